What follows belongs to an exercise in optimizing a design on an open flow for a short achievable clock period and few clock cycles; a production flow would make more cautious choices.
Only simulation tests tie the RTL to the original design; equivalence was not proved.
Runs are listed by start time; runs that overlapped did not see each other's results, and the first one shown may already differ from the original design.
Not every run is shown, and edits may drop behaviour that the tests do not exercise.
No activity file was given, so power comes from the tool's default toggle rates.

## design/flow/config.mk

```make
export PLATFORM = sky130hd
export DESIGN_NAME = rv_core
export DESIGN_NICKNAME = rv_core
export VERILOG_FILES = /design/flow/design.v
export SDC_FILE = /design/flow/constraint.sdc
export NUM_CORES = 4
export LEC_CHECK = 0
export CAP_MARGIN = 20
export CORE_MARGIN = 2
export CORE_UTILIZATION = 40
export SLEW_MARGIN = 20
```

## design/flow/constraint.sdc

```tcl
create_clock -name core_clock -period 10.5 [get_ports {clk}]
set_input_delay 2.1000 -clock core_clock [delete_from_list [all_inputs] [get_ports {clk}]]
set_output_delay 2.1000 -clock core_clock [all_outputs]
set_load 0.01 [all_outputs]
```

## design/flow/design.v

```verilog
package rv_pkg;
  localparam int XLEN = 32;
  typedef logic [XLEN-1:0] word_t;   
  typedef logic [4:0]      reg_idx_t;
  localparam word_t RESET_PC     = 32'h0000_0000;
  localparam word_t NOP_INSTR    = 32'h0000_0013;   
  localparam word_t EBREAK_INSTR = 32'h0010_0073;
  localparam logic [6:0] OPC_LOAD   = 7'b000_0011;
  localparam logic [6:0] OPC_STORE  = 7'b010_0011;
  localparam logic [6:0] OPC_OP_IMM = 7'b001_0011;
  localparam logic [6:0] OPC_OP     = 7'b011_0011;
  localparam logic [6:0] OPC_LUI    = 7'b011_0111;
  localparam logic [6:0] OPC_AUIPC  = 7'b001_0111;
  localparam logic [6:0] OPC_BRANCH = 7'b110_0011;
  localparam logic [6:0] OPC_JAL    = 7'b110_1111;
  localparam logic [6:0] OPC_JALR   = 7'b110_0111;
  localparam logic [6:0] OPC_SYSTEM = 7'b111_0011;
  localparam logic [1:0] FWD_REG = 2'd0;   
  localparam logic [1:0] FWD_MEM = 2'd1;   
  localparam logic [1:0] FWD_WB  = 2'd2;   
  typedef enum logic [3:0] {
    ALU_ADD, ALU_SUB, ALU_SLL, ALU_SLT, ALU_SLTU,
    ALU_XOR, ALU_SRL, ALU_SRA, ALU_OR, ALU_AND
  } alu_op_e;
  typedef enum logic [1:0] {
    RES_ALU,     
    RES_PC4,     
    RES_PCIMM,   
    RES_IMM      
  } result_sel_e;
  typedef struct packed {
    logic        valid;
    logic        reg_write;
    logic        mem_read;
    logic        mem_write;
    logic        is_branch;
    logic        is_jal;
    logic        is_jalr;
    logic        is_ebreak;
    logic        illegal;
    logic        use_imm;    
    logic        rs1_read;
    logic        rs2_read;
    alu_op_e     alu_op;
    result_sel_e result_sel;
    logic [2:0]  funct3;     
  } dec_ctrl_t;
  typedef struct packed {
    logic     valid;
    logic     reg_write;
    logic     mem_read;
    logic     mem_write;
    reg_idx_t rd;
    word_t    result;       
    word_t    store_data;
  } ex_mem_t;
  typedef struct packed {
    logic     valid;
    logic     reg_write;
    logic     mem_read;     
    reg_idx_t rd;
    word_t    result;
  } mem_wb_t;
endpackage
`timescale 1ns/1ps
module reg_file (
  input  logic             clk,
  input  rv_pkg::reg_idx_t rs1_idx,
  input  rv_pkg::reg_idx_t rs2_idx,
  input  rv_pkg::reg_idx_t rd_idx,
  input  logic             rd_we,
  input  rv_pkg::word_t    rd_data,
  output rv_pkg::word_t    rs1_data,
  output rv_pkg::word_t    rs2_data
);
  rv_pkg::word_t regs [1:31];   
  always_ff @(posedge clk) begin
    if (rd_we && rd_idx != '0)
      regs[rd_idx] <= rd_data;
  end
  assign rs1_data = (rs1_idx == '0)                  ? '0 :
                    (rd_we && rd_idx == rs1_idx)     ? rd_data :
                                                       regs[rs1_idx];
  assign rs2_data = (rs2_idx == '0)                  ? '0 :
                    (rd_we && rd_idx == rs2_idx)     ? rd_data :
                                                       regs[rs2_idx];
endmodule
`timescale 1ns/1ps
module inst_decoder (
  input  rv_pkg::word_t     instr,
  input  logic              instr_valid,
  output rv_pkg::dec_ctrl_t ctrl,
  output rv_pkg::word_t     imm,
  output rv_pkg::reg_idx_t  rs1_idx,
  output rv_pkg::reg_idx_t  rs2_idx,
  output rv_pkg::reg_idx_t  rd_idx
);
  logic [6:0] opcode;
  logic [2:0] funct3;
  logic [6:0] funct7;
  logic       alt;   
  assign opcode  = instr[6:0];
  assign funct3  = instr[14:12];
  assign funct7  = instr[31:25];
  assign rd_idx  = instr[11:7];
  assign rs1_idx = instr[19:15];
  assign rs2_idx = instr[24:20];
  assign alt     = (funct7 == 7'b010_0000);
  function automatic rv_pkg::alu_op_e arith_op(input logic [2:0] f3, input logic sub_sra);
    case (f3)
      3'b000:  arith_op = sub_sra ? rv_pkg::ALU_SUB : rv_pkg::ALU_ADD;
      3'b001:  arith_op = rv_pkg::ALU_SLL;
      3'b010:  arith_op = rv_pkg::ALU_SLT;
      3'b011:  arith_op = rv_pkg::ALU_SLTU;
      3'b100:  arith_op = rv_pkg::ALU_XOR;
      3'b101:  arith_op = sub_sra ? rv_pkg::ALU_SRA : rv_pkg::ALU_SRL;
      3'b110:  arith_op = rv_pkg::ALU_OR;
      default: arith_op = rv_pkg::ALU_AND;
    endcase
  endfunction
  always_comb begin
    case (opcode)
      rv_pkg::OPC_STORE:  imm = {{21{instr[31]}}, instr[30:25], instr[11:7]};
      rv_pkg::OPC_BRANCH: imm = {{20{instr[31]}}, instr[7], instr[30:25], instr[11:8], 1'b0};
      rv_pkg::OPC_LUI,
      rv_pkg::OPC_AUIPC:  imm = {instr[31:12], 12'b0};
      rv_pkg::OPC_JAL:    imm = {{12{instr[31]}}, instr[19:12], instr[20], instr[30:21], 1'b0};
      default:            imm = {{21{instr[31]}}, instr[30:20]};   
    endcase
  end
  always_comb begin
    ctrl        = '0;
    ctrl.funct3 = funct3;
    case (opcode)
      rv_pkg::OPC_OP_IMM: begin
        ctrl.reg_write = 1'b1;
        ctrl.rs1_read  = 1'b1;
        ctrl.use_imm   = 1'b1;
        ctrl.alu_op    = arith_op(funct3, funct3 == 3'b101 && alt);   
        if (funct3 == 3'b001)
          ctrl.illegal = (funct7 != 7'b0);
        else if (funct3 == 3'b101)
          ctrl.illegal = (funct7 != 7'b0) && !alt;
      end
      rv_pkg::OPC_OP: begin
        ctrl.reg_write = 1'b1;
        ctrl.rs1_read  = 1'b1;
        ctrl.rs2_read  = 1'b1;
        ctrl.alu_op    = arith_op(funct3, alt);
        ctrl.illegal   = (funct7 != 7'b0) && !(alt && (funct3 == 3'b000 || funct3 == 3'b101));
      end
      rv_pkg::OPC_LUI: begin
        ctrl.reg_write  = 1'b1;
        ctrl.result_sel = rv_pkg::RES_IMM;
      end
      rv_pkg::OPC_AUIPC: begin
        ctrl.reg_write  = 1'b1;
        ctrl.result_sel = rv_pkg::RES_PCIMM;
      end
      rv_pkg::OPC_JAL: begin
        ctrl.reg_write  = 1'b1;
        ctrl.is_jal     = 1'b1;
        ctrl.result_sel = rv_pkg::RES_PC4;
      end
      rv_pkg::OPC_JALR: begin
        ctrl.reg_write  = 1'b1;
        ctrl.is_jalr    = 1'b1;
        ctrl.rs1_read   = 1'b1;
        ctrl.use_imm    = 1'b1;   
        ctrl.result_sel = rv_pkg::RES_PC4;
        ctrl.illegal    = (funct3 != 3'b000);
      end
      rv_pkg::OPC_BRANCH: begin
        ctrl.is_branch = 1'b1;
        ctrl.rs1_read  = 1'b1;
        ctrl.rs2_read  = 1'b1;
        ctrl.alu_op    = rv_pkg::ALU_SUB;
        ctrl.illegal   = (funct3[2:1] == 2'b01);   
      end
      rv_pkg::OPC_LOAD: begin
        ctrl.reg_write = 1'b1;
        ctrl.mem_read  = 1'b1;
        ctrl.rs1_read  = 1'b1;
        ctrl.use_imm   = 1'b1;
        ctrl.illegal   = (funct3 != 3'b010);   
      end
      rv_pkg::OPC_STORE: begin
        ctrl.mem_write = 1'b1;
        ctrl.rs1_read  = 1'b1;
        ctrl.rs2_read  = 1'b1;
        ctrl.use_imm   = 1'b1;
        ctrl.illegal   = (funct3 != 3'b010);   
      end
      rv_pkg::OPC_SYSTEM: begin
        ctrl.is_ebreak = (instr == rv_pkg::EBREAK_INSTR);
        ctrl.illegal   = (instr != rv_pkg::EBREAK_INSTR);
      end
      default: ctrl.illegal = 1'b1;
    endcase
    if (ctrl.illegal) begin
      ctrl         = '0;
      ctrl.illegal = 1'b1;
    end
    if (rd_idx == '0)
      ctrl.reg_write = 1'b0;   
    if (!instr_valid)
      ctrl = '0;               
    else
      ctrl.valid = 1'b1;
  end
endmodule
`timescale 1ns/1ps
module alu (
  input  rv_pkg::alu_op_e op,
  input  rv_pkg::word_t   a,
  input  rv_pkg::word_t   b,
  input  logic [2:0]      funct3,
  output rv_pkg::word_t   result,
  output logic            branch_taken
);
  logic [rv_pkg::XLEN:0] diff;   
  logic [4:0]            shamt;
  logic                  eq;
  logic                  lt_s;
  logic                  lt_u;
  assign diff  = {1'b0, a} - {1'b0, b};
  assign shamt = b[4:0];
  assign eq    = (diff[rv_pkg::XLEN-1:0] == '0);
  assign lt_u  = diff[rv_pkg::XLEN];   
  assign lt_s  = (a[rv_pkg::XLEN-1] != b[rv_pkg::XLEN-1]) ? a[rv_pkg::XLEN-1]
                                                          : diff[rv_pkg::XLEN-1];
  always_comb begin
    case (op)
      rv_pkg::ALU_ADD:  result = a + b;
      rv_pkg::ALU_SUB:  result = diff[rv_pkg::XLEN-1:0];
      rv_pkg::ALU_SLL:  result = a << shamt;
      rv_pkg::ALU_SLT:  result = {{(rv_pkg::XLEN-1){1'b0}}, lt_s};
      rv_pkg::ALU_SLTU: result = {{(rv_pkg::XLEN-1){1'b0}}, lt_u};
      rv_pkg::ALU_XOR:  result = a ^ b;
      rv_pkg::ALU_SRL:  result = a >> shamt;
      rv_pkg::ALU_SRA:  result = rv_pkg::word_t'($signed(a) >>> shamt);
      rv_pkg::ALU_OR:   result = a | b;
      rv_pkg::ALU_AND:  result = a & b;
      default:          result = '0;
    endcase
  end
  always_comb begin
    case (funct3)
      3'b000:  branch_taken = eq;
      3'b001:  branch_taken = !eq;
      3'b100:  branch_taken = lt_s;
      3'b101:  branch_taken = !lt_s;
      3'b110:  branch_taken = lt_u;
      3'b111:  branch_taken = !lt_u;
      default: branch_taken = 1'b0;
    endcase
  end
endmodule
`timescale 1ns/1ps
module hazard_unit (
  input  rv_pkg::reg_idx_t rs1_idx,
  input  rv_pkg::reg_idx_t rs2_idx,
  input  logic             rs1_read,
  input  logic             rs2_read,
  input  rv_pkg::reg_idx_t ex_rd,
  input  rv_pkg::reg_idx_t mem_rd,
  input  logic             ex_reg_write,
  input  logic             ex_mem_read,
  input  logic             mem_reg_write,
  input  logic             redirect,
  output logic [1:0]       fwd_rs1,
  output logic [1:0]       fwd_rs2,
  output logic             load_stall,
  output logic             flush
);
  logic rs1_ex;
  logic rs2_ex;
  logic rs1_mem;
  logic rs2_mem;
  assign rs1_ex  = rs1_read && ex_reg_write && (rs1_idx == ex_rd);
  assign rs2_ex  = rs2_read && ex_reg_write && (rs2_idx == ex_rd);
  assign rs1_mem = rs1_read && mem_reg_write && (rs1_idx == mem_rd);
  assign rs2_mem = rs2_read && mem_reg_write && (rs2_idx == mem_rd);
  assign fwd_rs1 = rs1_ex ? rv_pkg::FWD_MEM : (rs1_mem ? rv_pkg::FWD_WB : rv_pkg::FWD_REG);
  assign fwd_rs2 = rs2_ex ? rv_pkg::FWD_MEM : (rs2_mem ? rv_pkg::FWD_WB : rv_pkg::FWD_REG);
  assign load_stall = ex_mem_read && (rs1_ex || rs2_ex);   
  assign flush      = redirect || load_stall;              
endmodule
`timescale 1ns/1ps
module rv_core (
  input  logic          clk,
  input  logic          rst,
  output rv_pkg::word_t instr_addr,
  input  rv_pkg::word_t instr_data,
  output rv_pkg::word_t mem_addr,
  output rv_pkg::word_t mem_wdata,
  output logic          mem_read,
  output logic          mem_write,
  input  rv_pkg::word_t mem_rdata,
  output logic          halted,
  output logic          error
);
  rv_pkg::word_t     pc, fd_pc, d_instr, d_imm, d_rs1_data, d_rs2_data;
  logic              fd_valid;
  rv_pkg::dec_ctrl_t d_ctrl, de_ctrl;
  rv_pkg::reg_idx_t  d_rs1, d_rs2, d_rd, de_rd;
  logic [1:0]        d_fwd_rs1, d_fwd_rs2, de_fwd_rs1, de_fwd_rs2;
  logic              load_stall, flush, redirect, halt_now, hold, e_taken;
  rv_pkg::word_t     de_pc, de_imm, de_rs1_data, de_rs2_data;
  rv_pkg::word_t     e_rs1, e_rs2, e_alu_b, e_alu_res, e_pc_imm, e_result, e_target;
  rv_pkg::ex_mem_t   ex_mem;
  rv_pkg::mem_wb_t   mem_wb;
  rv_pkg::word_t     wb_data;
  function automatic rv_pkg::word_t fwd_pick(input logic [1:0] sel, input rv_pkg::word_t rf_val,
                                             input rv_pkg::word_t mem_val,
                                             input rv_pkg::word_t wb_val);
    case (sel)
      rv_pkg::FWD_MEM: fwd_pick = mem_val;
      rv_pkg::FWD_WB:  fwd_pick = wb_val;
      default:         fwd_pick = rf_val;
    endcase
  endfunction
  assign halt_now = de_ctrl.valid && (de_ctrl.is_ebreak || de_ctrl.illegal);
  assign hold     = load_stall || halt_now;   
  assign instr_addr = hold ? fd_pc : pc;
  always_ff @(posedge clk) begin
    if (redirect) begin
      pc       <= e_target;
      fd_valid <= 1'b0;   
    end else if (!hold) begin
      pc       <= pc + 32'd4;
      fd_valid <= 1'b1;
    end
    if (!hold)
      fd_pc <= pc;
    if (rst) begin
      pc       <= rv_pkg::RESET_PC;
      fd_valid <= 1'b0;
    end
  end
  assign d_instr = fd_valid ? instr_data : rv_pkg::NOP_INSTR;
  inst_decoder i_decoder (
    .instr(d_instr), .instr_valid(fd_valid), .ctrl(d_ctrl), .imm(d_imm),
    .rs1_idx(d_rs1), .rs2_idx(d_rs2), .rd_idx(d_rd)
  );
  reg_file i_regs (
    .clk(clk), .rs1_idx(d_rs1), .rs2_idx(d_rs2), .rd_idx(mem_wb.rd),
    .rd_we(mem_wb.valid && mem_wb.reg_write), .rd_data(wb_data),
    .rs1_data(d_rs1_data), .rs2_data(d_rs2_data)
  );
  hazard_unit i_hazard (
    .rs1_idx(d_rs1), .rs2_idx(d_rs2), .rs1_read(d_ctrl.rs1_read), .rs2_read(d_ctrl.rs2_read),
    .ex_rd(de_rd), .mem_rd(ex_mem.rd), .ex_reg_write(de_ctrl.reg_write),
    .ex_mem_read(de_ctrl.mem_read), .mem_reg_write(ex_mem.reg_write), .redirect(redirect),
    .fwd_rs1(d_fwd_rs1), .fwd_rs2(d_fwd_rs2), .load_stall(load_stall), .flush(flush)
  );
  always_ff @(posedge clk) begin
    if (!halt_now) begin
      if (flush)
        de_ctrl <= '0;
      else
        de_ctrl <= d_ctrl;
      de_pc       <= fd_pc;
      de_imm      <= d_imm;
      de_rd       <= d_rd;
      de_rs1_data <= d_rs1_data;
      de_rs2_data <= d_rs2_data;
      de_fwd_rs1  <= d_fwd_rs1;
      de_fwd_rs2  <= d_fwd_rs2;
    end
    if (rst)
      de_ctrl <= '0;
  end
  assign e_rs1   = fwd_pick(de_fwd_rs1, de_rs1_data, ex_mem.result, wb_data);
  assign e_rs2   = fwd_pick(de_fwd_rs2, de_rs2_data, ex_mem.result, wb_data);
  assign e_alu_b = de_ctrl.use_imm ? de_imm : e_rs2;
  alu i_alu (
    .op(de_ctrl.alu_op), .a(e_rs1), .b(e_alu_b), .funct3(de_ctrl.funct3),
    .result(e_alu_res), .branch_taken(e_taken)
  );
  assign e_pc_imm = de_pc + de_imm;   
  assign e_target = de_ctrl.is_jalr ? {e_alu_res[rv_pkg::XLEN-1:1], 1'b0} : e_pc_imm;
  assign redirect = de_ctrl.valid &&
                    (de_ctrl.is_jal || de_ctrl.is_jalr || (de_ctrl.is_branch && e_taken));
  always_comb begin
    case (de_ctrl.result_sel)
      rv_pkg::RES_PC4:   e_result = de_pc + 32'd4;
      rv_pkg::RES_PCIMM: e_result = e_pc_imm;
      rv_pkg::RES_IMM:   e_result = de_imm;
      default:           e_result = e_alu_res;
    endcase
  end
  always_ff @(posedge clk) begin
    ex_mem.valid      <= de_ctrl.valid && !halt_now;   
    ex_mem.reg_write  <= de_ctrl.reg_write;
    ex_mem.mem_read   <= de_ctrl.mem_read;
    ex_mem.mem_write  <= de_ctrl.mem_write;
    ex_mem.rd         <= de_rd;
    ex_mem.result     <= e_result;
    ex_mem.store_data <= e_rs2;
    if (rst) begin
      ex_mem.valid     <= 1'b0;
      ex_mem.reg_write <= 1'b0;
      ex_mem.mem_read  <= 1'b0;
      ex_mem.mem_write <= 1'b0;
    end
  end
  assign mem_addr  = {ex_mem.result[rv_pkg::XLEN-1:2], 2'b00};   
  assign mem_wdata = ex_mem.store_data;
  assign mem_read  = ex_mem.valid && ex_mem.mem_read;
  assign mem_write = ex_mem.valid && ex_mem.mem_write;
  always_ff @(posedge clk) begin
    mem_wb.valid     <= ex_mem.valid;
    mem_wb.reg_write <= ex_mem.reg_write;
    mem_wb.mem_read  <= ex_mem.mem_read;
    mem_wb.rd        <= ex_mem.rd;
    mem_wb.result    <= ex_mem.result;
    if (rst) begin
      mem_wb.valid     <= 1'b0;
      mem_wb.reg_write <= 1'b0;
      mem_wb.mem_read  <= 1'b0;
    end
  end
  assign wb_data = mem_wb.mem_read ? mem_rdata : mem_wb.result;
  always_ff @(posedge clk) begin
    if (rst) begin
      halted <= 1'b0;
      error  <= 1'b0;
    end else begin
      if (halt_now && de_ctrl.is_ebreak)
        halted <= 1'b1;
      if (halt_now && de_ctrl.illegal)
        error <= 1'b1;
    end
  end
endmodule
```

## design/flow/run.sh

```bash
#!/bin/bash
# synth_recipe.tcl (not shown) runs the flow's synth.tcl, then flattens the netlist and writes it again
# the make line also repeats each setting of config.mk as NAME=value (left out here)
make -C /OpenROAD-flow-scripts/flow DESIGN_CONFIG=/design/flow/config.mk WORK_HOME=/design/flow/orfs CLKGATE_MAP_FILE= SYNTH_SCRIPT=/design/flow/synth_recipe.tcl finish
```

==> flow_results.org, run 1 <==
** Run status
- The run finished with no timing, DRC or antenna violations.

** Critical path
- The worst setup path is launched from an input pin.
- For the worst setup path, the data arrival time is 10.76 ns.
- Top fanout value on the critical path :: 15
- Broken down by cell family, the worst path's largest delay share belongs to compound AO/OA/AOI/OAI gates.
- Category of the worst setup path capture point :: register
- At the worst endpoint, the required time is 11.25 ns.
- The number of buffers and inverters on the critical path is 1.
- Critical-path top delay cell :: sky130_fd_sc_hd__clkdlybuf4s50_1
- On the worst path, the slowest cell contributes a delay of 0.66 ns.
- Start-to-end type of the worst setup path :: input pin to register

** Final layout
- Counting the fill cells in the layout gives 17100.
- Share of the core filled with cells :: 45.4%
- Final net count :: 7121
- Relative to the synthesized area, the layout overhead comes to 13.1%.
- The library cell used most frequently in the layout, excluding fill and tap cells, is sky130_fd_sc_hd__edfxtp_1.
- The multi-input combinational cells in the finished layout cover a total of 33400 sq um.
- Fin area :: 83900 sq um
- Share of layout cells above drive strength 1 :: 14.9%
- The sequential cells in the finished layout cover a total of 37900 sq um.
- Commonest non-fill, non-tap cells in the layout :: 1129 x sky130_fd_sc_hd__edfxtp_1, 676 x sky130_fd_sc_hd__nand2_1, 462 x sky130_fd_sc_hd__a21oi_1, 438 x sky130_fd_sc_hd__o21ai_0, 398 x sky130_fd_sc_hd__nor2_1

** Routing
- Wire length after detailed routing :: 344 mm
- Dividing the detail-routed wire length by the instance count gives 36.1 um.
- In this run the remaining antenna-violating nets after routing total 0.
- First-pass iteration count of the detailed router :: 8
- The first routing iteration left 10700 violations.
- Routed via count :: 64900
- In the routed design, unresolved DRC markers number 0.
- Dividing the detail-routed via count by the number of cells gives 6.80.

** Timing
- Actual slew at the worst max-slew pin :: 1.27 ns
- Number of setup violations in the final report :: 0
- Across all hold checks on the routed design, the worst slack comes to 0.374 ns.
- Final worst path period share :: ~95%
- Final min period :: around 10 ns
- Final Max Tran Viols :: 0
- For this run, the top clock speed supported by timing is 0.0999 GHz.
- Largest clock skew in the final design :: around 0.059 ns
- Setup repair after global routing left no endpoint under its margin.
- The number of endpoints with negative hold slack in the final report is 0.
- Max-slew headroom :: 14.8%
- Final setup margin :: 0.485 ns

** Hold path
- In this run the worst hold path is classified as register to register.

** Floorplanning
- The die covers between 150000 and 200000 sq um.
- 166 I/O pins were placed.
- Area of the placeable core :: around 180000 sq um
- In this run the horizontal extent of the chip is 435 um.
- After floorplanning, the core was divided into approximately 160 placement rows.
- Die H :: about 430 um
- For this configuration, the core starts out at a cell density of 40.1%.

** Placed design
- After detailed placement, the total cell area comes to ~80000 sq um.
- At the end of routability-driven placement, the weighted congestion stood at 1.07.
- Count of port buffers added during placement :: 163
- After legalization and detailed placement, the total HPWL measured 224 mm.
- Place WS :: -0.0144 ns

** Logic synthesis
- The synthesized netlist occupies a cell area of 74200 sq um.
- Total of warnings raised by yosys :: 4
- FFs w/ async S/R, synth :: 0%
- In the synthesized netlist the dominant register cell turns out to be sky130_fd_sc_hd__edfxtp_1.
- The average instance in the mapped netlist occupies 10.7 sq um.
- Summed over all instances, the cell type with the most area after synthesis is sky130_fd_sc_hd__edfxtp_1.
- EDFF count, synth :: about 1100
- Sorting the synthesized cells by area gives the leading types as sky130_fd_sc_hd__edfxtp_1 46%, sky130_fd_sc_hd__mux2_2 5.6%, sky130_fd_sc_hd__dfxtp_1 5.4%, sky130_fd_sc_hd__mux2i_1 3.6%, sky130_fd_sc_hd__nand2_1 3.5%.
- The synthesized design contains 1328 register bits.
- Share of Yosys cell area claimed by the top area cell type :: around 46%
- Count of unique library cells instantiated by Yosys :: 95
- Mapped Cells :: slightly below 7000
- Sequential cells were found to cover 51.1% of the synthesized design area.

** Flow run
- Max-cap violation count :: 0

** Clocking
- Number of buffers inserted during clock tree synthesis :: 149
- For this design, the CTS-stage hold fixing added 0 buffers.
- Cell at the root of the clock tree :: sky130_fd_sc_hd__clkbuf_16
- # resized after CTS :: 0
- Buffers added to address setup during post-CTS repair amount to 0.
- Clock tree from TritonCTS :: done
- Clk sink count :: 1328
- Maximum clock insertion buffer count :: 3
- Clock-pin transition on the worst setup and hold timing paths :: ~0.070 ns
- Number of H-tree levels :: 4
- Worst-Skew Late Latency :: 0.83 ns

** Power
- The design draws 16500 uW.
- Worst supply voltage drop on vdd :: about 0.16 mV
- In this run the power density over the cells is slightly below 200 nW/um^2.
- Leakage power :: 0.0293 uW

** Global routing
- GRT Residual Overflow :: 0
- In the global route stage, overall resource usage came out at 35.0%.
- Number of global-route vias before repair :: 60700
- Antenna violations before repair :: 25
- The first global-routing pass estimated approximately 470 mm of wire.
- Maximum number of pins on one net before global-route repair :: around 150
==> per-stage QoR <==
step	instances	TNS, ns
detailed placement	9244	-0.0255
finish	9538	0
CTS	9520	0
global placement	9243	0
global route	9528	0
floorplan	6944	0
==> area by class of cell <==
class                           count  share of cell area (%)
Inverter                          202                   0.903
Sequential cell                  1328                    45.1
Antenna cell                       17                  0.0507
Tap cell                         2480                    3.70
Timing Repair Buffer              445                    4.57
Clock buffer                      185                    4.65
Multi-Input combinational cell   4790                    39.8
Clock inverter                     91                    1.17
==> flip-flops by register name, indices dropped and copies added (netlist names) <==
signal,cells
mem_wb,40
de_imm,32
de_fwd_rs1,2
error,1
de_ctrl,19
fd_pc,32
ex_mem,73
fd_valid,1
de_rd,5
de_rs1_data,32
i_regs.regs,992
de_fwd_rs2,2
pc,32
halted,1
de_pc,32
de_rs2_data,32
==> layer usage <==
layer	up-vias	global-route usage [%]	wire, um
met5	-	0	216
met4	22	24.1	27800
met3	1160	8.03	39900
met2	4989	52.3	148000
met1	32100	45.1	127000
li1	26600	-	-
==> synthesized netlist by cell type (29+ instances only) <==
cell type                      n
sky130_fd_sc_hd__edfxtp_1   1129
sky130_fd_sc_hd__nand2_1     689
sky130_fd_sc_hd__a21oi_1     462
sky130_fd_sc_hd__o21ai_0     441
sky130_fd_sc_hd__clkbuf_1    440
sky130_fd_sc_hd__nor2_1      435
sky130_fd_sc_hd__mux2_2      370
sky130_fd_sc_hd__mux2i_1     270
sky130_fd_sc_hd__a221oi_1    221
sky130_fd_sc_hd__dfxtp_1     199
sky130_fd_sc_hd__inv_1       194
sky130_fd_sc_hd__a22oi_1     139
sky130_fd_sc_hd__a211oi_1    135
sky130_fd_sc_hd__ha_1        135
sky130_fd_sc_hd__o22ai_1     122
sky130_fd_sc_hd__nand3_1     117
sky130_fd_sc_hd__nor3_1      115
sky130_fd_sc_hd__a22o_1      110
sky130_fd_sc_hd__buf_1        96
sky130_fd_sc_hd__xnor2_1      87
sky130_fd_sc_hd__a311oi_1     73
sky130_fd_sc_hd__buf_4        68
sky130_fd_sc_hd__nor2b_1      63
sky130_fd_sc_hd__a31oi_1      62
sky130_fd_sc_hd__o211ai_1     50
sky130_fd_sc_hd__mux4_2       46
sky130_fd_sc_hd__xor2_1       46
sky130_fd_sc_hd__and3_1       45
sky130_fd_sc_hd__a21o_1       38
sky130_fd_sc_hd__o221ai_1     31
sky130_fd_sc_hd__a2111oi_0    29
==> worst register-to-register path: cells and delay by family (launching register included) <==
kind	cells	cell delay, ns
AO/OA/AOI/OAI	14	4.47
AND/OR/NAND/NOR	11	2.70
adder cells (fa/ha/maj)	3	0.92
buffers and inverters	2	0.77
flip-flops	1	0.40
==> power breakdown <==
| group | leakage [uW] | internal, uW | switching, uW |
|---|---|---|---|
| logic | 0.0148 | 1260 | 3130 |
| registers | 0.0121 | 6450 | 334 |
| clock network | 0.00237 | 3000 | 2310 |
| total | 0.0293 | 10700 | 5770 |
==> worst paths after layout <==
check	end	start	cells past startpoint	slack, ns
max reg2reg	de_ctrl[7]$_SDFFE_PP0N_	de_fwd_rs1[1]$_SDFFCE_PP0N_	30	1.18
min reg2reg	mem_wb[0]$_DFF_P_	ex_mem[32]$_DFF_P_	0	0.37
min	mem_wb[0]$_DFF_P_	ex_mem[32]$_DFF_P_	0	0.37
max	de_ctrl[7]$_SDFFE_PP0N_	mem_rdata[6]	32	0.49
==> cell families (layout without fill, tap and decap cells) <==
kind of cell	Yosys count	after routing	synth area share, %
muxes	686	686	10.7
adders and majority gates	139	139	2.38
xor gates and xnor gates	133	133	1.57
AOI/OAI and AO/OA	2168	2168	19.7
DFF	1328	1328	51.1
and+or+nand+nor	1662	1662	10.0
buffers and inverters	826	923	4.57
other	1	19	0.00505
Testbench counts, summed over its fixed seeds: cycles 168,050.
==> run 2: changes to the inputs <==
==> design/flow/design.v (replaced) <==
package rv_pkg;
  localparam int XLEN = 32;
  typedef logic [XLEN-1:0] word_t;   
  typedef logic [4:0]      reg_idx_t;
  localparam word_t RESET_PC     = 32'h0000_0000;
  localparam word_t EBREAK_INSTR = 32'h0010_0073;
  localparam logic [6:0] OPC_LOAD   = 7'b000_0011;
  localparam logic [6:0] OPC_STORE  = 7'b010_0011;
  localparam logic [6:0] OPC_OP_IMM = 7'b001_0011;
  localparam logic [6:0] OPC_OP     = 7'b011_0011;
  localparam logic [6:0] OPC_LUI    = 7'b011_0111;
  localparam logic [6:0] OPC_AUIPC  = 7'b001_0111;
  localparam logic [6:0] OPC_BRANCH = 7'b110_0011;
  localparam logic [6:0] OPC_JAL    = 7'b110_1111;
  localparam logic [6:0] OPC_JALR   = 7'b110_0111;
  localparam logic [6:0] OPC_SYSTEM = 7'b111_0011;
  localparam int A_ADD = 9, A_SUB = 8, A_SLL = 7, A_SLT = 6, A_SLTU = 5,
                 A_XOR = 4, A_SRL = 3, A_SRA = 2, A_OR = 1, A_AND = 0;
  typedef logic [9:0] alu_sel_t;
  localparam int B_EQ = 5, B_NE = 4, B_LT = 3, B_GE = 2, B_LTU = 1, B_GEU = 0;
  typedef logic [5:0] br_sel_t;
  typedef enum logic [1:0] {
    C_IMM,     
    C_PCIMM,   
    C_PC4      
  } c_sel_e;
  typedef struct packed {
    logic     reg_write;   
    logic     rs1_read;
    logic     rs2_read;
    logic     use_imm;     
    alu_sel_t alu;
    logic     use_c;       
    c_sel_e   c_sel;
    logic     is_load;
    logic     is_store;
    logic     is_branch;
    br_sel_t  br;
    logic     is_jal;
    logic     is_jalr;
    logic     is_ebreak;
    logic     illegal;
  } dec_ctrl_t;
  typedef struct packed {
    word_t instr;
    word_t pc;
    word_t pnpc;     
    logic  ptaken;   
  } fq_ent_t;
endpackage
`timescale 1ns/1ps
module reg_file (
  input  logic             clk,
  input  rv_pkg::reg_idx_t rs1_idx,
  input  rv_pkg::reg_idx_t rs2_idx,
  input  rv_pkg::reg_idx_t rd_idx,
  input  logic             rd_we,
  input  rv_pkg::word_t    rd_data,
  input  rv_pkg::word_t    rd_fast_data,   
  output rv_pkg::word_t    rs1_data,
  output rv_pkg::word_t    rs2_data,
  output rv_pkg::word_t    rs1_fast         
);
  rv_pkg::word_t regs [1:31];   
  rv_pkg::word_t rs1_raw;
  always_ff @(posedge clk) begin
    if (rd_we && rd_idx != '0)
      regs[rd_idx] <= rd_data;
  end
  assign rs1_raw = (rs1_idx == '0) ? '0 : regs[rs1_idx];
  assign rs1_data = (rd_we && rd_idx == rs1_idx && rs1_idx != '0) ? rd_data : rs1_raw;
  assign rs1_fast = (rd_we && rd_idx == rs1_idx && rs1_idx != '0) ? rd_fast_data : rs1_raw;
  assign rs2_data = (rs2_idx == '0)                  ? '0 :
                    (rd_we && rd_idx == rs2_idx)     ? rd_data :
                                                       regs[rs2_idx];
endmodule
`timescale 1ns/1ps
module inst_decoder (
  input  rv_pkg::word_t     instr,
  output rv_pkg::dec_ctrl_t ctrl,
  output rv_pkg::word_t     imm,
  output rv_pkg::reg_idx_t  rs1_idx,
  output rv_pkg::reg_idx_t  rs2_idx,
  output rv_pkg::reg_idx_t  rd_idx
);
  logic [6:0] opcode;
  logic [2:0] funct3;
  logic [6:0] funct7;
  logic       alt;   
  assign opcode  = instr[6:0];
  assign funct3  = instr[14:12];
  assign funct7  = instr[31:25];
  assign rd_idx  = instr[11:7];
  assign rs1_idx = instr[19:15];
  assign rs2_idx = instr[24:20];
  assign alt     = (funct7 == 7'b010_0000);
  function automatic logic [9:0] arith_op(input logic [2:0] f3, input logic sub_sra);
    case (f3)
      3'b000:  arith_op = sub_sra ? 10'b01_0000_0000 : 10'b10_0000_0000;
      3'b001:  arith_op = 10'b00_1000_0000;
      3'b010:  arith_op = 10'b00_0100_0000;
      3'b011:  arith_op = 10'b00_0010_0000;
      3'b100:  arith_op = 10'b00_0001_0000;
      3'b101:  arith_op = sub_sra ? 10'b00_0000_0100 : 10'b00_0000_1000;
      3'b110:  arith_op = 10'b00_0000_0010;
      default: arith_op = 10'b00_0000_0001;
    endcase
  endfunction
  always_comb begin
    case (opcode)
      rv_pkg::OPC_STORE:  imm = {{21{instr[31]}}, instr[30:25], instr[11:7]};
      rv_pkg::OPC_BRANCH: imm = {{20{instr[31]}}, instr[7], instr[30:25], instr[11:8], 1'b0};
      rv_pkg::OPC_LUI,
      rv_pkg::OPC_AUIPC:  imm = {instr[31:12], 12'b0};
      rv_pkg::OPC_JAL:    imm = {{12{instr[31]}}, instr[19:12], instr[20], instr[30:21], 1'b0};
      default:            imm = {{21{instr[31]}}, instr[30:20]};   
    endcase
  end
  always_comb begin
    ctrl = '0;
    case (opcode)
      rv_pkg::OPC_OP_IMM: begin
        ctrl.reg_write = 1'b1;
        ctrl.rs1_read  = 1'b1;
        ctrl.use_imm   = 1'b1;
        ctrl.alu       = arith_op(funct3, funct3 == 3'b101 && alt);   
        if (funct3 == 3'b001)
          ctrl.illegal = (funct7 != 7'b0);
        else if (funct3 == 3'b101)
          ctrl.illegal = (funct7 != 7'b0) && !alt;
      end
      rv_pkg::OPC_OP: begin
        ctrl.reg_write = 1'b1;
        ctrl.rs1_read  = 1'b1;
        ctrl.rs2_read  = 1'b1;
        ctrl.alu       = arith_op(funct3, alt);
        ctrl.illegal   = (funct7 != 7'b0) && !(alt && (funct3 == 3'b000 || funct3 == 3'b101));
      end
      rv_pkg::OPC_LUI: begin
        ctrl.reg_write = 1'b1;
        ctrl.use_c     = 1'b1;
        ctrl.c_sel     = rv_pkg::C_IMM;
      end
      rv_pkg::OPC_AUIPC: begin
        ctrl.reg_write = 1'b1;
        ctrl.use_c     = 1'b1;
        ctrl.c_sel     = rv_pkg::C_PCIMM;
      end
      rv_pkg::OPC_JAL: begin
        ctrl.reg_write = 1'b1;
        ctrl.is_jal    = 1'b1;
        ctrl.use_c     = 1'b1;
        ctrl.c_sel     = rv_pkg::C_PC4;
      end
      rv_pkg::OPC_JALR: begin
        ctrl.reg_write = 1'b1;
        ctrl.is_jalr   = 1'b1;
        ctrl.rs1_read  = 1'b1;
        ctrl.use_imm   = 1'b1;   
        ctrl.alu[rv_pkg::A_ADD] = 1'b1;
        ctrl.use_c     = 1'b1;
        ctrl.c_sel     = rv_pkg::C_PC4;
        ctrl.illegal   = (funct3 != 3'b000);
      end
      rv_pkg::OPC_BRANCH: begin
        ctrl.is_branch = 1'b1;
        ctrl.rs1_read  = 1'b1;
        ctrl.rs2_read  = 1'b1;
        ctrl.br[rv_pkg::B_EQ]  = (funct3 == 3'b000);
        ctrl.br[rv_pkg::B_NE]  = (funct3 == 3'b001);
        ctrl.br[rv_pkg::B_LT]  = (funct3 == 3'b100);
        ctrl.br[rv_pkg::B_GE]  = (funct3 == 3'b101);
        ctrl.br[rv_pkg::B_LTU] = (funct3 == 3'b110);
        ctrl.br[rv_pkg::B_GEU] = (funct3 == 3'b111);
        ctrl.illegal   = (funct3[2:1] == 2'b01);   
      end
      rv_pkg::OPC_LOAD: begin
        ctrl.reg_write = 1'b1;
        ctrl.is_load   = 1'b1;
        ctrl.rs1_read  = 1'b1;
        ctrl.use_imm   = 1'b1;
        ctrl.alu[rv_pkg::A_ADD] = 1'b1;
        ctrl.illegal   = (funct3 != 3'b010);   
      end
      rv_pkg::OPC_STORE: begin
        ctrl.is_store  = 1'b1;
        ctrl.rs1_read  = 1'b1;
        ctrl.rs2_read  = 1'b1;
        ctrl.use_imm   = 1'b1;
        ctrl.alu[rv_pkg::A_ADD] = 1'b1;
        ctrl.illegal   = (funct3 != 3'b010);   
      end
      rv_pkg::OPC_SYSTEM: begin
        ctrl.is_ebreak = (instr == rv_pkg::EBREAK_INSTR);
        ctrl.illegal   = (instr != rv_pkg::EBREAK_INSTR);
      end
      default: ctrl.illegal = 1'b1;
    endcase
    if (ctrl.illegal) begin
      ctrl         = '0;
      ctrl.illegal = 1'b1;
    end
    if (rd_idx == '0)
      ctrl.reg_write = 1'b0;   
  end
endmodule
`timescale 1ns/1ps
module alu (
  input  rv_pkg::alu_sel_t op,
  input  rv_pkg::word_t    a,
  input  rv_pkg::word_t    b,
  output rv_pkg::word_t    result,
  output rv_pkg::word_t    sum            
);
  rv_pkg::word_t         diff;
  logic                  no_borrow;
  logic [4:0]            shamt;
  logic                  lt_s;
  logic                  lt_u;
  rv_add #(.W(rv_pkg::XLEN)) i_add (.a(a), .b(b), .cin(1'b0), .s(sum), .cout());
  rv_add #(.W(rv_pkg::XLEN)) i_sub (.a(a), .b(~b), .cin(1'b1), .s(diff), .cout(no_borrow));
  assign shamt  = b[4:0];
  assign lt_u   = !no_borrow;
  assign lt_s   = (a[rv_pkg::XLEN-1] != b[rv_pkg::XLEN-1]) ? a[rv_pkg::XLEN-1]
                                                           : diff[rv_pkg::XLEN-1];
  always_comb begin
    result = '0;
    if (op[rv_pkg::A_ADD])  result = result | sum;
    if (op[rv_pkg::A_SUB])  result = result | diff;
    if (op[rv_pkg::A_SLL])  result = result | (a << shamt);
    if (op[rv_pkg::A_SLT])  result = result | {{(rv_pkg::XLEN-1){1'b0}}, lt_s};
    if (op[rv_pkg::A_SLTU]) result = result | {{(rv_pkg::XLEN-1){1'b0}}, lt_u};
    if (op[rv_pkg::A_XOR]) result = result | (a ^ b);
    if (op[rv_pkg::A_SRL])  result = result | (a >> shamt);
    if (op[rv_pkg::A_SRA])  result = result | rv_pkg::word_t'($signed(a) >>> shamt);
    if (op[rv_pkg::A_OR])  result = result | (a | b);
    if (op[rv_pkg::A_AND]) result = result | (a & b);
  end
endmodule
module br_cond (
  input  rv_pkg::br_sel_t br,
  input  rv_pkg::word_t   a,
  input  rv_pkg::word_t   b,
  output logic            taken
);
  logic eq, lt_s, lt_u, no_borrow;
  rv_add #(.W(rv_pkg::XLEN)) i_cmp (.a(a), .b(~b), .cin(1'b1), .s(), .cout(no_borrow));
  assign eq   = (a == b);
  assign lt_u = !no_borrow;
  assign lt_s = (a[rv_pkg::XLEN-1] != b[rv_pkg::XLEN-1]) ? a[rv_pkg::XLEN-1] : lt_u;
  assign taken = (br[rv_pkg::B_EQ]  &&  eq)   || (br[rv_pkg::B_NE]  && !eq) ||
                 (br[rv_pkg::B_LT]  &&  lt_s) || (br[rv_pkg::B_GE]  && !lt_s) ||
                 (br[rv_pkg::B_LTU] &&  lt_u) || (br[rv_pkg::B_GEU] && !lt_u);
endmodule
module rv_add #(
  parameter int W = 32
) (
  input  logic [W-1:0] a,
  input  logic [W-1:0] b,
  input  logic         cin,
  output logic [W-1:0] s,
  output logic         cout
);
  localparam int L = (W <= 2) ? 1 : (W <= 4) ? 2 : (W <= 8) ? 3 : (W <= 16) ? 4 :
                     (W <= 32) ? 5 : 6;
  logic [W-1:0]     hp;        
  logic [L:0][W-1:0] g, p;     
  assign hp   = a ^ b;
  assign g[0] = (a & b) | {{(W-1){1'b0}}, hp[0] & cin};
  assign p[0] = hp;
  for (genvar l = 0; l < L; l++) begin : g_lvl
    for (genvar i = 0; i < W; i++) begin : g_bit
      if (i >= (1 << l)) begin : g_op
        assign g[l+1][i] = g[l][i] | (p[l][i] & g[l][i-(1<<l)]);
        assign p[l+1][i] = p[l][i] & p[l][i-(1<<l)];
      end else begin : g_pass
        assign g[l+1][i] = g[l][i];
        assign p[l+1][i] = p[l][i];
      end
    end
  end
  assign s    = hp ^ {g[L][W-2:0], cin};
  assign cout = g[L][W-1];
endmodule
`timescale 1ns/1ps
module hazard_unit (
  input  rv_pkg::reg_idx_t rs1_idx,
  input  rv_pkg::reg_idx_t rs2_idx,
  input  logic             rs1_read,
  input  logic             rs2_read,
  input  logic             agu,            
  input  rv_pkg::reg_idx_t ex_rd,
  input  logic             ex_reg_write,   
  input  logic             ex_load,
  input  rv_pkg::reg_idx_t mem_rd,
  input  logic             mem_reg_write,
  input  logic             mem_load,
  output logic             fwd1,           
  output logic             fwd2,
  output logic             stall
);
  logic rs1_ex, rs2_ex, rs1_mem;
  assign rs1_ex  = rs1_read && ex_reg_write  && (rs1_idx == ex_rd);
  assign rs2_ex  = rs2_read && ex_reg_write  && (rs2_idx == ex_rd);
  assign rs1_mem = rs1_read && mem_reg_write && (rs1_idx == mem_rd);
  assign fwd1 = rs1_ex;
  assign fwd2 = rs2_ex;
  assign stall = (ex_load && (rs1_ex || rs2_ex)) ||   
                 (agu && (rs1_ex || (rs1_mem && mem_load)));
endmodule
`timescale 1ns/1ps
module rv_core (
  input  logic          clk,
  input  logic          rst,
  output rv_pkg::word_t instr_addr,
  input  rv_pkg::word_t instr_data,
  output rv_pkg::word_t mem_addr,
  output rv_pkg::word_t mem_wdata,
  output logic          mem_read,
  output logic          mem_write,
  input  rv_pkg::word_t mem_rdata,
  output logic          halted,
  output logic          error
);
  localparam int QD = 3;    
  localparam int NB  = 8;    
  localparam int NBW = 3;    
  localparam int TW = 10;   
  typedef logic [TW-1:0] tag_t;
  rv_pkg::word_t pc, fa, npc, redir_tgt;
  logic          redir_v;
  logic          e_redirect;
  rv_pkg::word_t e_tgt;
  assign fa         = redir_v ? redir_tgt : pc;
  assign instr_addr = fa;
  logic [NB-1:0]                b_val;
  tag_t [NB-1:0]                b_tag;
  rv_pkg::word_t [NB-1:0]       b_tgt;
  logic [NB-1:0][1:0]           b_ctr;
  logic [NBW-1:0] b_rr;
  logic          pp_taken, pr_taken, p_taken;
  rv_pkg::word_t pp_tgt, pr_tgt, pc4, redir4, npc_p, npc_r;
  always_comb begin
    pp_taken = 1'b0;
    pp_tgt   = '0;
    pr_taken = 1'b0;
    pr_tgt   = '0;
    for (int i = 0; i < NB; i++) begin
      if (b_val[i] && b_tag[i] == pc[TW+1:2]) begin
        pp_taken = pp_taken | b_ctr[i][1];
        pp_tgt   = pp_tgt | b_tgt[i];
      end
      if (b_val[i] && b_tag[i] == redir_tgt[TW+1:2]) begin
        pr_taken = pr_taken | b_ctr[i][1];
        pr_tgt   = pr_tgt | b_tgt[i];
      end
    end
  end
  rv_add #(.W(30)) i_pc4 (.a(pc[31:2]), .b(30'd1), .cin(1'b0), .s(pc4[31:2]), .cout());
  rv_add #(.W(30)) i_rd4 (.a(redir_tgt[31:2]), .b(30'd1), .cin(1'b0), .s(redir4[31:2]), .cout());
  assign pc4[1:0]    = pc[1:0];
  assign redir4[1:0] = redir_tgt[1:0];
  assign npc_p   = pp_taken ? pp_tgt : pc4;
  assign npc_r   = pr_taken ? pr_tgt : redir4;
  assign npc     = redir_v ? npc_r : npc_p;
  assign p_taken = redir_v ? pr_taken : pp_taken;
  logic              f_inflight;
  rv_pkg::word_t     f_pc, f_pnpc;
  logic              f_ptaken;
  logic [1:0]        q_cnt;
  logic              fetch_en;
  logic              d_pop;
  assign fetch_en = ({1'b0, q_cnt} + {2'b0, f_inflight}) < QD;
  always_ff @(posedge clk) begin
    if (rst) begin
      pc         <= rv_pkg::RESET_PC;
      redir_v    <= 1'b0;
      f_inflight <= 1'b0;
    end else begin
      redir_v    <= e_redirect;
      f_inflight <= fetch_en && !e_redirect;   
      pc         <= fetch_en ? npc : fa;
    end
    redir_tgt <= e_tgt;
    f_pc      <= fa;
    f_pnpc   <= npc;
    f_ptaken <= p_taken;
  end
  rv_pkg::fq_ent_t q0, q1, q2, p0, p1, f_ent;
  logic [1:0]      qc_pop, qc_next;
  assign qc_pop  = d_pop ? q_cnt - 2'd1 : q_cnt;
  assign qc_next = qc_pop + {1'b0, f_inflight};
  assign p0      = d_pop ? q1 : q0;
  assign p1      = d_pop ? q2 : q1;
  assign f_ent   = {instr_data, f_pc, f_pnpc, f_ptaken};
  always_ff @(posedge clk) begin
    q0 <= (f_inflight && qc_pop == 2'd0) ? f_ent : p0;
    q1 <= (f_inflight && qc_pop == 2'd1) ? f_ent : p1;
    q2 <= (f_inflight && qc_pop == 2'd2) ? f_ent : q2;
    if (rst || e_redirect)
      q_cnt <= '0;
    else
      q_cnt <= qc_next;
  end
  rv_pkg::fq_ent_t   d;
  logic              d_valid;
  rv_pkg::dec_ctrl_t d_ctrl;
  rv_pkg::word_t     d_imm, d_rs1_data, d_rs2_data, d_pc4, d_pcimm, d_c;
  rv_pkg::reg_idx_t  d_rs1, d_rs2, d_rd;
  rv_pkg::word_t     d_base, d_addr;
  logic              d_f1m, d_f2m, d_stall, d_agu;
  assign d       = q0;
  assign d_valid = (q_cnt != '0);
  inst_decoder i_decoder (
    .instr(d.instr), .ctrl(d_ctrl), .imm(d_imm),
    .rs1_idx(d_rs1), .rs2_idx(d_rs2), .rd_idx(d_rd)
  );
  logic              e_valid;
  rv_pkg::dec_ctrl_t e_ctrl;
  rv_pkg::reg_idx_t  e_rd;
  logic              m_we, m_load;
  rv_pkg::reg_idx_t  m_rd;
  rv_pkg::word_t     m_res, m_data;
  assign m_data = m_load ? mem_rdata : m_res;
  assign d_agu  = d_ctrl.is_load || d_ctrl.is_store;
  reg_file i_regs (
    .clk(clk), .rs1_idx(d_rs1), .rs2_idx(d_rs2), .rd_idx(m_rd),
    .rd_we(m_we), .rd_data(m_data), .rd_fast_data(m_res),
    .rs1_data(d_rs1_data), .rs2_data(d_rs2_data), .rs1_fast(d_base)
  );
  hazard_unit i_hazard (
    .rs1_idx(d_rs1), .rs2_idx(d_rs2), .rs1_read(d_ctrl.rs1_read), .rs2_read(d_ctrl.rs2_read),
    .agu(d_agu), .ex_rd(e_rd), .ex_reg_write(e_valid && e_ctrl.reg_write),
    .ex_load(e_ctrl.is_load), .mem_rd(m_rd), .mem_reg_write(m_we), .mem_load(m_load),
    .fwd1(d_f1m), .fwd2(d_f2m), .stall(d_stall)
  );
  rv_add #(.W(rv_pkg::XLEN)) i_agu (.a(d_base), .b(d_imm), .cin(1'b0), .s(d_addr), .cout());
  rv_add #(.W(30)) i_dpc4 (.a(d.pc[31:2]), .b(30'd1), .cin(1'b0), .s(d_pc4[31:2]), .cout());
  assign d_pc4[1:0] = d.pc[1:0];
  rv_add #(.W(rv_pkg::XLEN)) i_pcimm (.a(d.pc), .b(d_imm), .cin(1'b0), .s(d_pcimm), .cout());
  always_comb begin
    if (d_agu)
      d_c = d_addr;
    else
      case (d_ctrl.c_sel)
        rv_pkg::C_IMM:   d_c = d_imm;
        rv_pkg::C_PCIMM: d_c = d_pcimm;
        default:         d_c = d_pc4;
      endcase
  end
  logic stopped, e_stop;
  assign stopped = halted || error;
  assign d_pop   = d_valid && !d_stall;
  rv_pkg::word_t e_pc, e_op1, e_opb, e_sd, e_c, e_pc4, e_pcimm, e_pnpc;
  logic          e_f1m, e_fbm, e_fsm, e_ptaken, e_rds, e_wrs;
  logic          e_m_s, e_m_t, e_m_nt;   
  rv_pkg::word_t e_tnt;                   
  logic          d_eqtgt, d_ctl;
  rv_pkg::word_t t_x, t_g, t_p;
  assign t_x = d.pc ^ d_imm ^ d.pnpc;
  assign t_g = d.pc & d_imm;
  assign t_p = d.pc | d_imm;
  assign d_eqtgt = d.ptaken && !t_x[0] &&
                   (&(t_x[31:1] ~^ (t_g[30:0] | (t_p[30:0] & t_x[30:0]))));
  assign d_ctl   = d_ctrl.is_branch || d_ctrl.is_jal || d_ctrl.is_jalr;
  always_ff @(posedge clk) begin
    e_valid  <= d_pop && !e_redirect && !e_stop && !stopped;
    e_rds    <= d_pop && !e_redirect && !e_stop && !stopped && d_ctrl.is_load;
    e_wrs    <= d_pop && !e_redirect && !e_stop && !stopped && d_ctrl.is_store;
    e_ctrl   <= d_ctrl;
    e_rd     <= d_rd;
    e_pc     <= d.pc;
    e_op1    <= d_rs1_data;
    e_opb    <= d_ctrl.use_imm ? d_imm : d_rs2_data;
    e_sd     <= d_rs2_data;
    e_c      <= d_c;
    e_pc4    <= d_pc4;
    e_pcimm  <= d_pcimm;
    e_pnpc   <= d.pnpc;
    e_ptaken <= d.ptaken;
    e_m_s    <= (d_ctrl.is_jal && !d_eqtgt) ||
                (!d_ctl && !d_ctrl.is_ebreak && !d_ctrl.illegal && d.ptaken);
    e_m_t    <= d_ctrl.is_branch && !d_eqtgt;
    e_m_nt   <= d_ctrl.is_branch && d.ptaken;
    e_tnt    <= d_ctrl.is_jal ? d_pcimm : d_pc4;
    e_f1m    <= d_f1m;
    e_fbm    <= d_f2m && !d_ctrl.use_imm;
    e_fsm    <= d_f2m;
    if (rst) begin
      e_valid <= 1'b0;
      e_rds   <= 1'b0;
      e_wrs   <= 1'b0;
    end
  end
  rv_pkg::word_t e_a, e_b, e_s, e_alu, e_sum, e_res;
  logic          e_taken, e_jalr_ok, e_ctl, e_act_taken;
  assign e_a = e_f1m ? m_res : e_op1;
  assign e_b = e_fbm ? m_res : e_opb;
  assign e_s = e_fsm ? m_res : e_sd;
  alu i_alu (
    .op(e_ctrl.alu), .a(e_a), .b(e_b), .result(e_alu), .sum(e_sum)
  );
  logic e_t_rr, e_t_mr, e_t_rm, e_t_mm;
  br_cond i_br_rr (.br(e_ctrl.br), .a(e_op1), .b(e_opb), .taken(e_t_rr));
  br_cond i_br_mr (.br(e_ctrl.br), .a(m_res), .b(e_opb), .taken(e_t_mr));
  br_cond i_br_rm (.br(e_ctrl.br), .a(e_op1), .b(m_res), .taken(e_t_rm));
  assign e_t_mm = e_ctrl.br[rv_pkg::B_EQ] || e_ctrl.br[rv_pkg::B_GE] || e_ctrl.br[rv_pkg::B_GEU];
  assign e_taken = e_f1m ? (e_fbm ? e_t_mm : e_t_mr) : (e_fbm ? e_t_rm : e_t_rr);
  assign e_res = e_ctrl.use_c ? e_c : e_alu;
  rv_pkg::word_t j_x, j_g, j_p;
  assign j_x = e_a ^ e_opb ^ e_pnpc;
  assign j_g = e_a & e_opb;
  assign j_p = e_a | e_opb;
  assign e_jalr_ok = e_ptaken && (j_x[1] == j_g[0]) &&
                     (&(j_x[31:2] ~^ (j_g[30:1] | (j_p[30:1] & j_x[30:1]))));
  assign e_ctl  = e_ctrl.is_branch || e_ctrl.is_jal || e_ctrl.is_jalr;
  assign e_stop = e_valid && (e_ctrl.is_ebreak || e_ctrl.illegal);
  assign e_act_taken = e_ctrl.is_jal || e_ctrl.is_jalr || (e_ctrl.is_branch && e_taken);
  assign e_redirect = e_valid && (e_m_s || (e_taken ? e_m_t : e_m_nt) ||
                                   (e_ctrl.is_jalr && !e_jalr_ok));
  assign e_tgt = e_ctrl.is_jalr ? {e_sum[rv_pkg::XLEN-1:1], 1'b0} :
                 e_taken        ? e_pcimm : e_tnt;
  always_ff @(posedge clk) begin
    if (rst) begin
      halted <= 1'b0;
      error  <= 1'b0;
    end else if (e_stop) begin
      halted <= e_ctrl.is_ebreak;
      error  <= e_ctrl.illegal;
    end
  end
  assign mem_addr  = {e_c[rv_pkg::XLEN-1:2], 2'b00};   
  assign mem_wdata = e_s;
  assign mem_read  = e_rds;
  assign mem_write = e_wrs;
  always_ff @(posedge clk) begin
    m_we   <= e_valid && !e_stop && e_ctrl.reg_write;
    m_load <= e_ctrl.is_load;
    m_rd   <= e_rd;
    m_res  <= e_res;
    if (rst)
      m_we <= 1'b0;
  end
  logic          u_v, u_taken, u_uncond, u_ctl;
  rv_pkg::word_t u_pc, u_tgt;
  always_ff @(posedge clk) begin
    u_v      <= e_valid && !e_stop && (e_ctl || e_ptaken);
    u_taken  <= e_act_taken;
    u_uncond <= e_ctrl.is_jal || e_ctrl.is_jalr;
    u_ctl    <= e_ctl;
    u_pc     <= e_pc;
    u_tgt    <= e_tgt;
    if (rst)
      u_v <= 1'b0;
  end
  logic                  hit;
  logic [NBW-1:0] hi;
  always_comb begin
    hit = 1'b0;
    hi  = '0;
    for (int i = 0; i < NB; i++)
      if (b_val[i] && b_tag[i] == u_pc[TW+1:2]) begin
        hit = 1'b1;
        hi  = NBW'(i);
      end
  end
  always_ff @(posedge clk) begin
    if (u_v) begin
      if (hit) begin
        if (!u_ctl)
          b_val[hi] <= 1'b0;   
        else if (u_taken) begin
          b_tgt[hi] <= u_tgt;
          b_ctr[hi] <= (u_uncond || b_ctr[hi] == 2'b11) ? 2'b11 : b_ctr[hi] + 2'b01;
        end else if (b_ctr[hi] != 2'b00)
          b_ctr[hi] <= b_ctr[hi] - 2'b01;
      end else if (u_taken) begin
        b_val[b_rr] <= 1'b1;
        b_tag[b_rr] <= u_pc[TW+1:2];
        b_tgt[b_rr] <= u_tgt;
        b_ctr[b_rr] <= u_uncond ? 2'b11 : 2'b10;
        b_rr        <= b_rr + 1'b1;
      end
    end
    if (rst) begin
      b_val <= '0;
      b_rr <= '0;
    end
  end
endmodule
==> design/flow/flow/run.sh (new file) <==
#!/bin/bash
# The standard layout (standard.sh, standard synthesis included), with timing
# repair aiming below the clock period (setup margin) so that the achieved period is as
# short as repair can make it; repair works on the worst path only (TNS_END_PERCENT 0).
set -euo pipefail
bash standard.sh SETUP_SLACK_MARGIN=6.5 TNS_END_PERCENT=0 finish > flow_standard.log 2>&1
==> design/flow/standard.sh (new file) <==
#!/bin/bash
# synth_recipe.tcl (not shown) runs the flow's synth.tcl, then flattens the netlist and writes it again
# the make line also repeats each setting of config.mk as NAME=value (left out here)
make -C /OpenROAD-flow-scripts/flow DESIGN_CONFIG=/design/flow/config.mk WORK_HOME=/design/flow/orfs CLKGATE_MAP_FILE= SYNTH_SCRIPT=/design/flow/synth_recipe.tcl "${@:-finish}"
removed: design/flow/run.sh
==> run 2 against run 1 <==
Still clean on timing, DRC and antenna. Non-clock buffer count rose by 67. Synthesized cell count rose by 35%. Sequential cell count increased by 788. Die area rose by 56%. Hold slack worse by 0.050 ns. Sequential share of layout area fell by 1.2 points. Count of clock-buffer cells in the layout is 103 higher. Register-to-register slack better by 4.3 ns. Setup slack improved by 5.0 ns. Clock skew up 0.063 ns. Critical path depth shrank 19. Cell area rose by 59%.
==> flow_results.org, run 2 <==
** Logic synthesis
- Counting every instance in the synthesized netlist gives 9401.
- Sequential area share after synthesis :: 50.4%
- Area fraction in compound gates after synthesis :: 13.4%
- Summing the areas of all and, or, nand and nor instances in the mapped netlist gives 7.45% of the synthesized area.
- Among all flip-flop cells after synthesis, the most frequent one is sky130_fd_sc_hd__edfxtp_1.
- Total of warnings raised by yosys :: 4
- Most instantiated library cell after synthesis :: sky130_fd_sc_hd__edfxtp_1
- EDFF count, synth :: 1635
- Share of cell area taken by muxes after synthesis :: between 10% and 20%
- Count of state elements after synthesis :: about 2100
- Largest family of logic cells by synthesized area :: multiplexers
- Netlist area before placement :: about 120000 sq um
- Mean post-synth cell area :: 12.4 sq um
- Leading post-synthesis cells by cell area :: sky130_fd_sc_hd__edfxtp_1 42%, sky130_fd_sc_hd__mux4_2 11%, sky130_fd_sc_hd__dfxtp_1 8.3%, sky130_fd_sc_hd__ha_1 3.4%, sky130_fd_sc_hd__xnor2_1 3.1%
- Count of unique library cells instantiated by Yosys :: 88
- The synthesized netlist devotes 3.84% of its cell area to XOR and XNOR gates.
- After synthesis, the most frequently instantiated cells are 1635 x sky130_fd_sc_hd__edfxtp_1, 643 x sky130_fd_sc_hd__nor2_1, 567 x sky130_fd_sc_hd__mux4_2, 551 x sky130_fd_sc_hd__clkbuf_1, 507 x sky130_fd_sc_hd__nand2_1.
- Of the total synthesized cell area, the portion taken by full adders, half adders and majority gates is 4.53%.
- Summed over all instances, the cell type with the most area after synthesis is sky130_fd_sc_hd__edfxtp_1.
- FFs w/ async S/R, synth :: 0%
- Share of Yosys cell area claimed by the top area cell type :: 42.1%

** Placed design
- Before CTS, the worst setup slack after placement is 3.76 ns.
- The number of placed instances, taps included, is 13000.
- Dpl hpwl :: 316 mm
- GP Congestion :: 0.994
- Buffers placed on the I/O ports in this run total approximately 160.
- Placed cell area :: 123000 sq um

** Global routing
- Entering global routing, the biggest net connects 186 pins.
- First-pass GRT wire length :: 664 mm
- Antenna violations before repair :: 27
- Gr usage total :: 31.4%
- Number of global-route vias before repair :: 85400
- The total overflow left after global routing is 0.

** Critical path
- Data on the critical path arrives at its endpoint at 5.80 ns.
- Gate family responsible for the most delay along the worst path :: simple AND/OR/NAND/NOR gates
- The worst setup path is captured at a register.
- STA puts the critical path data required time at around 11 ns.
- STA classifies the critical path startpoint as a register.
- Combined buffer and inverter count along the critical path :: 2
- Top fanout value on the critical path :: 19
- Start-to-end type of the worst setup path :: register to register
- By instance count, the cell type seen most on the critical path is sky130_fd_sc_hd__o211ai_1.
- For this run, the slowest stage of the critical path takes 0.93 ns.
- Critical Path, Cell by Cell :: bufbuf_16 > mux2i_1 > ha_1 > inv_1 > nor4_1 > nand3_1 > o211ai_1 > a21o_1 > a21oi_1 > xnor2_1 > and2_1 > o21ai_0 > o211ai_1
- Among all stages on the critical path, the largest delay is contributed by sky130_fd_sc_hd__xnor2_1.

** Floorplanning
- Area of the placeable core :: 290000 sq um
- The die covers around 300000 sq um.
- IO Pins :: 166
- Row cnt :: 198
- Initial standard-cell utilization of the core :: 40.1%
- The die is 544 um wide.
- Die H :: 544 um

** Timing
- Final Hold Violating Endpoints :: 0
- For this run, the top clock speed supported by timing is roughly 0.20 GHz.
- Actual slew at the worst max-slew pin :: 1.25 ns
- Final worst path period share :: 47.8%
- Measured against its own limit, the worst slew margin works out to between 15 and 20%.
- Across the routed clock network, the largest skew measured is 0.122 ns.
- Final setup margin :: 5.49 ns
- Post-route setup TNS :: 0 ns
- Final Max Tran Viols :: 0
- Number of setup violations in the final report :: 0
- Setup repair after global routing could not meet its margin everywhere.
- Final min period :: 5.01 ns

** Power
- Worst supply voltage drop on vdd :: ~0.21 mV
- Leakage power :: 0.0453 uW
- Power density over the cells :: 296 nW/um^2

** Final layout
- For this run, the share of the core covered by cells in the final layout is 46.1%.
- In the layout the commonest cells are 1635 x sky130_fd_sc_hd__edfxtp_1, 605 x sky130_fd_sc_hd__nor2_1, 567 x sky130_fd_sc_hd__mux4_2, 502 x sky130_fd_sc_hd__nand2_1, 443 x sky130_fd_sc_hd__a21oi_1.
- After the last flow step, the layout net total stands at between 9000 and 10000.
- Counting the fill cells in the layout gives 25900.
- Most frequent standard cell in the layout excluding fill and tap cells :: sky130_fd_sc_hd__edfxtp_1
- Final Non-Filler Cells :: 13500
- Share of layout cells above drive strength 1 :: approximately 19%
- The register with the most flip-flops in the layout has 992 of them.
- Fin area :: 134000 sq um
- The largest registers in the layout are i_regs.regs: 992 flops, b_tgt: 256 flops.
- Area growth from synthesis to final layout :: 14.7%
- Register with the most flip-flops :: i_regs.regs

** Clocking
- Cell at the root of the clock tree :: sky130_fd_sc_hd__clkbuf_16
- Clk sink count :: 2116
- Clock tree from TritonCTS :: done
- The clock tree synthesis step divided the H-tree into 4 levels.
- Number of buffers inserted during clock tree synthesis :: 234
- Maximum clock insertion buffer count :: 4
- Clock-pin slew was measured on the worst setup and hold paths at 0.07 ns.
- For the worst-skew pair, the clock arrives at the later sink with an insertion delay of 0.96 ns.

** Routing
- Residual antenna-violating net count after detailed routing :: 0
- First-pass iteration count of the detailed router :: 7
- After the first detailed-routing iteration, the DRC count stood at 12600.
- Wires add up to 479 mm.
- Number of remaining DRC errors :: 0
- Routed via count :: 89500
- Number of vias per cell :: ~6.6
- After detailed routing, the average wire length per cell comes to around 35 um.

** Flow run
- Max-cap violation count :: 0

** Run status
- The run finished with no timing, DRC or antenna violations.

** Hold path
- Hold WC Path Type :: register to register
## run 2: changes by cell type in the layout (fill, tap and decap cells not counted), sizes merged, moves of 206 or more
cell    change
dfxtp     +282
inv       +206
mux4      +521
nor2      +209
xnor2     +321
edfxtp    +506
## run 2: power breakdown
group          internal (uW)  total [uW]  leakage (uW)  switching (uW)
registers              10600       12700        0.0186            2030
clock network           4730        8370       0.00374            3640
logic                   7360       18500        0.0229           11200
## run 2: worst paths after layout
path                                      start                 to  slack, ns  cells past startpoint
worst max-delay path              e_f1m$_DFF_P_  m_res[23]$_DFF_P_       5.49                     13
worst min-delay path            e_pc[9]$_DFF_P_    u_pc[9]$_DFF_P_       0.32                      0
worst max register to register    e_f1m$_DFF_P_  m_res[23]$_DFF_P_       5.49                     13
worst min register to register  e_pc[9]$_DFF_P_    u_pc[9]$_DFF_P_       0.32                      0
## run 2: timing repair
item                        CTS  global route
pin swaps                    53            20
gates cloned                 20             4
setup buffers                78            10
setup endpoints to repair  1502          1454
gates resized for setup     315            34
hold buffers                  0             0
## run 2: cell families (layout without fill, tap and decap cells)
group	count (synthesis)	in the layout
xor+xnor	511	511
compound gates	2212	2213
other cells	1	9
mux	1163	1163
flops	2116	2116
buf+inv	1134	1343
simple gates	1882	1885
fa+ha+maj	382	382
## run 2: per-layer routing
metal	track usage (%)	routed length [um]	vias to the layer above
li1	-	-	36500
met1	41.7	183000	45600
met2	48.4	214000	6107
met3	5.96	49700	1205
met4	17.7	32400	14
met5	0.0974	87	-
## run 2: per-stage QoR
| step | hold WS [ns] | power, uW |
|---|---|---|
| 6_report | 0.324 | 39500 |
| 5_1_grt | 0.331 | 40900 |
| 4_1_cts | 0.319 | 39000 |
| 3_5_place_dp | 0.313 | 29200 |
| 3_3_place_gp | 0.311 | 29200 |
| 2_1_floorplan | 0.310 | 22700 |
## run 2: cell type report
class / count / area [sq um] / share of cell area (%)
clock buffer: 288 / 6260 / 4.68
antenna: 7 / 17.5 / 0.0131
sequential: 2116 / 58800 / 44.0
clock inverter: 145 / 1420 / 1.06
inverter: 398 / 1520 / 1.14
tap: 3900 / 4880 / 3.65
timing repair buffer: 512 / 5430 / 4.06
multi-input combinational: 6156 / 55400 / 41.4
Testbench counts for the RTL of run 2, summed over its fixed seeds: cycles 142,664.
==> run 3: changes to the inputs <==
--- a/design/flow/design.v
+++ b/design/flow/design.v
@@ -43,4 +43,14 @@
   } dec_ctrl_t;
   typedef struct packed {
+    logic        rs1_read;
+    logic        rs2_read;
+    logic        agu;        
+    logic        store;
+    logic [31:1] rs1_oh;     
+    logic [31:1] rs2_oh;
+  } predec_t;
+  typedef struct packed {
+    predec_t pd;
+    word_t imm;
     word_t instr;
     word_t pc;
@@ -52,6 +62,8 @@
 module reg_file (
   input  logic             clk,
-  input  rv_pkg::reg_idx_t rs1_idx,
-  input  rv_pkg::reg_idx_t rs2_idx,
+  input  logic [31:1]      rs1_oh,
+  input  logic [31:1]      rs2_oh,
+  input  logic             hit1,           
+  input  logic             hit2,
   input  rv_pkg::reg_idx_t rd_idx,
   input  logic             rd_we,
@@ -63,15 +75,20 @@
 );
   rv_pkg::word_t regs [1:31];   
-  rv_pkg::word_t rs1_raw;
+  rv_pkg::word_t rs1_raw, rs2_raw;
   always_ff @(posedge clk) begin
     if (rd_we && rd_idx != '0)
       regs[rd_idx] <= rd_data;
   end
-  assign rs1_raw = (rs1_idx == '0) ? '0 : regs[rs1_idx];
-  assign rs1_data = (rd_we && rd_idx == rs1_idx && rs1_idx != '0) ? rd_data : rs1_raw;
-  assign rs1_fast = (rd_we && rd_idx == rs1_idx && rs1_idx != '0) ? rd_fast_data : rs1_raw;
-  assign rs2_data = (rs2_idx == '0)                  ? '0 :
-                    (rd_we && rd_idx == rs2_idx)     ? rd_data :
-                                                       regs[rs2_idx];
+  always_comb begin
+    rs1_raw = '0;
+    rs2_raw = '0;
+    for (int i = 1; i < 32; i++) begin
+      rs1_raw = rs1_raw | (regs[i] & {rv_pkg::XLEN{rs1_oh[i]}});
+      rs2_raw = rs2_raw | (regs[i] & {rv_pkg::XLEN{rs2_oh[i]}});
+    end
+  end
+  assign rs1_data = hit1 ? rd_data : rs1_raw;
+  assign rs1_fast = hit1 ? rd_fast_data : rs1_raw;
+  assign rs2_data = hit2 ? rd_data : rs2_raw;
 endmodule
 `timescale 1ns/1ps
@@ -79,5 +96,4 @@
   input  rv_pkg::word_t     instr,
   output rv_pkg::dec_ctrl_t ctrl,
-  output rv_pkg::word_t     imm,
   output rv_pkg::reg_idx_t  rs1_idx,
   output rv_pkg::reg_idx_t  rs2_idx,
@@ -108,14 +124,4 @@
   endfunction
   always_comb begin
-    case (opcode)
-      rv_pkg::OPC_STORE:  imm = {{21{instr[31]}}, instr[30:25], instr[11:7]};
-      rv_pkg::OPC_BRANCH: imm = {{20{instr[31]}}, instr[7], instr[30:25], instr[11:8], 1'b0};
-      rv_pkg::OPC_LUI,
-      rv_pkg::OPC_AUIPC:  imm = {instr[31:12], 12'b0};
-      rv_pkg::OPC_JAL:    imm = {{12{instr[31]}}, instr[19:12], instr[20], instr[30:21], 1'b0};
-      default:            imm = {{21{instr[31]}}, instr[30:20]};   
-    endcase
-  end
-  always_comb begin
     ctrl = '0;
     case (opcode)
@@ -205,7 +211,40 @@
   end
 endmodule
+module inst_predecode (
+  input  rv_pkg::word_t   instr,
+  output rv_pkg::predec_t pd,
+  output rv_pkg::word_t   imm
+);
+  logic [6:0] opcode;
+  assign opcode = instr[6:0];
+  always_comb begin
+    case (opcode)
+      rv_pkg::OPC_STORE:  imm = {{21{instr[31]}}, instr[30:25], instr[11:7]};
+      rv_pkg::OPC_BRANCH: imm = {{20{instr[31]}}, instr[7], instr[30:25], instr[11:8], 1'b0};
+      rv_pkg::OPC_LUI,
+      rv_pkg::OPC_AUIPC:  imm = {instr[31:12], 12'b0};
+      rv_pkg::OPC_JAL:    imm = {{12{instr[31]}}, instr[19:12], instr[20], instr[30:21], 1'b0};
+      default:            imm = {{21{instr[31]}}, instr[30:20]};   
+    endcase
+  end
+  always_comb begin
+    pd.rs1_read = (opcode == rv_pkg::OPC_OP_IMM) || (opcode == rv_pkg::OPC_OP) ||
+                  (opcode == rv_pkg::OPC_JALR)   || (opcode == rv_pkg::OPC_BRANCH) ||
+                  (opcode == rv_pkg::OPC_LOAD)   || (opcode == rv_pkg::OPC_STORE);
+    pd.rs2_read = (opcode == rv_pkg::OPC_OP) || (opcode == rv_pkg::OPC_BRANCH) ||
+                  (opcode == rv_pkg::OPC_STORE);
+    pd.agu      = (opcode == rv_pkg::OPC_LOAD) || (opcode == rv_pkg::OPC_STORE);
+    pd.store    = (opcode == rv_pkg::OPC_STORE);
+    for (int i = 1; i < 32; i++) begin
+      pd.rs1_oh[i] = (instr[19:15] == 5'(i));
+      pd.rs2_oh[i] = (instr[24:20] == 5'(i));
+    end
+  end
+endmodule
 `timescale 1ns/1ps
 module alu (
   input  rv_pkg::alu_sel_t op,
+  input  logic             use_c,         
+  input  rv_pkg::word_t    c,
   input  rv_pkg::word_t    a,
   input  rv_pkg::word_t    b,
@@ -213,28 +252,47 @@
   output rv_pkg::word_t    sum            
 );
-  rv_pkg::word_t         diff;
-  logic                  no_borrow;
+  logic                  sub, no_borrow, lt_s, lt_u, arith;
   logic [4:0]            shamt;
-  logic                  lt_s;
-  logic                  lt_u;
-  rv_add #(.W(rv_pkg::XLEN)) i_add (.a(a), .b(b), .cin(1'b0), .s(sum), .cout());
-  rv_add #(.W(rv_pkg::XLEN)) i_sub (.a(a), .b(~b), .cin(1'b1), .s(diff), .cout(no_borrow));
-  assign shamt  = b[4:0];
-  assign lt_u   = !no_borrow;
-  assign lt_s   = (a[rv_pkg::XLEN-1] != b[rv_pkg::XLEN-1]) ? a[rv_pkg::XLEN-1]
-                                                           : diff[rv_pkg::XLEN-1];
+  rv_pkg::word_t         others;
+  assign sub   = op[rv_pkg::A_SUB];
+  assign arith = (op[rv_pkg::A_ADD] || sub) && !use_c;
+  rv_csa i_add (.a(a), .b(b ^ {rv_pkg::XLEN{sub}}), .cin(sub), .s(sum));
+  rv_add #(.W(rv_pkg::XLEN)) i_cmp (.a(a), .b(~b), .cin(1'b1), .s(), .cout(no_borrow));
+  assign shamt = b[4:0];
+  assign lt_u  = !no_borrow;
+  assign lt_s  = (a[rv_pkg::XLEN-1] != b[rv_pkg::XLEN-1]) ? a[rv_pkg::XLEN-1] : lt_u;
   always_comb begin
-    result = '0;
-    if (op[rv_pkg::A_ADD])  result = result | sum;
-    if (op[rv_pkg::A_SUB])  result = result | diff;
-    if (op[rv_pkg::A_SLL])  result = result | (a << shamt);
-    if (op[rv_pkg::A_SLT])  result = result | {{(rv_pkg::XLEN-1){1'b0}}, lt_s};
-    if (op[rv_pkg::A_SLTU]) result = result | {{(rv_pkg::XLEN-1){1'b0}}, lt_u};
-    if (op[rv_pkg::A_XOR]) result = result | (a ^ b);
-    if (op[rv_pkg::A_SRL])  result = result | (a >> shamt);
-    if (op[rv_pkg::A_SRA])  result = result | rv_pkg::word_t'($signed(a) >>> shamt);
-    if (op[rv_pkg::A_OR])  result = result | (a | b);
-    if (op[rv_pkg::A_AND]) result = result | (a & b);
+    others = use_c ? c : '0;
+    if (op[rv_pkg::A_SLL])  others = others | (a << shamt);
+    if (op[rv_pkg::A_SLT])  others = others | {{(rv_pkg::XLEN-1){1'b0}}, lt_s};
+    if (op[rv_pkg::A_SLTU]) others = others | {{(rv_pkg::XLEN-1){1'b0}}, lt_u};
+    if (op[rv_pkg::A_XOR])  others = others | (a ^ b);
+    if (op[rv_pkg::A_SRL])  others = others | (a >> shamt);
+    if (op[rv_pkg::A_SRA])  others = others | rv_pkg::word_t'($signed(a) >>> shamt);
+    if (op[rv_pkg::A_OR])   others = others | (a | b);
+    if (op[rv_pkg::A_AND])  others = others | (a & b);
   end
+  assign result = arith ? sum : others;
+endmodule
+module rv_csa (
+  input  rv_pkg::word_t a,
+  input  rv_pkg::word_t b,
+  input  logic          cin,
+  output rv_pkg::word_t s
+);
+  logic [3:0][7:0] s0;
+  logic [3:0][7:0] s1;
+  logic [3:0] c0, c1;
+  logic [4:0] c;
+  for (genvar k = 0; k < 4; k++) begin : g_blk
+    rv_add #(.W(8)) i_a0 (.a(a[8*k+7:8*k]), .b(b[8*k+7:8*k]), .cin(1'b0), .s(s0[k]), .cout(c0[k]));
+    rv_add #(.W(8)) i_a1 (.a(a[8*k+7:8*k]), .b(b[8*k+7:8*k]), .cin(1'b1), .s(s1[k]), .cout(c1[k]));
+    assign s[8*k+7:8*k] = c[k] ? s1[k] : s0[k];
+  end
+  assign c[0] = cin;
+  assign c[1] = c[0] ? c1[0] : c0[0];
+  assign c[2] = c[1] ? c1[1] : c0[1];
+  assign c[3] = c[2] ? c1[2] : c0[2];
+  assign c[4] = c[3] ? c1[3] : c0[3];
 endmodule
 module br_cond (
@@ -329,8 +387,8 @@
   typedef logic [TW-1:0] tag_t;
   rv_pkg::word_t pc, fa, npc, redir_tgt;
-  logic          redir_v;
-  logic          e_redirect;
-  rv_pkg::word_t e_tgt;
-  assign fa         = redir_v ? redir_tgt : pc;
+  logic          redir_v;   
+  logic          e_redirect, d_redirect;
+  rv_pkg::word_t e_tgt, d_tgt;
+  assign fa         = redir_tgt | pc;
   assign instr_addr = fa;
   logic [NB-1:0]                b_val;
@@ -371,16 +429,20 @@
   logic              fetch_en;
   logic              d_pop;
+  logic              e_valid, e_stop, stopped;
+  rv_pkg::dec_ctrl_t e_ctrl;
+  rv_pkg::reg_idx_t  e_rd;
   assign fetch_en = ({1'b0, q_cnt} + {2'b0, f_inflight}) < QD;
   always_ff @(posedge clk) begin
     if (rst) begin
       pc         <= rv_pkg::RESET_PC;
+      redir_tgt  <= '0;
       redir_v    <= 1'b0;
       f_inflight <= 1'b0;
     end else begin
-      redir_v    <= e_redirect;
-      f_inflight <= fetch_en && !e_redirect;   
-      pc         <= fetch_en ? npc : fa;
+      redir_v    <= e_redirect || d_redirect;
+      f_inflight <= fetch_en && !e_redirect && !d_redirect;   
+      pc         <= (e_redirect || d_redirect) ? '0 : (fetch_en ? npc : fa);
+      redir_tgt  <= e_redirect ? e_tgt : (d_redirect ? d_tgt : '0);
     end
-    redir_tgt <= e_tgt;
     f_pc      <= fa;
     f_pnpc   <= npc;
@@ -388,15 +450,33 @@
   end
   rv_pkg::fq_ent_t q0, q1, q2, p0, p1, f_ent;
+  logic            q0_in;
   logic [1:0]      qc_pop, qc_next;
   assign qc_pop  = d_pop ? q_cnt - 2'd1 : q_cnt;
   assign qc_next = qc_pop + {1'b0, f_inflight};
   assign p0      = d_pop ? q1 : q0;
+  assign q0_in   = f_inflight && qc_pop == 2'd0;
+  function automatic logic same_reg(input rv_pkg::reg_idx_t r, input rv_pkg::reg_idx_t s);
+    same_reg = (r == s) && (s != '0);
+  endfunction
+  logic e_we_now, wt1_n, wt2_n, d_wt1, d_wt2;
+  assign e_we_now = e_valid && !e_stop && e_ctrl.reg_write;
+  assign wt1_n = q0_in ? same_reg(e_rd, instr_data[19:15]) :
+                 (d_pop ? same_reg(e_rd, q1.instr[19:15]) : same_reg(e_rd, q0.instr[19:15]));
+  assign wt2_n = q0_in ? same_reg(e_rd, instr_data[24:20]) :
+                 (d_pop ? same_reg(e_rd, q1.instr[24:20]) : same_reg(e_rd, q0.instr[24:20]));
+  always_ff @(posedge clk) begin
+    d_wt1 <= e_we_now && wt1_n && !rst;
+    d_wt2 <= e_we_now && wt2_n && !rst;
+  end
   assign p1      = d_pop ? q2 : q1;
-  assign f_ent   = {instr_data, f_pc, f_pnpc, f_ptaken};
+  rv_pkg::predec_t f_pd;
+  rv_pkg::word_t   f_imm;
+  inst_predecode i_predecode (.instr(instr_data), .pd(f_pd), .imm(f_imm));
+  assign f_ent   = {f_pd, f_imm, instr_data, f_pc, f_pnpc, f_ptaken};
   always_ff @(posedge clk) begin
-    q0 <= (f_inflight && qc_pop == 2'd0) ? f_ent : p0;
+    q0 <= q0_in ? f_ent : p0;
     q1 <= (f_inflight && qc_pop == 2'd1) ? f_ent : p1;
     q2 <= (f_inflight && qc_pop == 2'd2) ? f_ent : q2;
-    if (rst || e_redirect)
+    if (rst || e_redirect || d_redirect)
       q_cnt <= '0;
     else
@@ -411,29 +491,36 @@
   logic              d_f1m, d_f2m, d_stall, d_agu;
   assign d       = q0;
+  assign d_imm   = d.imm;
   assign d_valid = (q_cnt != '0);
   inst_decoder i_decoder (
-    .instr(d.instr), .ctrl(d_ctrl), .imm(d_imm),
+    .instr(d.instr), .ctrl(d_ctrl),
     .rs1_idx(d_rs1), .rs2_idx(d_rs2), .rd_idx(d_rd)
   );
-  logic              e_valid;
-  rv_pkg::dec_ctrl_t e_ctrl;
-  rv_pkg::reg_idx_t  e_rd;
   logic              m_we, m_load;
   rv_pkg::reg_idx_t  m_rd;
   rv_pkg::word_t     m_res, m_data;
   assign m_data = m_load ? mem_rdata : m_res;
-  assign d_agu  = d_ctrl.is_load || d_ctrl.is_store;
+  assign d_agu  = d.pd.agu;
   reg_file i_regs (
-    .clk(clk), .rs1_idx(d_rs1), .rs2_idx(d_rs2), .rd_idx(m_rd),
+    .clk(clk), .rs1_oh(d.pd.rs1_oh), .rs2_oh(d.pd.rs2_oh),
+    .hit1(d_wt1), .hit2(d_wt2), .rd_idx(m_rd),
     .rd_we(m_we), .rd_data(m_data), .rd_fast_data(m_res),
     .rs1_data(d_rs1_data), .rs2_data(d_rs2_data), .rs1_fast(d_base)
   );
   hazard_unit i_hazard (
-    .rs1_idx(d_rs1), .rs2_idx(d_rs2), .rs1_read(d_ctrl.rs1_read), .rs2_read(d_ctrl.rs2_read),
+    .rs1_idx(d_rs1), .rs2_idx(d_rs2), .rs1_read(d.pd.rs1_read), .rs2_read(d.pd.rs2_read),
     .agu(d_agu), .ex_rd(e_rd), .ex_reg_write(e_valid && e_ctrl.reg_write),
     .ex_load(e_ctrl.is_load), .mem_rd(m_rd), .mem_reg_write(m_we), .mem_load(m_load),
     .fwd1(d_f1m), .fwd2(d_f2m), .stall(d_stall)
   );
-  rv_add #(.W(rv_pkg::XLEN)) i_agu (.a(d_base), .b(d_imm), .cin(1'b0), .s(d_addr), .cout());
+  logic [11:0] a_imm;
+  logic [19:0] a_hi_p1, a_hi_m1;
+  logic        a_c12;
+  assign a_imm = d_imm[11:0];   
+  rv_add #(.W(12)) i_agu_lo (.a(d_base[11:0]), .b(a_imm), .cin(1'b0),
+                             .s(d_addr[11:0]), .cout(a_c12));
+  rv_add #(.W(20)) i_agu_p1 (.a(d_base[31:12]), .b(20'd0), .cin(1'b1), .s(a_hi_p1), .cout());
+  rv_add #(.W(20)) i_agu_m1 (.a(d_base[31:12]), .b('1), .cin(1'b0), .s(a_hi_m1), .cout());
+  assign d_addr[31:12] = (a_c12 == a_imm[11]) ? d_base[31:12] : (a_c12 ? a_hi_p1 : a_hi_m1);
   rv_add #(.W(30)) i_dpc4 (.a(d.pc[31:2]), .b(30'd1), .cin(1'b0), .s(d_pc4[31:2]), .cout());
   assign d_pc4[1:0] = d.pc[1:0];
@@ -449,9 +536,8 @@
       endcase
   end
-  logic stopped, e_stop;
   assign stopped = halted || error;
   assign d_pop   = d_valid && !d_stall;
   rv_pkg::word_t e_pc, e_op1, e_opb, e_sd, e_c, e_pc4, e_pcimm, e_pnpc;
-  logic          e_f1m, e_fbm, e_fsm, e_ptaken, e_rds, e_wrs;
+  logic          e_ptaken, e_rds, e_wrs;
   logic          e_m_s, e_m_t, e_m_nt;   
   rv_pkg::word_t e_tnt;                   
@@ -464,27 +550,34 @@
                    (&(t_x[31:1] ~^ (t_g[30:0] | (t_p[30:0] & t_x[30:0]))));
   assign d_ctl   = d_ctrl.is_branch || d_ctrl.is_jal || d_ctrl.is_jalr;
+  logic          d_fix_jal, d_fix_br, d_fix_jalr, d_fix, d_eq_fix;
+  rv_pkg::word_t d_jalr0;
+  assign d_jalr0    = {d_imm[rv_pkg::XLEN-1:1], 1'b0};
+  assign d_fix_jal  = d_ctrl.is_jal && !d_eqtgt;
+  assign d_fix_br   = d_ctrl.is_branch && d_imm[rv_pkg::XLEN-1] && !d.ptaken;
+  assign d_fix_jalr = d_ctrl.is_jalr && (d_rs1 == '0) && !(d.ptaken && d.pnpc == d_jalr0);
+  assign d_fix      = d_fix_jal || d_fix_br || d_fix_jalr;
+  assign d_eq_fix   = d_eqtgt || d_fix_jal || d_fix_br;   
+  assign d_tgt      = d_ctrl.is_jalr ? d_jalr0 : d_pcimm;
+  assign d_redirect = d_pop && d_fix && !stopped;
   always_ff @(posedge clk) begin
     e_valid  <= d_pop && !e_redirect && !e_stop && !stopped;
-    e_rds    <= d_pop && !e_redirect && !e_stop && !stopped && d_ctrl.is_load;
+    e_rds    <= d_pop && !e_stop && !stopped && d_ctrl.is_load;   
     e_wrs    <= d_pop && !e_redirect && !e_stop && !stopped && d_ctrl.is_store;
     e_ctrl   <= d_ctrl;
     e_rd     <= d_rd;
     e_pc     <= d.pc;
-    e_op1    <= d_rs1_data;
-    e_opb    <= d_ctrl.use_imm ? d_imm : d_rs2_data;
-    e_sd     <= d_rs2_data;
+    e_op1    <= d_f1m ? e_res : d_rs1_data;
+    e_opb    <= d_ctrl.use_imm ? d_imm : (d_f2m ? e_res : d_rs2_data);
+    e_sd     <= d_f2m ? e_res : d_rs2_data;
     e_c      <= d_c;
     e_pc4    <= d_pc4;
     e_pcimm  <= d_pcimm;
-    e_pnpc   <= d.pnpc;
-    e_ptaken <= d.ptaken;
-    e_m_s    <= (d_ctrl.is_jal && !d_eqtgt) ||
+    e_pnpc   <= d_fix ? d_tgt : d.pnpc;
+    e_ptaken <= d.ptaken || d_fix;
+    e_m_s    <= (d_ctrl.is_jal && !d_eq_fix) ||
                 (!d_ctl && !d_ctrl.is_ebreak && !d_ctrl.illegal && d.ptaken);
-    e_m_t    <= d_ctrl.is_branch && !d_eqtgt;
-    e_m_nt   <= d_ctrl.is_branch && d.ptaken;
+    e_m_t    <= d_ctrl.is_branch && !d_eq_fix;
+    e_m_nt   <= d_ctrl.is_branch && (d.ptaken || d_fix_br);
     e_tnt    <= d_ctrl.is_jal ? d_pcimm : d_pc4;
-    e_f1m    <= d_f1m;
-    e_fbm    <= d_f2m && !d_ctrl.use_imm;
-    e_fsm    <= d_f2m;
     if (rst) begin
       e_valid <= 1'b0;
@@ -493,25 +586,22 @@
     end
   end
-  rv_pkg::word_t e_a, e_b, e_s, e_alu, e_sum, e_res;
+  rv_pkg::word_t e_a, e_b, e_alu, e_sum, e_res;
   logic          e_taken, e_jalr_ok, e_ctl, e_act_taken;
-  assign e_a = e_f1m ? m_res : e_op1;
-  assign e_b = e_fbm ? m_res : e_opb;
-  assign e_s = e_fsm ? m_res : e_sd;
+  assign e_a = e_op1;
+  assign e_b = e_opb;
   alu i_alu (
-    .op(e_ctrl.alu), .a(e_a), .b(e_b), .result(e_alu), .sum(e_sum)
+    .op(e_ctrl.alu), .use_c(e_ctrl.use_c), .c(e_c), .a(e_a), .b(e_b),
+    .result(e_res), .sum(e_sum)
   );
-  logic e_t_rr, e_t_mr, e_t_rm, e_t_mm;
-  br_cond i_br_rr (.br(e_ctrl.br), .a(e_op1), .b(e_opb), .taken(e_t_rr));
-  br_cond i_br_mr (.br(e_ctrl.br), .a(m_res), .b(e_opb), .taken(e_t_mr));
-  br_cond i_br_rm (.br(e_ctrl.br), .a(e_op1), .b(m_res), .taken(e_t_rm));
-  assign e_t_mm = e_ctrl.br[rv_pkg::B_EQ] || e_ctrl.br[rv_pkg::B_GE] || e_ctrl.br[rv_pkg::B_GEU];
-  assign e_taken = e_f1m ? (e_fbm ? e_t_mm : e_t_mr) : (e_fbm ? e_t_rm : e_t_rr);
-  assign e_res = e_ctrl.use_c ? e_c : e_alu;
-  rv_pkg::word_t j_x, j_g, j_p;
-  assign j_x = e_a ^ e_opb ^ e_pnpc;
-  assign j_g = e_a & e_opb;
-  assign j_p = e_a | e_opb;
-  assign e_jalr_ok = e_ptaken && (j_x[1] == j_g[0]) &&
-                     (&(j_x[31:2] ~^ (j_g[30:1] | (j_p[30:1] & j_x[30:1]))));
+  br_cond i_br (.br(e_ctrl.br), .a(e_op1), .b(e_opb), .taken(e_taken));
+  function automatic logic sum_is(input rv_pkg::word_t a, input rv_pkg::word_t b,
+                                  input rv_pkg::word_t k);
+    rv_pkg::word_t x, g, p;
+    x = a ^ b ^ k;
+    g = a & b;
+    p = a | b;
+    sum_is = (x[1] == g[0]) && (&(x[31:2] ~^ (g[30:1] | (p[30:1] & x[30:1]))));
+  endfunction
+  assign e_jalr_ok = e_ptaken && sum_is(e_op1, e_opb, e_pnpc);
   assign e_ctl  = e_ctrl.is_branch || e_ctrl.is_jal || e_ctrl.is_jalr;
   assign e_stop = e_valid && (e_ctrl.is_ebreak || e_ctrl.illegal);
@@ -531,5 +621,5 @@
   end
   assign mem_addr  = {e_c[rv_pkg::XLEN-1:2], 2'b00};   
-  assign mem_wdata = e_s;
+  assign mem_wdata = e_sd;
   assign mem_read  = e_rds;
   assign mem_write = e_wrs;
@@ -543,4 +633,7 @@
   end
   logic          u_v, u_taken, u_uncond, u_ctl;
+  logic           e_bhit, u_hit;
+  logic [NBW-1:0] e_bhi, u_hi, hi;
+  logic           hit;
   rv_pkg::word_t u_pc, u_tgt;
   always_ff @(posedge clk) begin
@@ -551,18 +644,20 @@
     u_pc     <= e_pc;
     u_tgt    <= e_tgt;
+    u_hit    <= e_bhit;
+    u_hi     <= e_bhi;
     if (rst)
       u_v <= 1'b0;
   end
-  logic                  hit;
-  logic [NBW-1:0] hi;
   always_comb begin
-    hit = 1'b0;
-    hi  = '0;
+    e_bhit = 1'b0;
+    e_bhi  = '0;
     for (int i = 0; i < NB; i++)
-      if (b_val[i] && b_tag[i] == u_pc[TW+1:2]) begin
-        hit = 1'b1;
-        hi  = NBW'(i);
+      if (b_val[i] && b_tag[i] == e_pc[TW+1:2]) begin
+        e_bhit = 1'b1;
+        e_bhi  = NBW'(i);
       end
   end
+  assign hit = u_hit;
+  assign hi  = u_hi;
   always_ff @(posedge clk) begin
     if (u_v) begin
==> design/flow/flow/run.sh (replaced) <==
#!/bin/bash
# The standard layout (standard.sh, standard synthesis included), with timing
# repair aiming below the clock period (setup margin) so that the achieved period is as
# short as repair can make it, and a stronger buffer on each port than the default.
set -euo pipefail
bash standard.sh SETUP_SLACK_MARGIN=6.5 TNS_END_PERCENT=10 \
  'BUFFER_PORTS_ARGS=-buffer_cell sky130_fd_sc_hd__buf_8' finish > flow_standard.log 2>&1
==> run 3 against run 2 <==
Clock power grew 19%. Sequential power rose by 13%. Die area increased by 5.9%. Critical endpoint is now e_c[22]$_DFF_P_. Synthesized area is 5.9% higher. Fmax up 9.1%. Highest routed layer unchanged. Power grew 9.2%. Largest power group unchanged. First-iteration DRC count grew 60%. Final cell count rose by 13%. Cell area is 7.6% higher.
==> flow_results.org, run 3 <==
** Flow run
- Max-cap violation count :: 0

** Power
- Per report_power, the clock group accounts for 23.2% of the total.
- In this run switching power makes up 43.9% of total power.
- Combinational logic burns 43.5% of the power.
- Final Total Pwr :: 43200 uW
- Switch Pwr :: 19000 uW
- Part of the power in registers :: 33.2%
- The analysis attributes to cell leakage a power of roughly 0.05 uW.
- Power density over the cells :: 300 nW/um^2
- Power Internal :: 24200 uW
- Worst supply voltage drop on vdd :: roughly 0.23 mV

** Final layout
- Final Non-Filler Cells :: 15200
- Most frequent standard cell in the layout excluding fill and tap cells :: sky130_fd_sc_hd__edfxtp_1
- Register with the most flip-flops :: i_regs.regs
- Final net count :: 11300
- Share of layout cells above drive strength 1 :: 18.4%
- Compared with the post-synthesis result, the final layout area differs by 16.6%.
- Commonest non-fill, non-tap cells in the layout :: 1923 x sky130_fd_sc_hd__edfxtp_1, 1075 x sky130_fd_sc_hd__nand2_1, 719 x sky130_fd_sc_hd__a22oi_1, 556 x sky130_fd_sc_hd__a221oi_1, 468 x sky130_fd_sc_hd__nor2_1
- Flip-flop count of the largest register after layout :: 992
- Fin area :: roughly 140000 sq um
- The layout has 27600 filler cells.
- Registers with the highest flip-flop counts :: i_regs.regs: 992 flops, b_tgt: 256 flops

** Global routing
- Entering global routing, the biggest net connects between 100 and 150 pins.
- The total overflow left after global routing is 0.
- Antenna violations before repair :: 27
- The layer flagged by global routing as most heavily used is met1.
- Gr usage total :: 36.2%
- Global-route track usage on met1 :: 49.3%
- The first global-routing pass estimated 806 mm of wire.
- Number of global-route vias before repair :: 101000
- Met3 Resource Use GR :: 14.2%
- Global routing used 48.2% of the available met2 tracks.

** Critical path
- Combined buffer and inverter count along the critical path :: 5
- Measured in cells, the most critical reg-to-reg path has a length of 19.
- In this run the number of cells on the critical path is 19.
- Walking the worst path, the cells encountered are buf_4 > buf_4 > a22oi_1 > nand3_1 > or4_1 > o21a_1 > ha_1 > nand2_1 > o31ai_4 > a31oi_2 > buf_6 > buf_4 > buf_6 > nor2_4 > nand3_2 > nor2_2 > a21oi_2 > xor2_1 > a21oi_1.
- The worst register-to-register path begins at q0[171]$_DFFE_PP_.
- Worst setup path start :: q0[171]$_DFFE_PP_
- Arrival time of the worst setup path :: 5.42 ns
- Gate family responsible for the most delay along the worst path :: buffers and inverters
- Critical path required time :: 11.32 ns
- Critical path launch point type :: register
- Along the worst path, the maximum fanout reaches 21.
- Category of the worst setup path capture point :: register
- The most numerous cell type found on the critical path is sky130_fd_sc_hd__buf_4.
- Critical path endpoint :: e_c[22]$_DFF_P_
- Start-to-end type of the worst setup path :: register to register
- For this run, the slowest stage of the critical path takes 0.55 ns.
- The endpoint identified for the worst register-to-register timing path is e_c[22]$_DFF_P_.
- Critical-path top delay cell :: sky130_fd_sc_hd__or4_1
- Across all register-to-register paths, the minimum setup slack is 5.90 ns.

** Clocking
- Clock tree synthesis selected as its root buffer the cell sky130_fd_sc_hd__clkbuf_16.
- Clock tree synthesis found a total of 2429 sinks.
- For the worst-skew pair, the clock arrives at the later sink with an insertion delay of 0.96 ns.
- Maximum clock insertion buffer count :: 4
- Buffers inserted to repair hold after CTS numbered 0.
- TritonCTS built the clock tree.
- Clock-pin transition on the worst setup and hold timing paths :: 0.06 ns
- The H-tree was split into 5 levels.
- The number of clock buffers added by TritonCTS is around 280.

** Logic synthesis
- Mean post-synth cell area :: ~11 sq um
- Cell accounting for the most synthesized area :: sky130_fd_sc_hd__edfxtp_1
- Sequential elements use 55.0% of the synthesized area.
- EDFF count, synth :: 1923
- The synthesized design contains 2429 register bits.
- In the post-synthesis netlist, the cell with the most instances is sky130_fd_sc_hd__edfxtp_1.
- Count of unique library cells instantiated by Yosys :: 96
- Total of warnings raised by yosys :: 5
- FFs w/ async S/R, synth :: 0%
- Mapped Cells :: 10800
- After synthesis, the cell types taking the most area are sky130_fd_sc_hd__edfxtp_1 47%, sky130_fd_sc_hd__dfxtp_1 8.2%, sky130_fd_sc_hd__a22oi_1 4.4%, sky130_fd_sc_hd__mux2_2 4.3%, sky130_fd_sc_hd__a221oi_1 4.0%.
- The synthesized netlist occupies a cell area of 123000 sq um.
- Commonest register cell after synthesis :: sky130_fd_sc_hd__edfxtp_1
- By count the netlist is led by 1923 x sky130_fd_sc_hd__edfxtp_1, 1083 x sky130_fd_sc_hd__nand2_1, 719 x sky130_fd_sc_hd__a22oi_1, 594 x sky130_fd_sc_hd__clkbuf_1, 567 x sky130_fd_sc_hd__a221oi_1.
- Share of Yosys cell area claimed by the top area cell type :: 46.8%

** Placed design
- The congestion estimate from routability-driven global placement came to 1.01.
- Placed cell area :: 131000 sq um
- Prior to clock tree synthesis, the placed netlist has a worst setup slack of 4.57 ns.
- Dpl hpwl :: 366 mm
- Count of port buffers added during placement :: 163
- Once placement completed, the tool counted placed cells totaling 14500.

** Routing
- Number of remaining DRC errors :: 0
- Routed via count :: 107000
- Wire length after detailed routing :: 594 mm
- Number of design-rule violations left by the first detailed-router iteration :: between 20000 and 25000
- In the routed layout, each cell is associated on average with a via count of 7.05.
- Once detail routing completed, the nets flagged for antenna violations numbered 0.
- After detailed routing, the average wire length per cell comes to 39.0 um.
- Before antenna repair, the detailed router went through 11 iterations.

** Floorplanning
- The floorplan step set the die width to 559 um.
- 166 I/O pins were placed.
- The floorplan step defined a die boundary enclosing 313000 sq um.
- The floorplan step set the die height to 559 um.
- After floorplanning, the core was sized to cover 306000 sq um.
- For this configuration, the core starts out at a cell density of 40.3%.
- Row cnt :: 203

** Timing
- The max-slew violation count is 0.
- Highest achievable clock rate :: 0.218 GHz
- Max-slew headroom :: roughly 14%
- The worst path in the final design needs a cycle of between 4 and 5 ns, including I/O delays and setup.
- Number of setup violations in the final report :: 0
- Unrepaired setup endpoints after global routing :: true
- After layout, the worst path uses between 40 and 50% of the clock period.
- Final setup margin :: 5.90 ns
- Actual slew at the worst max-slew pin :: about 1.3 ns
- Post-route setup TNS :: 0 ns
- Final Hold Violating Endpoints :: 0
- Largest clock skew in the final design :: 0.0790 ns

** Hold path
- Hold WC Path Type :: register to register
- Counting instances, the worst hold path has a depth of 0.

** Run status
- The run finished with no timing, DRC or antenna violations.
[run 3: logic make-up after synthesis]
kind of cell	count (synthesis)	synth area share [%]
fa+ha+maj	298	3.40
other cells	1	0.00304
simple gates	2620	9.75
mux	641	6.22
compound gates	3028	17.7
xor+xnor	577	4.09
buf+inv	1180	3.79
flops	2429	55.0
[run 3: what timing repair did]
action / CTS / global route
endpoints found under the setup margin: 1381 / 719
pin swaps: 43 / 34
endpoints found under the hold margin: 0 / 0
setup buffers: 120 / 27
gates resized for setup: 405 / 82
gates cloned: 21 / 3
[run 3: layout make-up]
type / instances / area (sq um) / share of cell area [%]
Multi-Input combinational cell: 7170 / 52500 / 36.5
Antenna cell: 14 / 35.0 / 0.0243
Inverter: 349 / 1350 / 0.936
Timing Repair Buffer: 665 / 7610 / 5.29
Clock buffer: 368 / 7850 / 5.46
Sequential cell: 2429 / 68100 / 47.3
Clock inverter: 137 / 1350 / 0.935
Tap cell: 4100 / 5130 / 3.56
[run 3: power groups by stage]
| stage | registers (uW) | clock network, uW | logic, uW |
|---|---|---|---|
| after detailed placement | 14700 | 0 | 15800 |
| after floorplan | 13400 | 0 | 9250 |
| after CTS | 14300 | 10000 | 17300 |
| after global routing | 14400 | 10400 | 18800 |
| after global placement | 14600 | 0 | 15900 |
| final | 14400 | 10000 | 18800 |
[run 3: worst min path at each step]
| stage | from | endpoint | slack [ns] |
|---|---|---|---|
| final | e_ctrl[12]$_DFF_P_ | m_load$_DFF_P_ | 0.36 |
| after global routing | e_ctrl[12]$_DFF_P_ | m_load$_DFF_P_ | 0.36 |
| after CTS | e_ctrl[12]$_DFF_P_ | m_load$_DFF_P_ | 0.36 |
| after detailed placement | e_ctrl[12]$_DFF_P_ | m_load$_DFF_P_ | 0.34 |
| after global placement | e_ctrl[12]$_DFF_P_ | m_load$_DFF_P_ | 0.34 |
| after floorplan | e_ctrl[12]$_DFF_P_ | m_load$_DFF_P_ | 0.33 |
[run 3: per-layer routing]
layer / up-vias / part of all wire, %
met1: 53000 / 38
met3: 2379 / 16
li1: 41800 / -
met4: 30 / 7.5
met5: - / 0.044
met2: 10200 / 39
[run 3: stage by stage]
step / utilization (%) / hold slack (ns)
final: 47.0 / 0.359
after global routing: 47.0 / 0.360
after CTS: 46.7 / 0.359
after detailed placement: 42.7 / 0.344
after global placement: 42.7 / 0.338
after floorplan: - / 0.328
Testbench counts for the RTL of run 3, summed over its fixed seeds: cycles 140,891.
==> run 4: changes to the inputs <==
--- a/design/flow/design.v
+++ b/design/flow/design.v
@@ -388,6 +388,6 @@
   rv_pkg::word_t pc, fa, npc, redir_tgt;
   logic          redir_v;   
-  logic          e_redirect, d_redirect;
-  rv_pkg::word_t e_tgt, d_tgt;
+  logic          e_redirect, d_redirect, i_redirect;
+  rv_pkg::word_t e_tgt, d_tgt, i_tgt;
   assign fa         = redir_tgt | pc;
   assign instr_addr = fa;
@@ -440,8 +440,8 @@
       f_inflight <= 1'b0;
     end else begin
-      redir_v    <= e_redirect || d_redirect;
-      f_inflight <= fetch_en && !e_redirect && !d_redirect;   
-      pc         <= (e_redirect || d_redirect) ? '0 : (fetch_en ? npc : fa);
-      redir_tgt  <= e_redirect ? e_tgt : (d_redirect ? d_tgt : '0);
+      redir_v    <= e_redirect || d_redirect || i_redirect;
+      f_inflight <= fetch_en && !e_redirect && !d_redirect && !i_redirect;   
+      pc         <= (e_redirect || d_redirect || i_redirect) ? '0 : (fetch_en ? npc : fa);
+      redir_tgt  <= e_redirect ? e_tgt : (d_redirect ? d_tgt : (i_redirect ? i_tgt : '0));
     end
     f_pc      <= fa;
@@ -473,5 +473,20 @@
   rv_pkg::word_t   f_imm;
   inst_predecode i_predecode (.instr(instr_data), .pd(f_pd), .imm(f_imm));
-  assign f_ent   = {f_pd, f_imm, instr_data, f_pc, f_pnpc, f_ptaken};
+  logic          i_fix, i_jal, i_jalr0;
+  logic [11:0]   i_lo_j, i_lo_b;
+  assign i_jal   = (instr_data[6:0] == rv_pkg::OPC_JAL);
+  assign i_jalr0 = (instr_data[6:0] == rv_pkg::OPC_JALR) && (instr_data[19:15] == '0);
+  assign i_fix   = !f_ptaken && (i_jal || i_jalr0 ||
+                   ((instr_data[6:0] == rv_pkg::OPC_BRANCH) && instr_data[31]));
+  rv_add #(.W(12)) i_ilo_j (.a(f_pc[11:0]),
+                            .b({instr_data[20], instr_data[30:21], 1'b0}),   
+                            .cin(1'b0), .s(i_lo_j), .cout());
+  rv_add #(.W(12)) i_ilo_b (.a(f_pc[11:0]),
+                            .b({instr_data[7], instr_data[30:25], instr_data[11:8], 1'b0}),
+                            .cin(1'b0), .s(i_lo_b), .cout());                 
+  assign i_tgt      = i_jalr0 ? {{20{instr_data[31]}}, instr_data[31:21], 1'b0} :
+                      {f_pc[rv_pkg::XLEN-1:12], i_jal ? i_lo_j : i_lo_b};
+  assign i_redirect = f_inflight && i_fix && !stopped;
+  assign f_ent   = {f_pd, f_imm, instr_data, f_pc, i_fix ? i_tgt : f_pnpc, f_ptaken || i_fix};
   always_ff @(posedge clk) begin
     q0 <= q0_in ? f_ent : p0;
@@ -522,21 +537,21 @@
   rv_add #(.W(20)) i_agu_p1 (.a(d_base[31:12]), .b(20'd0), .cin(1'b1), .s(a_hi_p1), .cout());
   rv_add #(.W(20)) i_agu_m1 (.a(d_base[31:12]), .b('1), .cin(1'b0), .s(a_hi_m1), .cout());
-  assign d_addr[31:12] = (a_c12 == a_imm[11]) ? d_base[31:12] : (a_c12 ? a_hi_p1 : a_hi_m1);
+  logic [19:0] a_hi_c, a_hi_nc;   
+  assign a_hi_c        = a_imm[11] ? d_base[31:12] : a_hi_p1;
+  assign a_hi_nc       = a_imm[11] ? a_hi_m1 : d_base[31:12];
+  assign d_addr[31:12] = a_c12 ? a_hi_c : a_hi_nc;
   rv_add #(.W(30)) i_dpc4 (.a(d.pc[31:2]), .b(30'd1), .cin(1'b0), .s(d_pc4[31:2]), .cout());
   assign d_pc4[1:0] = d.pc[1:0];
   rv_add #(.W(rv_pkg::XLEN)) i_pcimm (.a(d.pc), .b(d_imm), .cin(1'b0), .s(d_pcimm), .cout());
   always_comb begin
-    if (d_agu)
-      d_c = d_addr;
-    else
-      case (d_ctrl.c_sel)
-        rv_pkg::C_IMM:   d_c = d_imm;
-        rv_pkg::C_PCIMM: d_c = d_pcimm;
-        default:         d_c = d_pc4;
-      endcase
+    case (d_ctrl.c_sel)
+      rv_pkg::C_IMM:   d_c = d_imm;
+      rv_pkg::C_PCIMM: d_c = d_pcimm;
+      default:         d_c = d_pc4;
+    endcase
   end
   assign stopped = halted || error;
   assign d_pop   = d_valid && !d_stall;
-  rv_pkg::word_t e_pc, e_op1, e_opb, e_sd, e_c, e_pc4, e_pcimm, e_pnpc;
+  rv_pkg::word_t e_pc, e_op1, e_opb, e_sd, e_c, e_addr, e_pc4, e_pcimm, e_pnpc;
   logic          e_ptaken, e_rds, e_wrs;
   logic          e_m_s, e_m_t, e_m_nt;   
@@ -571,4 +586,5 @@
     e_sd     <= d_f2m ? e_res : d_rs2_data;
     e_c      <= d_c;
+    e_addr   <= d_addr;   
     e_pc4    <= d_pc4;
     e_pcimm  <= d_pcimm;
@@ -611,4 +627,6 @@
   assign e_tgt = e_ctrl.is_jalr ? {e_sum[rv_pkg::XLEN-1:1], 1'b0} :
                  e_taken        ? e_pcimm : e_tnt;
+  logic d_stop;
+  assign d_stop = d_valid && (d_ctrl.is_ebreak || d_ctrl.illegal) && !e_redirect && !stopped;
   always_ff @(posedge clk) begin
     if (rst) begin
@@ -618,7 +636,10 @@
       halted <= e_ctrl.is_ebreak;
       error  <= e_ctrl.illegal;
+    end else if (d_stop) begin
+      halted <= d_ctrl.is_ebreak;
+      error  <= d_ctrl.illegal;
     end
   end
-  assign mem_addr  = {e_c[rv_pkg::XLEN-1:2], 2'b00};   
+  assign mem_addr  = {e_addr[rv_pkg::XLEN-1:2], 2'b00};   
   assign mem_wdata = e_sd;
   assign mem_read  = e_rds;
==> run 4 against run 3 <==
Still clean on timing, DRC and antenna. Clock power about the same. Sequential share of layout area down 0.82 points. Core utilization increased by 0.46 points. Register-to-register slack got worse by 0.05 ns. Critical endpoint is now e_addr[31]$_DFF_P_.
==> flow_results.org, run 4 <==
** Run status
- Status :: finished clean

** Clocking
- Cell at the root of the clock tree :: sky130_fd_sc_hd__clkbuf_16
- TritonCTS built the clock tree.
- After clock tree synthesis, the clock-pin slew on the worst setup and hold paths is 0.06 ns.
- No sink is reached through more buffers than the 4 on the longest clock path.
- Counting every sink on the clock net gives around 2500.
- Number of buffers inserted during clock tree synthesis :: 281
- Number of H-tree levels :: 5
- CTS Hold Bufs :: 0
- Clock latency on the worst-skew pair, taken at its later pin, is 0.96 ns.

** Floorplanning
- Row cnt :: 205
- The floorplan step defined a core boundary enclosing 311000 sq um.
- Die footprint :: roughly 320000 sq um
- In this run the horizontal extent of the chip is 563 um.
- Die H :: 563 um
- For this configuration, the core starts out at a cell density of 40.1%.
- IO Pins :: 166

** Timing
- Setup violations remaining at the end of the flow were counted as 0.
- The worst pin sits at a relative slew slack of 13.0%.
- Highest achievable clock rate :: about 0.22 GHz
- Final min period :: ~4.6 ns
- Unrepaired setup endpoints after global routing :: true
- Across the routed clock network, the largest skew measured is 0.102 ns.
- Final Hold Violating Endpoints :: 0
- For the final routed database, the setup TNS stands at 0 ns.
- Worst hold-check slack :: between 0.3 and 0.4 ns
- Actual slew at the worst max-slew pin :: about 1.3 ns
- The max-slew violation count is 0.
- Final worst path period share :: 44.3%

** Logic synthesis
- The average instance in the mapped netlist occupies 11.0 sq um.
- Cell accounting for the most synthesized area :: sky130_fd_sc_hd__edfxtp_1
- Counting flops and latches in the post-synthesis netlist gives 2459.
- The Yosys step of the flow raised 5 warnings.
- Yosys mapped the design onto 102 distinct sky130hd cell types.
- After synthesis, the share of flip-flops with an asynchronous set or reset is 0%.
- Post-synth top cells :: 1923 x sky130_fd_sc_hd__edfxtp_1, 1252 x sky130_fd_sc_hd__nand2_1, 719 x sky130_fd_sc_hd__a22oi_1, 657 x sky130_fd_sc_hd__clkbuf_1, 586 x sky130_fd_sc_hd__a221oi_1
- Mapped Cells :: roughly 11000
- Summing every instance area after synthesis gives 125000 sq um.
- Sequential area share after synthesis :: 54.8%
- The synthesized design devotes to its leading area cell type 46.2% of total area.
- The most common cell in the synthesized netlist is sky130_fd_sc_hd__edfxtp_1.
- EDFF count, synth :: 1923
- After synthesis, the cell types taking the most area are sky130_fd_sc_hd__edfxtp_1 46%, sky130_fd_sc_hd__dfxtp_1 8.6%, sky130_fd_sc_hd__a22oi_1 4.3%, sky130_fd_sc_hd__a221oi_1 4.1%, sky130_fd_sc_hd__nand2_1 3.8%.
- Commonest register cell after synthesis :: sky130_fd_sc_hd__edfxtp_1

** Critical path
- In this run the worst path has a maximum fanout of 18.
- The worst setup path is of the register to register kind.
- STA puts the critical path data arrival time at 5.45 ns.
- Worst path max stage delay :: 0.96 ns
- Traced cell by cell, the critical path runs through buf_4 > buf_6 > a22o_1 > a221oi_1 > and4_1 > a2bb2oi_2 > and4_1 > nor4b_1 > and3_1 > nand3_1 > nor3_1 > nand3_1 > o21ai_2 > xnor2_1.
- Critical path launch point type :: register
- Critical R2R Launch :: q0[170]$_DFFE_PP_
- Setup slack of the worst register-to-register path :: 5.85 ns
- Category of the worst setup path capture point :: register
- Worst-case reg-to-reg path depth :: 14
- Critical path required time :: 11.30 ns
- On the critical path, the stage with the largest delay is an instance of sky130_fd_sc_hd__a2bb2oi_2.
- The worst register-to-register path ends at e_addr[31]$_DFF_P_.

** Global routing
- Number of global-route vias before repair :: 104000
- The first global-routing pass estimated roughly 800 mm of wire.
- Global routing consumed, over all layers together, between 30% and 40% of the routing resources.
- Maximum number of pins on one net before global-route repair :: 126
- The initial antenna violation count was 43.
- For this run the aggregate overflow at the end of global routing stands at 0.

** Hold path
- Min-Delay Startpoint :: e_ctrl[12]$_DFF_P_
- Hold Crit Depth :: 0
- The min-delay analysis places its worst path in the category register to register.
- The path with the worst hold slack has its endpoint at m_load$_DFF_P_.

** Final layout
- Area growth from synthesis to final layout :: 18.2%
- Most frequent standard cell in the layout excluding fill and tap cells :: sky130_fd_sc_hd__edfxtp_1
- Register with the most flip-flops :: i_regs.regs
- In the final design database the tool counted between 10000 and 15000 nets.
- The register with the most flip-flops in the layout has 992 of them.
- Registers with the highest flip-flop counts :: i_regs.regs: 992 flops, b_tgt: 256 flops
- Commonest non-fill, non-tap cells in the layout :: 1923 x sky130_fd_sc_hd__edfxtp_1, 1243 x sky130_fd_sc_hd__nand2_1, 718 x sky130_fd_sc_hd__a22oi_1, 579 x sky130_fd_sc_hd__a221oi_1, 483 x sky130_fd_sc_hd__o21ai_0
- Of the cells placed in the final design, the portion with a size suffix greater than 1 is 16.4%.

** Flow run
- Max-cap violation count :: 0

** Routing
- After detailed routing, the number of remaining DRC violations is 0.
- The routed design has 605 mm of wire.
- First-pass iteration count of the detailed router :: 11
- Drt wl/cell :: 38.0 um
- Number of design-rule violations left by the first detailed-router iteration :: 21300
- The routed layout has 112000 vias.
- Residual antenna-violating net count after detailed routing :: 0
- Dividing the detail-routed via count by the number of cells gives 7.03.

** Placed design
- Count of port buffers added during placement :: 163
- The congestion estimate from routability-driven global placement came to 1.01.
- The wire-length estimate of the detail-placed layout is 359 mm.

** Power
- Leakage power :: 0.0515 uW
- Power density over the cells :: 272 nW/um^2
- Worst supply voltage drop on vdd :: between 0.2 and 0.3 mV
## run 4: cell count changes in the layout (fill, tap and decap cells not counted), sizes merged, moves of 30 or more
cell,before,now
a21oi,445,487
a31oi,331,289
buf,648,722
dfxtp,506,536
inv,362,498
mux2,467,223
mux2i,120,150
nand2,1085,1258
nor2b,42,102
o21ai,299,558
## run 4: cells by family (layout without fill, tap and decap cells)
group,after synthesis,count (layout),synth area share [%]
compound gates,3395,3396,19.2
xor+xnor,581,581,4.07
fa+ha+maj,312,312,3.51
buf+inv,1342,1751,4.12
flops,2459,2459,54.8
mux,414,414,3.95
other cells,1,32,0.00300
simple gates,2829,2839,10.3
## run 4: report_power, final
part           total (uW)  internal (uW)  switching, uW
clock network       10200           5810           4370
logic               16000           5110          10900
registers           14100          12600           1450
## run 4: how the worst max path moves through the flow
stage,start,end,cells past startpoint
final,q0[170]$_DFFE_PP_,e_addr[31]$_DFF_P_,14
after CTS,q0[160]$_DFFE_PP_,e_addr[31]$_DFF_P_,18
after floorplan,u_hit$_SDFF_PP1_,b_val[4]$_SDFFE_PP0P_,4
after detailed placement,e_op1[31]$_DFF_P_,pc[26]$_SDFF_PP0_,15
after global routing,q0[183]$_DFFE_PP_,e_addr[22]$_DFF_P_,19
after global placement,e_op1[31]$_DFF_P_,pc[31]$_SDFF_PP0_,15
## run 4: repair_timing
| item | in CTS | in global routing |
|---|---|---|
| resized for setup | 390 | 286 |
| hold endpoints to repair | 0 | 0 |
| pin swaps | 52 | 99 |
| gates cloned | 32 | 18 |
| endpoints found under the setup margin | 1565 | 1147 |
| setup buffers | 117 | 133 |
## run 4: final cells by class
class / count / area [sq um]
repair inverters: 1 / 7.51
multi-input cells: 7544 / 53700
repair buffers: 750 / 8820
inverters: 488 / 1880
clock buffers: 375 / 7890
diodes: 30 / 75.1
flip-flops and latches: 2459 / 68700
well taps: 4140 / 5180
fillers: 27900 / 164000
clock inverters: 137 / 1490
## run 4: per-layer routing
layer  wire length [um]  share of wire, %  GRT usage (%)
met3             102000                17           13.8
met4              47400               7.8           20.8
met2             239000                39           50.3
met5                277             0.046          0.346
met1             217000                36           48.0
## run 4: worst max-delay path, delay by kind of cell, from the launching register on
family	cells	cell delay (ns)
and+or+nand+nor	7	2.00
DFF	1	0.32
buffers and inverters	2	0.82
xor gates and xnor gates	1	0.09
AOI/OAI and AO/OA	4	1.29
## run 4: metrics by stage
step	setup slack [ns]	utilization (%)	cells	power (uW)	area (sq um)
2_1_floorplan	5.55	-	11300	20900	125000
3_3_place_gp	4.32	42.5	15100	26900	132000
3_5_place_dp	4.27	42.5	15100	27100	132000
4_1_cts	6.13	46.6	15700	38300	145000
5_1_grt	5.90	47.4	15900	40600	148000
6_report	5.85	47.4	15900	40200	148000
Testbench counts for the RTL of run 4, summed over its fixed seeds: cycles 138,584.

==> re-timing with driven ports <==
How much do the figures lean on ideal ports? The routed layouts below were timed once more, with nothing changed but the port constraints. Step 1 sets driving cells, clkbuf_16 on the clock port and buf_2 on the other inputs (assumed; they add their load-dependent delay and slew). Step 2 also shifts input and output timing later by t, the mid clock arrival at the registers, as if the neighbouring blocks saw the same clock. a / b / c = ideal / step 1 / step 2; a / b = the first two.
run | shift t [ns] | setup WS [ns] | latest minus earliest clock arrival (ns) | worst data-port slew with drivers (ns)
run 1 | 0.889 | 0.485 / 0.548 / -0.340 | 0.061 / 0.061 | 0.08
run 2 | 0.997 | 5.486 / 5.486 / 5.486 | 0.127 / 0.127 | 0.13
run 3 | 1.026 | 5.903 / 5.903 / 5.736 | 0.089 / 0.089 | 0.13
run 4 | 1.010 | 5.851 / 5.851 / 5.347 | 0.119 / 0.118 | 0.24
Met with ideal ports but missed after step 2: setup timing in run 1. For run 1, which loses most, drivers alone change the setup slack by +0.063 ns; drivers and shift together by -0.825 ns.
